What follows belongs to an exercise in optimizing a design on an open flow for small area, a short achievable clock period and few clock cycles per item; a production flow would make more cautious choices.
Function was checked by simulation only, so behaviour that the tests miss may differ from the original.
The runs stand in the order in which they began. Some may have run side by side, so a run need not build on the results above it, and the first need not be the original design.
Some runs may be left out. An edit can pass the tests and still lose a function that they never use.
Power figures rest on the tool's default switching activity, not on a simulated workload.

<file path="flow/design.v">
package tomasulo_pkg;
	localparam int DATA_W     = 32;
	localparam int REG_ADDR_W = 5;
	typedef logic [DATA_W-1:0]     word_t;
	typedef logic [REG_ADDR_W-1:0] reg_addr_t;
	typedef logic [7:0]            tag_t;
endpackage
module tagged_regs (
	input  logic        clk,
	input  logic        rst,
	input  logic        we,
	input  logic [4:0]  waddr,
	input  logic [31:0] wdata,
	input  logic [4:0]  raddr,
	output logic [31:0] rdata,
	input  logic [4:0]  obs_addr,
	output logic [31:0] obs_data
);
	logic [31:0] regs [1:31];
	logic [31:0] wbus;
	assign wbus = rst ? 32'd0 : wdata;
	always_ff @(posedge clk) begin
		for (int i = 1; i < 32; i++)
			if (rst || (we && waddr == 5'(i))) regs[i] <= wbus;
	end
	assign rdata    = (raddr == 5'd0) ? 32'd0 : regs[raddr];
	assign obs_data = (obs_addr == 5'd0) ? 32'd0 : regs[obs_addr];
endmodule
module alu_unit (
	input  logic [3:0]  op,
	input  logic [31:0] a,
	input  logic [31:0] b,
	output logic [31:0] y
);
	always_comb begin
		case (op)
			4'd0: y = a + b;
			4'd1: y = a - b;
			4'd2: y = a & b;
			4'd3: y = a | b;
			4'd4: y = a ^ b;
			4'd5: y = a << b[4:0];
			4'd6: y = a >> b[4:0];
			4'd7: y = {31'd0, $signed(a) < $signed(b)};
			default: y = 32'd0;
		endcase
	end
endmodule
module mul_unit (
	input  logic [31:0] a,
	input  logic [31:0] b,
	output logic [31:0] p
);
	assign p = a * b;
endmodule
module tomasulo_core (
	input  logic                      clk,
	input  logic                      rst,
	input  logic                      req,
	input  logic [3:0]                op,
	input  tomasulo_pkg::reg_addr_t   rd,
	input  tomasulo_pkg::reg_addr_t   rs1,
	input  tomasulo_pkg::reg_addr_t   rs2,
	input  tomasulo_pkg::word_t       imm,
	input  logic                      use_imm,
	output logic                      ack,
	input  tomasulo_pkg::reg_addr_t   obs_addr,
	output tomasulo_pkg::word_t       obs_data,
	output tomasulo_pkg::tag_t        obs_tag
);
	logic        lv;           
	logic        lph;          
	logic        luimm;
	logic [3:0]  lop;
	logic [4:0]  lrd, lrs1, lrs2;
	logic [31:0] lb;           
	logic        mv;
	logic [4:0]  mrd;
	logic [31:0] ma, mb, mp;
	logic        m_wb;
	logic [4:0]  raddr;
	logic [31:0] rdata, opb, alu_y;
	logic        we;
	logic [4:0]  waddr;
	logic [31:0] wdata;
	logic        accept, l_exec, l_mul;
	assign l_mul  = (lop == 4'd8);
	assign l_exec = lv & lph;
	assign accept = req & ~ack & (~lv | lph);
	assign m_wb   = mv & (mrd != 5'd0);
	assign raddr = lph ? lrs1 : lrs2;
	tagged_regs u_regs (
		.clk(clk), .rst(rst),
		.we(we), .waddr(waddr), .wdata(wdata),
		.raddr(raddr), .rdata(rdata),
		.obs_addr(obs_addr), .obs_data(obs_data)
	);
	alu_unit u_alu (.op(lop), .a(rdata), .b(lb), .y(alu_y));
	mul_unit u_mul (.a(ma), .b(mb), .p(mp));
	assign opb = (m_wb && mrd == lrs2) ? mp : rdata;
	assign we    = m_wb | (l_exec & ~l_mul & (lrd != 5'd0));
	assign waddr = mv ? mrd : lrd;
	assign wdata = mv ? mp : alu_y;
	always_ff @(posedge clk) begin
		if (rst) begin
			ack <= 1'b0;
			lv  <= 1'b0;
			lph <= 1'b0;
			mv  <= 1'b0;
		end else begin
			if (accept) ack <= 1'b1;
			else if (!req) ack <= 1'b0;
			if (accept) begin
				lv  <= 1'b1;
				lph <= 1'b0;
			end else if (lph) begin
				lv  <= 1'b0;
				lph <= 1'b0;
			end else if (lv) begin
				lph <= 1'b1;
			end
			mv <= l_exec & l_mul;
		end
	end
	always_ff @(posedge clk) begin
		if (accept) begin
			lop   <= op;
			lrd   <= rd;
			lrs1  <= rs1;
			lrs2  <= rs2;
			luimm <= use_imm;
			lb    <= imm;
		end else if (lv && !lph && !luimm) begin
			lb    <= opb;
		end
		ma  <= rdata;
		mb  <= lb;
		mrd <= lrd;
	end
	assign obs_tag = {7'd0, (lv & (lrd == obs_addr) & (lrd != 5'd0)) | (m_wb & (mrd == obs_addr))};
endmodule
</file>
<file path="flow/constraint.sdc">
create_clock -name core_clock -period 10.0 [get_ports {clk}]
set_input_delay 2.0000 -clock core_clock [delete_from_list [all_inputs] [get_ports {clk}]]
set_output_delay 2.0000 -clock core_clock [all_outputs]
set_load 0.01 [all_outputs]
</file>
<file path="flow/run.sh">
#!/bin/bash
# synth_recipe.tcl (not shown) runs the flow's synth.tcl, then flattens the netlist and writes it again
# the make line also repeats each setting of config.mk as NAME=value (left out here)
make -C /OpenROAD-flow-scripts/flow DESIGN_CONFIG=/design/flow/config.mk WORK_HOME=/design/flow/orfs CLKGATE_MAP_FILE= SYNTH_SCRIPT=/design/flow/synth_recipe.tcl finish
</file>
<file path="flow/config.mk">
export PLATFORM = sky130hd
export DESIGN_NAME = tomasulo_core
export DESIGN_NICKNAME = tomasulo_core
export VERILOG_FILES = /design/flow/design.v
export SDC_FILE = /design/flow/constraint.sdc
export NUM_CORES = 4
export LEC_CHECK = 0
export CAP_MARGIN = 20
export CORE_MARGIN = 2
export CORE_UTILIZATION = 25
export GPL_ROUTABILITY_DRIVEN = 1
export PLACE_DENSITY = 0.35
export SETUP_SLACK_MARGIN = 0.3
export SLEW_MARGIN = 20
</file>
==> results of run 1 <==
==> flip-flops by register name, summed over array words and instances, names as in the netlist, 4 cells and up <==
| signal | flops |
|---|---|
| u_regs.regs | 992 |
| lb | 32 |
| ma | 32 |
| mb | 32 |
| lrd | 5 |
| lrs1 | 5 |
| lrs2 | 5 |
| mrd | 5 |
| lop | 4 |
==> final cells by class <==
| cell class | instances | area, µm² | share of cell area [%] |
|---|---|---|---|
| tap | 3919 | 4900 | 5.61 |
| timing repair buffer | 594 | 5010 | 5.73 |
| antenna | 44 | 110 | 0.126 |
| sequential | 1117 | 32800 | 37.6 |
| clock inverter | 77 | 868 | 0.993 |
| clock buffer | 161 | 3700 | 4.23 |
| multi-input combinational | 4592 | 38100 | 43.6 |
| inverter | 494 | 1860 | 2.12 |
==> cells in the mapped netlist (39+ instances only) <==
cell type and count:
a211oi_1 39, a221oi_1 184, a22o_1 225, edfxtp_1 1044
o22ai_1 95, dfxtp_1 73, inv_1 491, clkbuf_1 354
o221ai_1 53, a2111oi_0 42, a222oi_1 73, nor3_1 101
ha_1 220, nor2_1 251, a22oi_1 325, nand2_1 512
o21ai_0 311, a21oi_1 284, buf_2 76, o211ai_1 40
a21o_1 66, mux2i_1 57, nand4_1 104, and2_1 322
xnor2_1 79, buf_1 42, fa_1 410, nand3_1 87
==> how the worst max path moves through the flow <==
stage	startpoint	end	slack, ps
3_3_place_gp	obs_addr[1]	obs_data[10]	890
5_1_grt	lrs1[0]	u_regs.regs[10][28]	730
6_report	lrs2[4]	u_regs.regs[27][26]	750
4_1_cts	lrs2[4]	u_regs.regs[31][30]	1130
2_1_floorplan	mb[3]	u_regs.regs[10][24]	1910
3_5_place_dp	obs_addr[4]	obs_data[3]	1140
==> stage by stage <==
step / setup WS [ps] / instance area, µm² / hold WS [ps] / cells
floorplan: 1910 / 74000 / 371 / 6708
global placement: 889 / 82600 / 405 / 10700
detailed placement: 1140 / 82700 / 401 / 10700
CTS: 1130 / 87300 / 421 / 11000
global route: 732 / 87300 / 437 / 11000
finish: 745 / 87400 / 422 / 11000
==> cell families (layout without fill, tap and decap cells) <==
kind of cell / count (synthesis) / in the layout / share of synthesized area, %
AOI/OAI and AO/OA: 2087 / 2087 / 20.7
and+or+nand+nor: 1653 / 1653 / 11.6
DFF: 1117 / 1117 / 44.4
buffers and inverters: 999 / 1326 / 5.44
adders and majority gates: 630 / 630 / 14.8
xor gates and xnor gates: 110 / 110 / 1.30
muxes: 105 / 105 / 1.73
other: 1 / 51 / 0.00507
==> layer usage <==
| layer | GRT usage [%] | part of all wire [%] | up-vias | routed length (µm) |
|---|---|---|---|---|
| met5 | 0 | 0.034 | - | 169 |
| li1 | - | - | 25900 | - |
| met3 | 9.45 | 11 | 1616 | 55400 |
| met4 | 19.8 | 7.6 | 14 | 37900 |
| met1 | 40.4 | 38 | 35800 | 191000 |
| met2 | 48.8 | 43 | 5861 | 215000 |
==> out/qor.csv, run 1 <==
metric,value,unit
status,finished clean,
cts_resized,0,
wl_per_cell,45.5,µm
drv_slew,0,
setup.worst_path.start_class,register,
reg2reg_from,lrs2[4],
crit_required,10590,ps
synthesis.area,0.0740,mm²
worstSetupPathType,reg2reg,
port_buffers,93,
ios,101,
finalCriticalPeriod,9250,ps
crit_path_frequent_cell,buf_4,
layout-drive-gt1-share,14.1,%
worstRegToRegCells,24,
min_path_cells,0,
synthTopCellsByArea,"edfxtp_1, fa_1, ha_1",
grt_pass1_wl,650000,µm
r2r_slack,750,ps
clk_pin_slew,60,ps
grt_start_max_net_pins,59,
syn_to_final_growth,18.2,%
wirelength,500000,µm
r2r_end,u_regs.regs[27][26],
period_share,92.5,%
grt_pass1_vias,66000,
detailedPlacementHpwl,350000,µm
track_usage,32.3,%
die_y,548,µm
root_buffer,clkbuf_16,
skew,81.9,ps
drcViolationCount,0,
numCtsBuffers,140,
ys_ff_latch,1117,
final_cell_mix,"edfxtp_1, nand2_1, inv_1, buf_4, fa_1",
synth-edff-count,1044,
cp_top_family,compound AO/OA/AOI/OAI gates,
clock.fmax,0.108,GHz
ys_warn_count,36,
setup-violations-final,0,
cp_data_arrival_time,9850,ps
critPathCaptureType,register,
worst_path_max_delay_cell,edfxtp_1,
cts_tree,built,
die_w,548,µm
ctsHoldBuffers,0,
crit_cells,24,
synth_top_area_share,42.4,%
critPathMaxStageDelay,1140,ps
hold_class,reg2reg,
clk_path_buf_depth,4,
antenna_left,0,
synthArstFlopShare,0,%
cp_cell_sequence,buf_4 -> nand4bb_1 -> nand2_1 -> a2111oi_0 -> nand4_1 -> nor2_1 -> nor2_1 -> buf_4 -> inv_1 -> fa_1 -> nor2b_1 -> o31a_1 -> o2111ai_1 -> a31oi_1 -> buf_4 -> a311oi_1 -> o21ai_0 -> nand3_1 -> nor2_1 -> a21oi_1 -> xnor2_1 -> o221ai_1 -> o2bb2ai_2 -> buf_4,
netlist_instances,6702,
min_to,mb[15],
synth_seq_area_share,44.4,%
synthFlopType,edfxtp_1,
path_buf_inv,5,
cts_setup_buffers,0,
clkLatencyLatePin,850,ps
die_area,0.300,mm²
ys_types,121,
antenna_found_initial,56,
clock_sinks,1117,
hold_viol,0,
start_util,25.2,%
maxCapViolCount,0,
hold_start,lb[15],
gp_congestion,0.996,
rsz0062_at_grt,no,
h-tree-depth,4,
syn_avg_cell_area,11.0,µm²
first_pass_iters,7,
layout.cells.most_common,edfxtp_1,
timing.slew.headroom,11.4,%
rows,199,
vias,69200,
final_core_utilization,29.7,%
drt-initial-drc-count,12600,
yosysTopAreaCell,edfxtp_1,
tightest_slew,1330,ps
cp_max_fo,31,
nNetsFinal,7629,
via_per_inst,6.29,
grt.overflow.total,0,
coreArea,0.294,mm²
fillers,30200,
tns,0,ps
Testbench counts, summed over its fixed seeds: cycles 6,656, instrs 3,200.
Power of run 1 is not shown: default switching activity piles up to over one toggle a cycle in this logic, so the estimate is an artifact.
==> run 2, diff against run 1 <==
==> flow/design.v (replaced) <==
package tomasulo_pkg;
	localparam int DATA_W     = 32;
	localparam int REG_ADDR_W = 5;
	typedef logic [DATA_W-1:0]     word_t;
	typedef logic [REG_ADDR_W-1:0] reg_addr_t;
	typedef logic [7:0]            tag_t;
endpackage
module tagged_regs (
	input  logic        clk,
	input  logic        rst,
	input  logic        we,
	input  logic [4:0]  waddr,
	input  logic [31:0] wdata,
	input  logic [31:1] rsel,
	output logic [31:0] rdata,
	input  logic [4:0]  obs_addr,
	output logic [31:0] obs_data
);
	logic [31:0] regs [1:31];
	logic [31:0] wbus;
	assign wbus = rst ? 32'd0 : wdata;
	always_ff @(posedge clk) begin
		for (int i = 1; i < 32; i++)
			if (rst || (we && waddr == 5'(i))) regs[i] <= wbus;
	end
	always_comb begin
		rdata = 32'd0;
		for (int i = 1; i < 32; i++) rdata = rdata | (regs[i] & {32{rsel[i]}});
	end
	logic [3:0]  olo;
	logic [7:0]  ohi;
	logic [31:0] ogrp [8];
	always_comb begin
		for (int m = 0; m < 4; m++) olo[m] = (obs_addr[1:0] == 2'(m));
		for (int g = 0; g < 8; g++) ohi[g] = (obs_addr[4:2] == 3'(g));
		for (int g = 0; g < 8; g++) begin
			ogrp[g] = 32'd0;
			for (int m = 0; m < 4; m++)
				if (4 * g + m != 0) ogrp[g] = ogrp[g] | (regs[4 * g + m] & {32{olo[m]}});
		end
		obs_data = 32'd0;
		for (int g = 0; g < 8; g++) obs_data = obs_data | (ogrp[g] & {32{ohi[g]}});
	end
endmodule
module alu_unit (
	input  logic [3:0]  op,
	input  logic [31:0] a,
	input  logic [31:0] b,
	output logic [31:0] y
);
	logic        sub;
	logic [31:0] bx, s;
	logic [32:0] t;
	logic        lt;
	assign sub = op[0];                      
	assign bx  = b ^ {32{sub}};
	assign t   = {a, 1'b1} + {bx, sub};      
	assign s   = t[32:1];
	assign lt  = (a[31] ^ b[31]) ? a[31] : s[31];
	always_comb begin
		case (op[2:0])
			3'd2:    y = a & b;
			3'd3:    y = a | b;
			3'd4:    y = a ^ b;
			3'd7:    y = {31'd0, lt};
			default: y = s;
		endcase
	end
endmodule
module mul_unit (
	input  logic [31:0] x,
	input  logic [31:0] y,
	output logic [127:0] r    
);
	logic one0, two0, neg0;
	logic [31:0] pp0;
	logic one1, two1, neg1;
	logic [29:0] pp1;
	logic one2, two2, neg2;
	logic [27:0] pp2;
	logic one3, two3, neg3;
	logic [25:0] pp3;
	logic one4, two4, neg4;
	logic [23:0] pp4;
	logic one5, two5, neg5;
	logic [21:0] pp5;
	logic one6, two6, neg6;
	logic [19:0] pp6;
	logic one7, two7, neg7;
	logic [17:0] pp7;
	logic one8, two8, neg8;
	logic [15:0] pp8;
	logic one9, two9, neg9;
	logic [13:0] pp9;
	logic one10, two10, neg10;
	logic [11:0] pp10;
	logic one11, two11, neg11;
	logic [9:0] pp11;
	logic one12, two12, neg12;
	logic [7:0] pp12;
	logic one13, two13, neg13;
	logic [5:0] pp13;
	logic one14, two14, neg14;
	logic [3:0] pp14;
	logic one15, two15, neg15;
	logic [1:0] pp15;
	logic s1;
	logic c2;
	logic s3;
	logic c4;
	logic s5;
	logic c6;
	logic s7;
	logic c8;
	logic s9;
	logic c10;
	logic s11;
	logic c12;
	logic s13;
	logic c14;
	logic s15;
	logic c16;
	logic s17;
	logic c18;
	logic s19;
	logic c20;
	logic s21;
	logic c22;
	logic s23;
	logic c24;
	logic s25;
	logic c26;
	logic s27;
	logic c28;
	logic s29;
	logic c30;
	logic s31;
	logic c32;
	logic s33;
	logic c34;
	logic s35;
	logic c36;
	logic s37;
	logic c38;
	logic s39;
	logic c40;
	logic s41;
	logic c42;
	logic s43;
	logic c44;
	logic s45;
	logic c46;
	logic s47;
	logic c48;
	logic s49;
	logic c50;
	logic s51;
	logic c52;
	logic s53;
	logic c54;
	logic s55;
	logic c56;
	logic s57;
	logic c58;
	logic s59;
	logic c60;
	logic s61;
	logic c62;
	logic s63;
	logic c64;
	logic s65;
	logic c66;
	logic s67;
	logic c68;
	logic s69;
	logic c70;
	logic s71;
	logic c72;
	logic s73;
	logic c74;
	logic s75;
	logic c76;
	logic s77;
	logic c78;
	logic s79;
	logic c80;
	logic s81;
	logic c82;
	logic s83;
	logic c84;
	logic s85;
	logic c86;
	logic s87;
	logic c88;
	logic s89;
	logic c90;
	logic s91;
	logic c92;
	logic s93;
	logic c94;
	logic s95;
	logic c96;
	logic s97;
	logic c98;
	logic s99;
	logic c100;
	logic s101;
	logic c102;
	logic s103;
	logic c104;
	logic s105;
	logic c106;
	logic s107;
	logic c108;
	logic s109;
	logic c110;
	logic s111;
	logic c112;
	logic s113;
	logic c114;
	logic s115;
	logic c116;
	logic s117;
	logic c118;
	logic s119;
	logic c120;
	logic s121;
	logic c122;
	logic s123;
	logic c124;
	logic s125;
	logic c126;
	logic s127;
	logic c128;
	logic s129;
	logic c130;
	logic s131;
	logic c132;
	logic s133;
	logic c134;
	logic s135;
	logic c136;
	logic s137;
	logic c138;
	logic s139;
	logic c140;
	logic s141;
	logic c142;
	logic s143;
	logic c144;
	logic s145;
	logic c146;
	logic s147;
	logic c148;
	logic s149;
	logic c150;
	logic s151;
	logic c152;
	logic s153;
	logic c154;
	logic s155;
	logic c156;
	logic s157;
	logic c158;
	logic s159;
	logic c160;
	logic s161;
	logic c162;
	logic s163;
	logic c164;
	logic s165;
	logic c166;
	logic s167;
	logic c168;
	logic s169;
	logic c170;
	logic s171;
	logic c172;
	logic s173;
	logic c174;
	logic s175;
	logic c176;
	logic s177;
	logic c178;
	logic s179;
	logic c180;
	logic s181;
	logic c182;
	logic s183;
	logic c184;
	logic s185;
	logic c186;
	logic s187;
	logic c188;
	logic s189;
	logic c190;
	logic s191;
	logic c192;
	logic s193;
	logic c194;
	logic s195;
	logic c196;
	logic s197;
	logic c198;
	logic s199;
	logic c200;
	logic s201;
	logic c202;
	logic s203;
	logic c204;
	logic s205;
	logic c206;
	logic s207;
	logic c208;
	logic s209;
	logic c210;
	logic s211;
	logic c212;
	logic s213;
	logic c214;
	logic s215;
	logic c216;
	logic s217;
	logic c218;
	logic s219;
	logic c220;
	logic s221;
	logic c222;
	logic s223;
	logic c224;
	logic s225;
	logic c226;
	logic s227;
	logic c228;
	logic s229;
	logic c230;
	logic s231;
	logic c232;
	logic s233;
	logic c234;
	logic s235;
	logic c236;
	logic s237;
	logic c238;
	logic s239;
	logic c240;
	logic s241;
	logic c242;
	logic s243;
	logic c244;
	logic s245;
	logic c246;
	logic s247;
	logic c248;
	logic s249;
	logic c250;
	logic s251;
	logic c252;
	logic s253;
	logic c254;
	logic s255;
	logic c256;
	logic s257;
	logic c258;
	logic s259;
	logic c260;
	logic s261;
	logic c262;
	logic s263;
	logic c264;
	logic s265;
	logic c266;
	logic s267;
	logic c268;
	logic s269;
	logic c270;
	logic s271;
	logic c272;
	logic s273;
	logic c274;
	logic s275;
	logic c276;
	logic s277;
	logic c278;
	logic s279;
	logic c280;
	logic s281;
	logic c282;
	logic s283;
	logic c284;
	logic s285;
	logic c286;
	logic s287;
	logic c288;
	logic s289;
	logic c290;
	logic s291;
	logic c292;
	logic s293;
	logic c294;
	logic s295;
	logic c296;
	logic s297;
	logic c298;
	logic s299;
	logic c300;
	logic s301;
	logic c302;
	logic s303;
	logic c304;
	logic s305;
	logic c306;
	logic s307;
	logic c308;
	logic s309;
	logic c310;
	logic s311;
	logic c312;
	logic s313;
	logic c314;
	logic s315;
	logic c316;
	logic s317;
	logic c318;
	logic s319;
	logic c320;
	logic s321;
	logic c322;
	logic s323;
	logic c324;
	logic s325;
	logic c326;
	logic s327;
	logic c328;
	logic s329;
	logic c330;
	logic s331;
	logic c332;
	logic s333;
	logic c334;
	logic s335;
	logic c336;
	logic s337;
	logic c338;
	logic x339;
	logic x340;
	logic x341;
	logic x342;
	logic x343;
	logic x344;
	logic x345;
	logic x346;
	logic x347;
	logic x348;
	logic x349;
	logic x350;
	logic x351;
	logic x352;
	logic x353;
	logic x354;
	logic x355;
	logic x356;
	logic x357;
	logic x358;
	logic x359;
	logic x360;
	logic x361;
	logic x362;
	logic x363;
	assign one0 = y[0] ^ 1'b0;
	assign two0 = (y[1] & ~y[0] & ~1'b0) | (~y[1] & y[0] & 1'b0);
	assign neg0 = y[1];
	assign pp0[0] = ((one0 & x[0]) | (two0 & 1'b0)) ^ neg0;
	assign pp0[1] = ((one0 & x[1]) | (two0 & x[0])) ^ neg0;
	assign pp0[2] = ((one0 & x[2]) | (two0 & x[1])) ^ neg0;
	assign pp0[3] = ((one0 & x[3]) | (two0 & x[2])) ^ neg0;
	assign pp0[4] = ((one0 & x[4]) | (two0 & x[3])) ^ neg0;
	assign pp0[5] = ((one0 & x[5]) | (two0 & x[4])) ^ neg0;
	assign pp0[6] = ((one0 & x[6]) | (two0 & x[5])) ^ neg0;
	assign pp0[7] = ((one0 & x[7]) | (two0 & x[6])) ^ neg0;
	assign pp0[8] = ((one0 & x[8]) | (two0 & x[7])) ^ neg0;
	assign pp0[9] = ((one0 & x[9]) | (two0 & x[8])) ^ neg0;
	assign pp0[10] = ((one0 & x[10]) | (two0 & x[9])) ^ neg0;
	assign pp0[11] = ((one0 & x[11]) | (two0 & x[10])) ^ neg0;
	assign pp0[12] = ((one0 & x[12]) | (two0 & x[11])) ^ neg0;
	assign pp0[13] = ((one0 & x[13]) | (two0 & x[12])) ^ neg0;
	assign pp0[14] = ((one0 & x[14]) | (two0 & x[13])) ^ neg0;
	assign pp0[15] = ((one0 & x[15]) | (two0 & x[14])) ^ neg0;
	assign pp0[16] = ((one0 & x[16]) | (two0 & x[15])) ^ neg0;
	assign pp0[17] = ((one0 & x[17]) | (two0 & x[16])) ^ neg0;
	assign pp0[18] = ((one0 & x[18]) | (two0 & x[17])) ^ neg0;
	assign pp0[19] = ((one0 & x[19]) | (two0 & x[18])) ^ neg0;
	assign pp0[20] = ((one0 & x[20]) | (two0 & x[19])) ^ neg0;
	assign pp0[21] = ((one0 & x[21]) | (two0 & x[20])) ^ neg0;
	assign pp0[22] = ((one0 & x[22]) | (two0 & x[21])) ^ neg0;
	assign pp0[23] = ((one0 & x[23]) | (two0 & x[22])) ^ neg0;
	assign pp0[24] = ((one0 & x[24]) | (two0 & x[23])) ^ neg0;
	assign pp0[25] = ((one0 & x[25]) | (two0 & x[24])) ^ neg0;
	assign pp0[26] = ((one0 & x[26]) | (two0 & x[25])) ^ neg0;
	assign pp0[27] = ((one0 & x[27]) | (two0 & x[26])) ^ neg0;
	assign pp0[28] = ((one0 & x[28]) | (two0 & x[27])) ^ neg0;
	assign pp0[29] = ((one0 & x[29]) | (two0 & x[28])) ^ neg0;
	assign pp0[30] = ((one0 & x[30]) | (two0 & x[29])) ^ neg0;
	assign pp0[31] = ((one0 & x[31]) | (two0 & x[30])) ^ neg0;
	assign one1 = y[2] ^ y[1];
	assign two1 = (y[3] & ~y[2] & ~y[1]) | (~y[3] & y[2] & y[1]);
	assign neg1 = y[3];
	assign pp1[0] = ((one1 & x[0]) | (two1 & 1'b0)) ^ neg1;
	assign pp1[1] = ((one1 & x[1]) | (two1 & x[0])) ^ neg1;
	assign pp1[2] = ((one1 & x[2]) | (two1 & x[1])) ^ neg1;
	assign pp1[3] = ((one1 & x[3]) | (two1 & x[2])) ^ neg1;
	assign pp1[4] = ((one1 & x[4]) | (two1 & x[3])) ^ neg1;
	assign pp1[5] = ((one1 & x[5]) | (two1 & x[4])) ^ neg1;
	assign pp1[6] = ((one1 & x[6]) | (two1 & x[5])) ^ neg1;
	assign pp1[7] = ((one1 & x[7]) | (two1 & x[6])) ^ neg1;
	assign pp1[8] = ((one1 & x[8]) | (two1 & x[7])) ^ neg1;
	assign pp1[9] = ((one1 & x[9]) | (two1 & x[8])) ^ neg1;
	assign pp1[10] = ((one1 & x[10]) | (two1 & x[9])) ^ neg1;
	assign pp1[11] = ((one1 & x[11]) | (two1 & x[10])) ^ neg1;
	assign pp1[12] = ((one1 & x[12]) | (two1 & x[11])) ^ neg1;
	assign pp1[13] = ((one1 & x[13]) | (two1 & x[12])) ^ neg1;
	assign pp1[14] = ((one1 & x[14]) | (two1 & x[13])) ^ neg1;
	assign pp1[15] = ((one1 & x[15]) | (two1 & x[14])) ^ neg1;
	assign pp1[16] = ((one1 & x[16]) | (two1 & x[15])) ^ neg1;
	assign pp1[17] = ((one1 & x[17]) | (two1 & x[16])) ^ neg1;
	assign pp1[18] = ((one1 & x[18]) | (two1 & x[17])) ^ neg1;
	assign pp1[19] = ((one1 & x[19]) | (two1 & x[18])) ^ neg1;
	assign pp1[20] = ((one1 & x[20]) | (two1 & x[19])) ^ neg1;
	assign pp1[21] = ((one1 & x[21]) | (two1 & x[20])) ^ neg1;
	assign pp1[22] = ((one1 & x[22]) | (two1 & x[21])) ^ neg1;
	assign pp1[23] = ((one1 & x[23]) | (two1 & x[22])) ^ neg1;
	assign pp1[24] = ((one1 & x[24]) | (two1 & x[23])) ^ neg1;
	assign pp1[25] = ((one1 & x[25]) | (two1 & x[24])) ^ neg1;
	assign pp1[26] = ((one1 & x[26]) | (two1 & x[25])) ^ neg1;
	assign pp1[27] = ((one1 & x[27]) | (two1 & x[26])) ^ neg1;
	assign pp1[28] = ((one1 & x[28]) | (two1 & x[27])) ^ neg1;
	assign pp1[29] = ((one1 & x[29]) | (two1 & x[28])) ^ neg1;
	assign one2 = y[4] ^ y[3];
	assign two2 = (y[5] & ~y[4] & ~y[3]) | (~y[5] & y[4] & y[3]);
	assign neg2 = y[5];
	assign pp2[0] = ((one2 & x[0]) | (two2 & 1'b0)) ^ neg2;
	assign pp2[1] = ((one2 & x[1]) | (two2 & x[0])) ^ neg2;
	assign pp2[2] = ((one2 & x[2]) | (two2 & x[1])) ^ neg2;
	assign pp2[3] = ((one2 & x[3]) | (two2 & x[2])) ^ neg2;
	assign pp2[4] = ((one2 & x[4]) | (two2 & x[3])) ^ neg2;
	assign pp2[5] = ((one2 & x[5]) | (two2 & x[4])) ^ neg2;
	assign pp2[6] = ((one2 & x[6]) | (two2 & x[5])) ^ neg2;
	assign pp2[7] = ((one2 & x[7]) | (two2 & x[6])) ^ neg2;
	assign pp2[8] = ((one2 & x[8]) | (two2 & x[7])) ^ neg2;
	assign pp2[9] = ((one2 & x[9]) | (two2 & x[8])) ^ neg2;
	assign pp2[10] = ((one2 & x[10]) | (two2 & x[9])) ^ neg2;
	assign pp2[11] = ((one2 & x[11]) | (two2 & x[10])) ^ neg2;
	assign pp2[12] = ((one2 & x[12]) | (two2 & x[11])) ^ neg2;
	assign pp2[13] = ((one2 & x[13]) | (two2 & x[12])) ^ neg2;
	assign pp2[14] = ((one2 & x[14]) | (two2 & x[13])) ^ neg2;
	assign pp2[15] = ((one2 & x[15]) | (two2 & x[14])) ^ neg2;
	assign pp2[16] = ((one2 & x[16]) | (two2 & x[15])) ^ neg2;
	assign pp2[17] = ((one2 & x[17]) | (two2 & x[16])) ^ neg2;
	assign pp2[18] = ((one2 & x[18]) | (two2 & x[17])) ^ neg2;
	assign pp2[19] = ((one2 & x[19]) | (two2 & x[18])) ^ neg2;
	assign pp2[20] = ((one2 & x[20]) | (two2 & x[19])) ^ neg2;
	assign pp2[21] = ((one2 & x[21]) | (two2 & x[20])) ^ neg2;
	assign pp2[22] = ((one2 & x[22]) | (two2 & x[21])) ^ neg2;
	assign pp2[23] = ((one2 & x[23]) | (two2 & x[22])) ^ neg2;
	assign pp2[24] = ((one2 & x[24]) | (two2 & x[23])) ^ neg2;
	assign pp2[25] = ((one2 & x[25]) | (two2 & x[24])) ^ neg2;
	assign pp2[26] = ((one2 & x[26]) | (two2 & x[25])) ^ neg2;
	assign pp2[27] = ((one2 & x[27]) | (two2 & x[26])) ^ neg2;
	assign one3 = y[6] ^ y[5];
	assign two3 = (y[7] & ~y[6] & ~y[5]) | (~y[7] & y[6] & y[5]);
	assign neg3 = y[7];
	assign pp3[0] = ((one3 & x[0]) | (two3 & 1'b0)) ^ neg3;
	assign pp3[1] = ((one3 & x[1]) | (two3 & x[0])) ^ neg3;
	assign pp3[2] = ((one3 & x[2]) | (two3 & x[1])) ^ neg3;
	assign pp3[3] = ((one3 & x[3]) | (two3 & x[2])) ^ neg3;
	assign pp3[4] = ((one3 & x[4]) | (two3 & x[3])) ^ neg3;
	assign pp3[5] = ((one3 & x[5]) | (two3 & x[4])) ^ neg3;
	assign pp3[6] = ((one3 & x[6]) | (two3 & x[5])) ^ neg3;
	assign pp3[7] = ((one3 & x[7]) | (two3 & x[6])) ^ neg3;
	assign pp3[8] = ((one3 & x[8]) | (two3 & x[7])) ^ neg3;
	assign pp3[9] = ((one3 & x[9]) | (two3 & x[8])) ^ neg3;
	assign pp3[10] = ((one3 & x[10]) | (two3 & x[9])) ^ neg3;
	assign pp3[11] = ((one3 & x[11]) | (two3 & x[10])) ^ neg3;
	assign pp3[12] = ((one3 & x[12]) | (two3 & x[11])) ^ neg3;
	assign pp3[13] = ((one3 & x[13]) | (two3 & x[12])) ^ neg3;
	assign pp3[14] = ((one3 & x[14]) | (two3 & x[13])) ^ neg3;
	assign pp3[15] = ((one3 & x[15]) | (two3 & x[14])) ^ neg3;
	assign pp3[16] = ((one3 & x[16]) | (two3 & x[15])) ^ neg3;
	assign pp3[17] = ((one3 & x[17]) | (two3 & x[16])) ^ neg3;
	assign pp3[18] = ((one3 & x[18]) | (two3 & x[17])) ^ neg3;
	assign pp3[19] = ((one3 & x[19]) | (two3 & x[18])) ^ neg3;
	assign pp3[20] = ((one3 & x[20]) | (two3 & x[19])) ^ neg3;
	assign pp3[21] = ((one3 & x[21]) | (two3 & x[20])) ^ neg3;
	assign pp3[22] = ((one3 & x[22]) | (two3 & x[21])) ^ neg3;
	assign pp3[23] = ((one3 & x[23]) | (two3 & x[22])) ^ neg3;
	assign pp3[24] = ((one3 & x[24]) | (two3 & x[23])) ^ neg3;
	assign pp3[25] = ((one3 & x[25]) | (two3 & x[24])) ^ neg3;
	assign one4 = y[8] ^ y[7];
	assign two4 = (y[9] & ~y[8] & ~y[7]) | (~y[9] & y[8] & y[7]);
	assign neg4 = y[9];
	assign pp4[0] = ((one4 & x[0]) | (two4 & 1'b0)) ^ neg4;
	assign pp4[1] = ((one4 & x[1]) | (two4 & x[0])) ^ neg4;
	assign pp4[2] = ((one4 & x[2]) | (two4 & x[1])) ^ neg4;
	assign pp4[3] = ((one4 & x[3]) | (two4 & x[2])) ^ neg4;
	assign pp4[4] = ((one4 & x[4]) | (two4 & x[3])) ^ neg4;
	assign pp4[5] = ((one4 & x[5]) | (two4 & x[4])) ^ neg4;
	assign pp4[6] = ((one4 & x[6]) | (two4 & x[5])) ^ neg4;
	assign pp4[7] = ((one4 & x[7]) | (two4 & x[6])) ^ neg4;
	assign pp4[8] = ((one4 & x[8]) | (two4 & x[7])) ^ neg4;
	assign pp4[9] = ((one4 & x[9]) | (two4 & x[8])) ^ neg4;
	assign pp4[10] = ((one4 & x[10]) | (two4 & x[9])) ^ neg4;
	assign pp4[11] = ((one4 & x[11]) | (two4 & x[10])) ^ neg4;
	assign pp4[12] = ((one4 & x[12]) | (two4 & x[11])) ^ neg4;
	assign pp4[13] = ((one4 & x[13]) | (two4 & x[12])) ^ neg4;
	assign pp4[14] = ((one4 & x[14]) | (two4 & x[13])) ^ neg4;
	assign pp4[15] = ((one4 & x[15]) | (two4 & x[14])) ^ neg4;
	assign pp4[16] = ((one4 & x[16]) | (two4 & x[15])) ^ neg4;
	assign pp4[17] = ((one4 & x[17]) | (two4 & x[16])) ^ neg4;
	assign pp4[18] = ((one4 & x[18]) | (two4 & x[17])) ^ neg4;
	assign pp4[19] = ((one4 & x[19]) | (two4 & x[18])) ^ neg4;
	assign pp4[20] = ((one4 & x[20]) | (two4 & x[19])) ^ neg4;
	assign pp4[21] = ((one4 & x[21]) | (two4 & x[20])) ^ neg4;
	assign pp4[22] = ((one4 & x[22]) | (two4 & x[21])) ^ neg4;
	assign pp4[23] = ((one4 & x[23]) | (two4 & x[22])) ^ neg4;
	assign one5 = y[10] ^ y[9];
	assign two5 = (y[11] & ~y[10] & ~y[9]) | (~y[11] & y[10] & y[9]);
	assign neg5 = y[11];
	assign pp5[0] = ((one5 & x[0]) | (two5 & 1'b0)) ^ neg5;
	assign pp5[1] = ((one5 & x[1]) | (two5 & x[0])) ^ neg5;
	assign pp5[2] = ((one5 & x[2]) | (two5 & x[1])) ^ neg5;
	assign pp5[3] = ((one5 & x[3]) | (two5 & x[2])) ^ neg5;
	assign pp5[4] = ((one5 & x[4]) | (two5 & x[3])) ^ neg5;
	assign pp5[5] = ((one5 & x[5]) | (two5 & x[4])) ^ neg5;
	assign pp5[6] = ((one5 & x[6]) | (two5 & x[5])) ^ neg5;
	assign pp5[7] = ((one5 & x[7]) | (two5 & x[6])) ^ neg5;
	assign pp5[8] = ((one5 & x[8]) | (two5 & x[7])) ^ neg5;
	assign pp5[9] = ((one5 & x[9]) | (two5 & x[8])) ^ neg5;
	assign pp5[10] = ((one5 & x[10]) | (two5 & x[9])) ^ neg5;
	assign pp5[11] = ((one5 & x[11]) | (two5 & x[10])) ^ neg5;
	assign pp5[12] = ((one5 & x[12]) | (two5 & x[11])) ^ neg5;
	assign pp5[13] = ((one5 & x[13]) | (two5 & x[12])) ^ neg5;
	assign pp5[14] = ((one5 & x[14]) | (two5 & x[13])) ^ neg5;
	assign pp5[15] = ((one5 & x[15]) | (two5 & x[14])) ^ neg5;
	assign pp5[16] = ((one5 & x[16]) | (two5 & x[15])) ^ neg5;
	assign pp5[17] = ((one5 & x[17]) | (two5 & x[16])) ^ neg5;
	assign pp5[18] = ((one5 & x[18]) | (two5 & x[17])) ^ neg5;
	assign pp5[19] = ((one5 & x[19]) | (two5 & x[18])) ^ neg5;
	assign pp5[20] = ((one5 & x[20]) | (two5 & x[19])) ^ neg5;
	assign pp5[21] = ((one5 & x[21]) | (two5 & x[20])) ^ neg5;
	assign one6 = y[12] ^ y[11];
	assign two6 = (y[13] & ~y[12] & ~y[11]) | (~y[13] & y[12] & y[11]);
	assign neg6 = y[13];
	assign pp6[0] = ((one6 & x[0]) | (two6 & 1'b0)) ^ neg6;
	assign pp6[1] = ((one6 & x[1]) | (two6 & x[0])) ^ neg6;
	assign pp6[2] = ((one6 & x[2]) | (two6 & x[1])) ^ neg6;
	assign pp6[3] = ((one6 & x[3]) | (two6 & x[2])) ^ neg6;
	assign pp6[4] = ((one6 & x[4]) | (two6 & x[3])) ^ neg6;
	assign pp6[5] = ((one6 & x[5]) | (two6 & x[4])) ^ neg6;
	assign pp6[6] = ((one6 & x[6]) | (two6 & x[5])) ^ neg6;
	assign pp6[7] = ((one6 & x[7]) | (two6 & x[6])) ^ neg6;
	assign pp6[8] = ((one6 & x[8]) | (two6 & x[7])) ^ neg6;
	assign pp6[9] = ((one6 & x[9]) | (two6 & x[8])) ^ neg6;
	assign pp6[10] = ((one6 & x[10]) | (two6 & x[9])) ^ neg6;
	assign pp6[11] = ((one6 & x[11]) | (two6 & x[10])) ^ neg6;
	assign pp6[12] = ((one6 & x[12]) | (two6 & x[11])) ^ neg6;
	assign pp6[13] = ((one6 & x[13]) | (two6 & x[12])) ^ neg6;
	assign pp6[14] = ((one6 & x[14]) | (two6 & x[13])) ^ neg6;
	assign pp6[15] = ((one6 & x[15]) | (two6 & x[14])) ^ neg6;
	assign pp6[16] = ((one6 & x[16]) | (two6 & x[15])) ^ neg6;
	assign pp6[17] = ((one6 & x[17]) | (two6 & x[16])) ^ neg6;
	assign pp6[18] = ((one6 & x[18]) | (two6 & x[17])) ^ neg6;
	assign pp6[19] = ((one6 & x[19]) | (two6 & x[18])) ^ neg6;
	assign one7 = y[14] ^ y[13];
	assign two7 = (y[15] & ~y[14] & ~y[13]) | (~y[15] & y[14] & y[13]);
	assign neg7 = y[15];
	assign pp7[0] = ((one7 & x[0]) | (two7 & 1'b0)) ^ neg7;
	assign pp7[1] = ((one7 & x[1]) | (two7 & x[0])) ^ neg7;
	assign pp7[2] = ((one7 & x[2]) | (two7 & x[1])) ^ neg7;
	assign pp7[3] = ((one7 & x[3]) | (two7 & x[2])) ^ neg7;
	assign pp7[4] = ((one7 & x[4]) | (two7 & x[3])) ^ neg7;
	assign pp7[5] = ((one7 & x[5]) | (two7 & x[4])) ^ neg7;
	assign pp7[6] = ((one7 & x[6]) | (two7 & x[5])) ^ neg7;
	assign pp7[7] = ((one7 & x[7]) | (two7 & x[6])) ^ neg7;
	assign pp7[8] = ((one7 & x[8]) | (two7 & x[7])) ^ neg7;
	assign pp7[9] = ((one7 & x[9]) | (two7 & x[8])) ^ neg7;
	assign pp7[10] = ((one7 & x[10]) | (two7 & x[9])) ^ neg7;
	assign pp7[11] = ((one7 & x[11]) | (two7 & x[10])) ^ neg7;
	assign pp7[12] = ((one7 & x[12]) | (two7 & x[11])) ^ neg7;
	assign pp7[13] = ((one7 & x[13]) | (two7 & x[12])) ^ neg7;
	assign pp7[14] = ((one7 & x[14]) | (two7 & x[13])) ^ neg7;
	assign pp7[15] = ((one7 & x[15]) | (two7 & x[14])) ^ neg7;
	assign pp7[16] = ((one7 & x[16]) | (two7 & x[15])) ^ neg7;
	assign pp7[17] = ((one7 & x[17]) | (two7 & x[16])) ^ neg7;
	assign one8 = y[16] ^ y[15];
	assign two8 = (y[17] & ~y[16] & ~y[15]) | (~y[17] & y[16] & y[15]);
	assign neg8 = y[17];
	assign pp8[0] = ((one8 & x[0]) | (two8 & 1'b0)) ^ neg8;
	assign pp8[1] = ((one8 & x[1]) | (two8 & x[0])) ^ neg8;
	assign pp8[2] = ((one8 & x[2]) | (two8 & x[1])) ^ neg8;
	assign pp8[3] = ((one8 & x[3]) | (two8 & x[2])) ^ neg8;
	assign pp8[4] = ((one8 & x[4]) | (two8 & x[3])) ^ neg8;
	assign pp8[5] = ((one8 & x[5]) | (two8 & x[4])) ^ neg8;
	assign pp8[6] = ((one8 & x[6]) | (two8 & x[5])) ^ neg8;
	assign pp8[7] = ((one8 & x[7]) | (two8 & x[6])) ^ neg8;
	assign pp8[8] = ((one8 & x[8]) | (two8 & x[7])) ^ neg8;
	assign pp8[9] = ((one8 & x[9]) | (two8 & x[8])) ^ neg8;
	assign pp8[10] = ((one8 & x[10]) | (two8 & x[9])) ^ neg8;
	assign pp8[11] = ((one8 & x[11]) | (two8 & x[10])) ^ neg8;
	assign pp8[12] = ((one8 & x[12]) | (two8 & x[11])) ^ neg8;
	assign pp8[13] = ((one8 & x[13]) | (two8 & x[12])) ^ neg8;
	assign pp8[14] = ((one8 & x[14]) | (two8 & x[13])) ^ neg8;
	assign pp8[15] = ((one8 & x[15]) | (two8 & x[14])) ^ neg8;
	assign one9 = y[18] ^ y[17];
	assign two9 = (y[19] & ~y[18] & ~y[17]) | (~y[19] & y[18] & y[17]);
	assign neg9 = y[19];
	assign pp9[0] = ((one9 & x[0]) | (two9 & 1'b0)) ^ neg9;
	assign pp9[1] = ((one9 & x[1]) | (two9 & x[0])) ^ neg9;
	assign pp9[2] = ((one9 & x[2]) | (two9 & x[1])) ^ neg9;
	assign pp9[3] = ((one9 & x[3]) | (two9 & x[2])) ^ neg9;
	assign pp9[4] = ((one9 & x[4]) | (two9 & x[3])) ^ neg9;
	assign pp9[5] = ((one9 & x[5]) | (two9 & x[4])) ^ neg9;
	assign pp9[6] = ((one9 & x[6]) | (two9 & x[5])) ^ neg9;
	assign pp9[7] = ((one9 & x[7]) | (two9 & x[6])) ^ neg9;
	assign pp9[8] = ((one9 & x[8]) | (two9 & x[7])) ^ neg9;
	assign pp9[9] = ((one9 & x[9]) | (two9 & x[8])) ^ neg9;
	assign pp9[10] = ((one9 & x[10]) | (two9 & x[9])) ^ neg9;
	assign pp9[11] = ((one9 & x[11]) | (two9 & x[10])) ^ neg9;
	assign pp9[12] = ((one9 & x[12]) | (two9 & x[11])) ^ neg9;
	assign pp9[13] = ((one9 & x[13]) | (two9 & x[12])) ^ neg9;
	assign one10 = y[20] ^ y[19];
	assign two10 = (y[21] & ~y[20] & ~y[19]) | (~y[21] & y[20] & y[19]);
	assign neg10 = y[21];
	assign pp10[0] = ((one10 & x[0]) | (two10 & 1'b0)) ^ neg10;
	assign pp10[1] = ((one10 & x[1]) | (two10 & x[0])) ^ neg10;
	assign pp10[2] = ((one10 & x[2]) | (two10 & x[1])) ^ neg10;
	assign pp10[3] = ((one10 & x[3]) | (two10 & x[2])) ^ neg10;
	assign pp10[4] = ((one10 & x[4]) | (two10 & x[3])) ^ neg10;
	assign pp10[5] = ((one10 & x[5]) | (two10 & x[4])) ^ neg10;
	assign pp10[6] = ((one10 & x[6]) | (two10 & x[5])) ^ neg10;
	assign pp10[7] = ((one10 & x[7]) | (two10 & x[6])) ^ neg10;
	assign pp10[8] = ((one10 & x[8]) | (two10 & x[7])) ^ neg10;
	assign pp10[9] = ((one10 & x[9]) | (two10 & x[8])) ^ neg10;
	assign pp10[10] = ((one10 & x[10]) | (two10 & x[9])) ^ neg10;
	assign pp10[11] = ((one10 & x[11]) | (two10 & x[10])) ^ neg10;
	assign one11 = y[22] ^ y[21];
	assign two11 = (y[23] & ~y[22] & ~y[21]) | (~y[23] & y[22] & y[21]);
	assign neg11 = y[23];
	assign pp11[0] = ((one11 & x[0]) | (two11 & 1'b0)) ^ neg11;
	assign pp11[1] = ((one11 & x[1]) | (two11 & x[0])) ^ neg11;
	assign pp11[2] = ((one11 & x[2]) | (two11 & x[1])) ^ neg11;
	assign pp11[3] = ((one11 & x[3]) | (two11 & x[2])) ^ neg11;
	assign pp11[4] = ((one11 & x[4]) | (two11 & x[3])) ^ neg11;
	assign pp11[5] = ((one11 & x[5]) | (two11 & x[4])) ^ neg11;
	assign pp11[6] = ((one11 & x[6]) | (two11 & x[5])) ^ neg11;
	assign pp11[7] = ((one11 & x[7]) | (two11 & x[6])) ^ neg11;
	assign pp11[8] = ((one11 & x[8]) | (two11 & x[7])) ^ neg11;
	assign pp11[9] = ((one11 & x[9]) | (two11 & x[8])) ^ neg11;
	assign one12 = y[24] ^ y[23];
	assign two12 = (y[25] & ~y[24] & ~y[23]) | (~y[25] & y[24] & y[23]);
	assign neg12 = y[25];
	assign pp12[0] = ((one12 & x[0]) | (two12 & 1'b0)) ^ neg12;
	assign pp12[1] = ((one12 & x[1]) | (two12 & x[0])) ^ neg12;
	assign pp12[2] = ((one12 & x[2]) | (two12 & x[1])) ^ neg12;
	assign pp12[3] = ((one12 & x[3]) | (two12 & x[2])) ^ neg12;
	assign pp12[4] = ((one12 & x[4]) | (two12 & x[3])) ^ neg12;
	assign pp12[5] = ((one12 & x[5]) | (two12 & x[4])) ^ neg12;
	assign pp12[6] = ((one12 & x[6]) | (two12 & x[5])) ^ neg12;
	assign pp12[7] = ((one12 & x[7]) | (two12 & x[6])) ^ neg12;
	assign one13 = y[26] ^ y[25];
	assign two13 = (y[27] & ~y[26] & ~y[25]) | (~y[27] & y[26] & y[25]);
	assign neg13 = y[27];
	assign pp13[0] = ((one13 & x[0]) | (two13 & 1'b0)) ^ neg13;
	assign pp13[1] = ((one13 & x[1]) | (two13 & x[0])) ^ neg13;
	assign pp13[2] = ((one13 & x[2]) | (two13 & x[1])) ^ neg13;
	assign pp13[3] = ((one13 & x[3]) | (two13 & x[2])) ^ neg13;
	assign pp13[4] = ((one13 & x[4]) | (two13 & x[3])) ^ neg13;
	assign pp13[5] = ((one13 & x[5]) | (two13 & x[4])) ^ neg13;
	assign one14 = y[28] ^ y[27];
	assign two14 = (y[29] & ~y[28] & ~y[27]) | (~y[29] & y[28] & y[27]);
	assign neg14 = y[29];
	assign pp14[0] = ((one14 & x[0]) | (two14 & 1'b0)) ^ neg14;
	assign pp14[1] = ((one14 & x[1]) | (two14 & x[0])) ^ neg14;
	assign pp14[2] = ((one14 & x[2]) | (two14 & x[1])) ^ neg14;
	assign pp14[3] = ((one14 & x[3]) | (two14 & x[2])) ^ neg14;
	assign one15 = y[30] ^ y[29];
	assign two15 = (y[31] & ~y[30] & ~y[29]) | (~y[31] & y[30] & y[29]);
	assign neg15 = y[31];
	assign pp15[0] = ((one15 & x[0]) | (two15 & 1'b0)) ^ neg15;
	assign pp15[1] = ((one15 & x[1]) | (two15 & x[0])) ^ neg15;
	assign s1 = neg12 ^ pp0[24];
	assign c2 = neg12 & pp0[24];
	assign s3 = pp0[25] ^ pp1[23];
	assign c4 = pp0[25] & pp1[23];
	assign s5 = neg13 ^ pp0[26] ^ pp1[24];
	assign c6 = (neg13 & pp0[26]) | (neg13 & pp1[24]) | (pp0[26] & pp1[24]);
	assign s7 = pp2[22] ^ pp3[20];
	assign c8 = pp2[22] & pp3[20];
	assign s9 = pp0[27] ^ pp1[25] ^ pp2[23];
	assign c10 = (pp0[27] & pp1[25]) | (pp0[27] & pp2[23]) | (pp1[25] & pp2[23]);
	assign s11 = pp3[21] ^ pp4[19];
	assign c12 = pp3[21] & pp4[19];
	assign s13 = neg14 ^ pp0[28] ^ pp1[26];
	assign c14 = (neg14 & pp0[28]) | (neg14 & pp1[26]) | (pp0[28] & pp1[26]);
	assign s15 = pp2[24] ^ pp3[22] ^ pp4[20];
	assign c16 = (pp2[24] & pp3[22]) | (pp2[24] & pp4[20]) | (pp3[22] & pp4[20]);
	assign s17 = pp5[18] ^ pp6[16];
	assign c18 = pp5[18] & pp6[16];
	assign s19 = pp0[29] ^ pp1[27] ^ pp2[25];
	assign c20 = (pp0[29] & pp1[27]) | (pp0[29] & pp2[25]) | (pp1[27] & pp2[25]);
	assign s21 = pp3[23] ^ pp4[21] ^ pp5[19];
	assign c22 = (pp3[23] & pp4[21]) | (pp3[23] & pp5[19]) | (pp4[21] & pp5[19]);
	assign s23 = pp6[17] ^ pp7[15];
	assign c24 = pp6[17] & pp7[15];
	assign s25 = neg15 ^ pp0[30] ^ pp1[28];
	assign c26 = (neg15 & pp0[30]) | (neg15 & pp1[28]) | (pp0[30] & pp1[28]);
	assign s27 = pp2[26] ^ pp3[24] ^ pp4[22];
	assign c28 = (pp2[26] & pp3[24]) | (pp2[26] & pp4[22]) | (pp3[24] & pp4[22]);
	assign s29 = pp5[20] ^ pp6[18] ^ pp7[16];
	assign c30 = (pp5[20] & pp6[18]) | (pp5[20] & pp7[16]) | (pp6[18] & pp7[16]);
	assign s31 = pp8[14] ^ pp9[12];
	assign c32 = pp8[14] & pp9[12];
	assign s33 = neg8 ^ pp0[16];
	assign c34 = neg8 & pp0[16];
	assign s35 = pp0[17] ^ pp1[15];
	assign c36 = pp0[17] & pp1[15];
	assign s37 = neg9 ^ pp0[18] ^ pp1[16];
	assign c38 = (neg9 & pp0[18]) | (neg9 & pp1[16]) | (pp0[18] & pp1[16]);
	assign s39 = pp2[14] ^ pp3[12];
	assign c40 = pp2[14] & pp3[12];
	assign s41 = pp0[19] ^ pp1[17] ^ pp2[15];
	assign c42 = (pp0[19] & pp1[17]) | (pp0[19] & pp2[15]) | (pp1[17] & pp2[15]);
	assign s43 = pp3[13] ^ pp4[11];
	assign c44 = pp3[13] & pp4[11];
	assign s45 = neg10 ^ pp0[20] ^ pp1[18];
	assign c46 = (neg10 & pp0[20]) | (neg10 & pp1[18]) | (pp0[20] & pp1[18]);
	assign s47 = pp2[16] ^ pp3[14] ^ pp4[12];
	assign c48 = (pp2[16] & pp3[14]) | (pp2[16] & pp4[12]) | (pp3[14] & pp4[12]);
	assign s49 = pp5[10] ^ pp6[8];
	assign c50 = pp5[10] & pp6[8];
	assign s51 = pp0[21] ^ pp1[19] ^ pp2[17];
	assign c52 = (pp0[21] & pp1[19]) | (pp0[21] & pp2[17]) | (pp1[19] & pp2[17]);
	assign s53 = pp3[15] ^ pp4[13] ^ pp5[11];
	assign c54 = (pp3[15] & pp4[13]) | (pp3[15] & pp5[11]) | (pp4[13] & pp5[11]);
	assign s55 = pp6[9] ^ pp7[7];
	assign c56 = pp6[9] & pp7[7];
	assign s57 = neg11 ^ pp0[22] ^ pp1[20];
	assign c58 = (neg11 & pp0[22]) | (neg11 & pp1[20]) | (pp0[22] & pp1[20]);
	assign s59 = pp2[18] ^ pp3[16] ^ pp4[14];
	assign c60 = (pp2[18] & pp3[16]) | (pp2[18] & pp4[14]) | (pp3[16] & pp4[14]);
	assign s61 = pp5[12] ^ pp6[10] ^ pp7[8];
	assign c62 = (pp5[12] & pp6[10]) | (pp5[12] & pp7[8]) | (pp6[10] & pp7[8]);
	assign s63 = pp8[6] ^ pp9[4];
	assign c64 = pp8[6] & pp9[4];
	assign s65 = pp0[23] ^ pp1[21] ^ pp2[19];
	assign c66 = (pp0[23] & pp1[21]) | (pp0[23] & pp2[19]) | (pp1[21] & pp2[19]);
	assign s67 = pp3[17] ^ pp4[15] ^ pp5[13];
	assign c68 = (pp3[17] & pp4[15]) | (pp3[17] & pp5[13]) | (pp4[15] & pp5[13]);
	assign s69 = pp6[11] ^ pp7[9] ^ pp8[7];
	assign c70 = (pp6[11] & pp7[9]) | (pp6[11] & pp8[7]) | (pp7[9] & pp8[7]);
	assign s71 = pp9[5] ^ pp10[3];
	assign c72 = pp9[5] & pp10[3];
	assign s73 = pp1[22] ^ pp2[20] ^ pp3[18];
	assign c74 = (pp1[22] & pp2[20]) | (pp1[22] & pp3[18]) | (pp2[20] & pp3[18]);
	assign s75 = pp4[16] ^ pp5[14] ^ pp6[12];
	assign c76 = (pp4[16] & pp5[14]) | (pp4[16] & pp6[12]) | (pp5[14] & pp6[12]);
	assign s77 = pp7[10] ^ pp8[8] ^ pp9[6];
	assign c78 = (pp7[10] & pp8[8]) | (pp7[10] & pp9[6]) | (pp8[8] & pp9[6]);
	assign s79 = pp10[4] ^ pp11[2] ^ pp12[0];
	assign c80 = (pp10[4] & pp11[2]) | (pp10[4] & pp12[0]) | (pp11[2] & pp12[0]);
	assign s81 = pp2[21] ^ pp3[19] ^ pp4[17];
	assign c82 = (pp2[21] & pp3[19]) | (pp2[21] & pp4[17]) | (pp3[19] & pp4[17]);
	assign s83 = pp5[15] ^ pp6[13] ^ pp7[11];
	assign c84 = (pp5[15] & pp6[13]) | (pp5[15] & pp7[11]) | (pp6[13] & pp7[11]);
	assign s85 = pp8[9] ^ pp9[7] ^ pp10[5];
	assign c86 = (pp8[9] & pp9[7]) | (pp8[9] & pp10[5]) | (pp9[7] & pp10[5]);
	assign s87 = pp11[3] ^ pp12[1] ^ s3;
	assign c88 = (pp11[3] & pp12[1]) | (pp11[3] & s3) | (pp12[1] & s3);
	assign s89 = pp4[18] ^ pp5[16] ^ pp6[14];
	assign c90 = (pp4[18] & pp5[16]) | (pp4[18] & pp6[14]) | (pp5[16] & pp6[14]);
	assign s91 = pp7[12] ^ pp8[10] ^ pp9[8];
	assign c92 = (pp7[12] & pp8[10]) | (pp7[12] & pp9[8]) | (pp8[10] & pp9[8]);
	assign s93 = pp10[6] ^ pp11[4] ^ pp12[2];
	assign c94 = (pp10[6] & pp11[4]) | (pp10[6] & pp12[2]) | (pp11[4] & pp12[2]);
	assign s95 = pp13[0] ^ s7 ^ c4;
	assign c96 = (pp13[0] & s7) | (pp13[0] & c4) | (s7 & c4);
	assign s97 = pp5[17] ^ pp6[15] ^ pp7[13];
	assign c98 = (pp5[17] & pp6[15]) | (pp5[17] & pp7[13]) | (pp6[15] & pp7[13]);
	assign s99 = pp8[11] ^ pp9[9] ^ pp10[7];
	assign c100 = (pp8[11] & pp9[9]) | (pp8[11] & pp10[7]) | (pp9[9] & pp10[7]);
	assign s101 = pp11[5] ^ pp12[3] ^ pp13[1];
	assign c102 = (pp11[5] & pp12[3]) | (pp11[5] & pp13[1]) | (pp12[3] & pp13[1]);
	assign s103 = s11 ^ c8 ^ s9;
	assign c104 = (s11 & c8) | (s11 & s9) | (c8 & s9);
	assign s105 = pp7[14] ^ pp8[12] ^ pp9[10];
	assign c106 = (pp7[14] & pp8[12]) | (pp7[14] & pp9[10]) | (pp8[12] & pp9[10]);
	assign s107 = pp10[8] ^ pp11[6] ^ pp12[4];
	assign c108 = (pp10[8] & pp11[6]) | (pp10[8] & pp12[4]) | (pp11[6] & pp12[4]);
	assign s109 = pp13[2] ^ pp14[0] ^ s17;
	assign c110 = (pp13[2] & pp14[0]) | (pp13[2] & s17) | (pp14[0] & s17);
	assign s111 = c12 ^ s13 ^ s15;
	assign c112 = (c12 & s13) | (c12 & s15) | (s13 & s15);
	assign s113 = pp8[13] ^ pp9[11] ^ pp10[9];
	assign c114 = (pp8[13] & pp9[11]) | (pp8[13] & pp10[9]) | (pp9[11] & pp10[9]);
	assign s115 = pp11[7] ^ pp12[5] ^ pp13[3];
	assign c116 = (pp11[7] & pp12[5]) | (pp11[7] & pp13[3]) | (pp12[5] & pp13[3]);
	assign s117 = pp14[1] ^ s23 ^ c18;
	assign c118 = (pp14[1] & s23) | (pp14[1] & c18) | (s23 & c18);
	assign s119 = s19 ^ s21 ^ c14;
	assign c120 = (s19 & s21) | (s19 & c14) | (s21 & c14);
	assign s121 = pp10[10] ^ pp11[8] ^ pp12[6];
	assign c122 = (pp10[10] & pp11[8]) | (pp10[10] & pp12[6]) | (pp11[8] & pp12[6]);
	assign s123 = pp13[4] ^ pp14[2] ^ pp15[0];
	assign c124 = (pp13[4] & pp14[2]) | (pp13[4] & pp15[0]) | (pp14[2] & pp15[0]);
	assign s125 = s31 ^ c24 ^ s25;
	assign c126 = (s31 & c24) | (s31 & s25) | (c24 & s25);
	assign s127 = s27 ^ s29 ^ c20;
	assign c128 = (s27 & s29) | (s27 & c20) | (s29 & c20);
	assign s129 = neg5 ^ pp0[10];
	assign c130 = neg5 & pp0[10];
	assign s131 = pp0[11] ^ pp1[9];
	assign c132 = pp0[11] & pp1[9];
	assign s133 = neg6 ^ pp0[12] ^ pp1[10];
	assign c134 = (neg6 & pp0[12]) | (neg6 & pp1[10]) | (pp0[12] & pp1[10]);
	assign s135 = pp2[8] ^ pp3[6];
	assign c136 = pp2[8] & pp3[6];
	assign s137 = pp0[13] ^ pp1[11] ^ pp2[9];
	assign c138 = (pp0[13] & pp1[11]) | (pp0[13] & pp2[9]) | (pp1[11] & pp2[9]);
	assign s139 = pp3[7] ^ pp4[5];
	assign c140 = pp3[7] & pp4[5];
	assign s141 = neg7 ^ pp0[14] ^ pp1[12];
	assign c142 = (neg7 & pp0[14]) | (neg7 & pp1[12]) | (pp0[14] & pp1[12]);
	assign s143 = pp2[10] ^ pp3[8] ^ pp4[6];
	assign c144 = (pp2[10] & pp3[8]) | (pp2[10] & pp4[6]) | (pp3[8] & pp4[6]);
	assign s145 = pp5[4] ^ pp6[2];
	assign c146 = pp5[4] & pp6[2];
	assign s147 = pp0[15] ^ pp1[13] ^ pp2[11];
	assign c148 = (pp0[15] & pp1[13]) | (pp0[15] & pp2[11]) | (pp1[13] & pp2[11]);
	assign s149 = pp3[9] ^ pp4[7] ^ pp5[5];
	assign c150 = (pp3[9] & pp4[7]) | (pp3[9] & pp5[5]) | (pp4[7] & pp5[5]);
	assign s151 = pp6[3] ^ pp7[1];
	assign c152 = pp6[3] & pp7[1];
	assign s153 = pp1[14] ^ pp2[12] ^ pp3[10];
	assign c154 = (pp1[14] & pp2[12]) | (pp1[14] & pp3[10]) | (pp2[12] & pp3[10]);
	assign s155 = pp4[8] ^ pp5[6] ^ pp6[4];
	assign c156 = (pp4[8] & pp5[6]) | (pp4[8] & pp6[4]) | (pp5[6] & pp6[4]);
	assign s157 = pp7[2] ^ pp8[0] ^ s33;
	assign c158 = (pp7[2] & pp8[0]) | (pp7[2] & s33) | (pp8[0] & s33);
	assign s159 = pp2[13] ^ pp3[11] ^ pp4[9];
	assign c160 = (pp2[13] & pp3[11]) | (pp2[13] & pp4[9]) | (pp3[11] & pp4[9]);
	assign s161 = pp5[7] ^ pp6[5] ^ pp7[3];
	assign c162 = (pp5[7] & pp6[5]) | (pp5[7] & pp7[3]) | (pp6[5] & pp7[3]);
	assign s163 = pp8[1] ^ s35 ^ c34;
	assign c164 = (pp8[1] & s35) | (pp8[1] & c34) | (s35 & c34);
	assign s165 = pp4[10] ^ pp5[8] ^ pp6[6];
	assign c166 = (pp4[10] & pp5[8]) | (pp4[10] & pp6[6]) | (pp5[8] & pp6[6]);
	assign s167 = pp7[4] ^ pp8[2] ^ pp9[0];
	assign c168 = (pp7[4] & pp8[2]) | (pp7[4] & pp9[0]) | (pp8[2] & pp9[0]);
	assign s169 = s39 ^ c36 ^ s37;
	assign c170 = (s39 & c36) | (s39 & s37) | (c36 & s37);
	assign s171 = pp5[9] ^ pp6[7] ^ pp7[5];
	assign c172 = (pp5[9] & pp6[7]) | (pp5[9] & pp7[5]) | (pp6[7] & pp7[5]);
	assign s173 = pp8[3] ^ pp9[1] ^ s43;
	assign c174 = (pp8[3] & pp9[1]) | (pp8[3] & s43) | (pp9[1] & s43);
	assign s175 = c40 ^ s41 ^ c38;
	assign c176 = (c40 & s41) | (c40 & c38) | (s41 & c38);
	assign s177 = pp7[6] ^ pp8[4] ^ pp9[2];
	assign c178 = (pp7[6] & pp8[4]) | (pp7[6] & pp9[2]) | (pp8[4] & pp9[2]);
	assign s179 = pp10[0] ^ s49 ^ c44;
	assign c180 = (pp10[0] & s49) | (pp10[0] & c44) | (s49 & c44);
	assign s181 = s45 ^ s47 ^ c42;
	assign c182 = (s45 & s47) | (s45 & c42) | (s47 & c42);
	assign s183 = pp8[5] ^ pp9[3] ^ pp10[1];
	assign c184 = (pp8[5] & pp9[3]) | (pp8[5] & pp10[1]) | (pp9[3] & pp10[1]);
	assign s185 = s55 ^ c50 ^ s51;
	assign c186 = (s55 & c50) | (s55 & s51) | (c50 & s51);
	assign s187 = s53 ^ c46 ^ c48;
	assign c188 = (s53 & c46) | (s53 & c48) | (c46 & c48);
	assign s189 = pp10[2] ^ pp11[0] ^ s63;
	assign c190 = (pp10[2] & pp11[0]) | (pp10[2] & s63) | (pp11[0] & s63);
	assign s191 = c56 ^ s57 ^ s59;
	assign c192 = (c56 & s57) | (c56 & s59) | (s57 & s59);
	assign s193 = s61 ^ c52 ^ c54;
	assign c194 = (s61 & c52) | (s61 & c54) | (c52 & c54);
	assign s195 = pp11[1] ^ s71 ^ c64;
	assign c196 = (pp11[1] & s71) | (pp11[1] & c64) | (s71 & c64);
	assign s197 = s65 ^ s67 ^ s69;
	assign c198 = (s65 & s67) | (s65 & s69) | (s67 & s69);
	assign s199 = c58 ^ c60 ^ c62;
	assign c200 = (c58 & c60) | (c58 & c62) | (c60 & c62);
	assign s201 = s1 ^ c72 ^ s73;
	assign c202 = (s1 & c72) | (s1 & s73) | (c72 & s73);
	assign s203 = s75 ^ s77 ^ s79;
	assign c204 = (s75 & s77) | (s75 & s79) | (s77 & s79);
	assign s205 = c66 ^ c68 ^ c70;
	assign c206 = (c66 & c68) | (c66 & c70) | (c68 & c70);
	assign s207 = c2 ^ s81 ^ s83;
	assign c208 = (c2 & s81) | (c2 & s83) | (s81 & s83);
	assign s209 = s85 ^ c74 ^ c76;
	assign c210 = (s85 & c74) | (s85 & c76) | (c74 & c76);
	assign s211 = c78 ^ c80 ^ s87;
	assign c212 = (c78 & c80) | (c78 & s87) | (c80 & s87);
	assign s213 = s89 ^ s91 ^ s93;
	assign c214 = (s89 & s91) | (s89 & s93) | (s91 & s93);
	assign s215 = s5 ^ c82 ^ c84;
	assign c216 = (s5 & c82) | (s5 & c84) | (c82 & c84);
	assign s217 = c86 ^ s95 ^ c88;
	assign c218 = (c86 & s95) | (c86 & c88) | (s95 & c88);
	assign s219 = s97 ^ s99 ^ s101;
	assign c220 = (s97 & s99) | (s97 & s101) | (s99 & s101);
	assign s221 = c6 ^ c90 ^ c92;
	assign c222 = (c6 & c90) | (c6 & c92) | (c90 & c92);
	assign s223 = c94 ^ c96 ^ s103;
	assign c224 = (c94 & c96) | (c94 & s103) | (c96 & s103);
	assign s225 = s105 ^ s107 ^ c10;
	assign c226 = (s105 & s107) | (s105 & c10) | (s107 & c10);
	assign s227 = c98 ^ c100 ^ c102;
	assign c228 = (c98 & c100) | (c98 & c102) | (c100 & c102);
	assign s229 = s109 ^ s111 ^ c104;
	assign c230 = (s109 & s111) | (s109 & c104) | (s111 & c104);
	assign s231 = s113 ^ s115 ^ c16;
	assign c232 = (s113 & s115) | (s113 & c16) | (s115 & c16);
	assign s233 = c106 ^ c108 ^ s117;
	assign c234 = (c106 & c108) | (c106 & s117) | (c108 & s117);
	assign s235 = c110 ^ s119 ^ c112;
	assign c236 = (c110 & s119) | (c110 & c112) | (s119 & c112);
	assign s237 = s121 ^ s123 ^ c22;
	assign c238 = (s121 & s123) | (s121 & c22) | (s123 & c22);
	assign s239 = c114 ^ c116 ^ c118;
	assign c240 = (c114 & c116) | (c114 & c118) | (c116 & c118);
	assign s241 = s125 ^ s127 ^ c120;
	assign c242 = (s125 & s127) | (s125 & c120) | (s127 & c120);
	assign s243 = neg3 ^ pp0[6];
	assign c244 = neg3 & pp0[6];
	assign s245 = pp0[7] ^ pp1[5];
	assign c246 = pp0[7] & pp1[5];
	assign s247 = neg4 ^ pp0[8] ^ pp1[6];
	assign c248 = (neg4 & pp0[8]) | (neg4 & pp1[6]) | (pp0[8] & pp1[6]);
	assign s249 = pp2[4] ^ pp3[2];
	assign c250 = pp2[4] & pp3[2];
	assign s251 = pp0[9] ^ pp1[7] ^ pp2[5];
	assign c252 = (pp0[9] & pp1[7]) | (pp0[9] & pp2[5]) | (pp1[7] & pp2[5]);
	assign s253 = pp3[3] ^ pp4[1];
	assign c254 = pp3[3] & pp4[1];
	assign s255 = pp1[8] ^ pp2[6] ^ pp3[4];
	assign c256 = (pp1[8] & pp2[6]) | (pp1[8] & pp3[4]) | (pp2[6] & pp3[4]);
	assign s257 = pp4[2] ^ pp5[0] ^ s129;
	assign c258 = (pp4[2] & pp5[0]) | (pp4[2] & s129) | (pp5[0] & s129);
	assign s259 = pp2[7] ^ pp3[5] ^ pp4[3];
	assign c260 = (pp2[7] & pp3[5]) | (pp2[7] & pp4[3]) | (pp3[5] & pp4[3]);
	assign s261 = pp5[1] ^ s131 ^ c130;
	assign c262 = (pp5[1] & s131) | (pp5[1] & c130) | (s131 & c130);
	assign s263 = pp4[4] ^ pp5[2] ^ pp6[0];
	assign c264 = (pp4[4] & pp5[2]) | (pp4[4] & pp6[0]) | (pp5[2] & pp6[0]);
	assign s265 = s135 ^ c132 ^ s133;
	assign c266 = (s135 & c132) | (s135 & s133) | (c132 & s133);
	assign s267 = pp5[3] ^ pp6[1] ^ s139;
	assign c268 = (pp5[3] & pp6[1]) | (pp5[3] & s139) | (pp6[1] & s139);
	assign s269 = c136 ^ s137 ^ c134;
	assign c270 = (c136 & s137) | (c136 & c134) | (s137 & c134);
	assign s271 = pp7[0] ^ s145 ^ c140;
	assign c272 = (pp7[0] & s145) | (pp7[0] & c140) | (s145 & c140);
	assign s273 = s141 ^ s143 ^ c138;
	assign c274 = (s141 & s143) | (s141 & c138) | (s143 & c138);
	assign s275 = s151 ^ c146 ^ s147;
	assign c276 = (s151 & c146) | (s151 & s147) | (c146 & s147);
	assign s277 = s149 ^ c142 ^ c144;
	assign c278 = (s149 & c142) | (s149 & c144) | (c142 & c144);
	assign s279 = c152 ^ s153 ^ s155;
	assign c280 = (c152 & s153) | (c152 & s155) | (s153 & s155);
	assign s281 = c148 ^ c150 ^ s157;
	assign c282 = (c148 & c150) | (c148 & s157) | (c150 & s157);
	assign s283 = s159 ^ s161 ^ c154;
	assign c284 = (s159 & s161) | (s159 & c154) | (s161 & c154);
	assign s285 = c156 ^ s163 ^ c158;
	assign c286 = (c156 & s163) | (c156 & c158) | (s163 & c158);
	assign s287 = s165 ^ s167 ^ c160;
	assign c288 = (s165 & s167) | (s165 & c160) | (s167 & c160);
	assign s289 = c162 ^ c164 ^ s169;
	assign c290 = (c162 & c164) | (c162 & s169) | (c164 & s169);
	assign s291 = s171 ^ c166 ^ c168;
	assign c292 = (s171 & c166) | (s171 & c168) | (c166 & c168);
	assign s293 = s173 ^ s175 ^ c170;
	assign c294 = (s173 & s175) | (s173 & c170) | (s175 & c170);
	assign s295 = s177 ^ c172 ^ s179;
	assign c296 = (s177 & c172) | (s177 & s179) | (c172 & s179);
	assign s297 = c174 ^ s181 ^ c176;
	assign c298 = (c174 & s181) | (c174 & c176) | (s181 & c176);
	assign s299 = s183 ^ c178 ^ c180;
	assign c300 = (s183 & c178) | (s183 & c180) | (c178 & c180);
	assign s301 = s185 ^ s187 ^ c182;
	assign c302 = (s185 & s187) | (s185 & c182) | (s187 & c182);
	assign s303 = c184 ^ s189 ^ s191;
	assign c304 = (c184 & s189) | (c184 & s191) | (s189 & s191);
	assign s305 = s193 ^ c186 ^ c188;
	assign c306 = (s193 & c186) | (s193 & c188) | (c186 & c188);
	assign s307 = s195 ^ c190 ^ s197;
	assign c308 = (s195 & c190) | (s195 & s197) | (c190 & s197);
	assign s309 = s199 ^ c192 ^ c194;
	assign c310 = (s199 & c192) | (s199 & c194) | (c192 & c194);
	assign s311 = c196 ^ s201 ^ s203;
	assign c312 = (c196 & s201) | (c196 & s203) | (s201 & s203);
	assign s313 = s205 ^ c198 ^ c200;
	assign c314 = (s205 & c198) | (s205 & c200) | (c198 & c200);
	assign s315 = s207 ^ s209 ^ c202;
	assign c316 = (s207 & s209) | (s207 & c202) | (s209 & c202);
	assign s317 = c204 ^ c206 ^ s211;
	assign c318 = (c204 & c206) | (c204 & s211) | (c206 & s211);
	assign s319 = s213 ^ s215 ^ c208;
	assign c320 = (s213 & s215) | (s213 & c208) | (s215 & c208);
	assign s321 = c210 ^ s217 ^ c212;
	assign c322 = (c210 & s217) | (c210 & c212) | (s217 & c212);
	assign s323 = s219 ^ s221 ^ c214;
	assign c324 = (s219 & s221) | (s219 & c214) | (s221 & c214);
	assign s325 = c216 ^ c218 ^ s223;
	assign c326 = (c216 & c218) | (c216 & s223) | (c218 & s223);
	assign s327 = s225 ^ s227 ^ c220;
	assign c328 = (s225 & s227) | (s225 & c220) | (s227 & c220);
	assign s329 = c222 ^ s229 ^ c224;
	assign c330 = (c222 & s229) | (c222 & c224) | (s229 & c224);
	assign s331 = s231 ^ c226 ^ c228;
	assign c332 = (s231 & c226) | (s231 & c228) | (c226 & c228);
	assign s333 = s233 ^ s235 ^ c230;
	assign c334 = (s233 & s235) | (s233 & c230) | (s235 & c230);
	assign s335 = s237 ^ c232 ^ s239;
	assign c336 = (s237 & c232) | (s237 & s239) | (c232 & s239);
	assign s337 = c234 ^ s241 ^ c236;
	assign c338 = (c234 & s241) | (c234 & c236) | (s241 & c236);
	assign x339 = pp0[31] ^ pp1[29];
	assign x340 = pp2[27] ^ pp3[25];
	assign x341 = pp4[23] ^ pp5[21];
	assign x342 = pp6[19] ^ pp7[17];
	assign x343 = pp8[15] ^ pp9[13];
	assign x344 = pp10[11] ^ pp11[9];
	assign x345 = pp12[7] ^ pp13[5];
	assign x346 = pp14[3] ^ pp15[1];
	assign x347 = c32 ^ x339;
	assign x348 = x340 ^ x341;
	assign x349 = x342 ^ x343;
	assign x350 = x344 ^ x345;
	assign x351 = x346 ^ c26;
	assign x352 = c28 ^ c30;
	assign x353 = c122 ^ c124;
	assign x354 = x347 ^ x348;
	assign x355 = x349 ^ x350;
	assign x356 = x351 ^ x352;
	assign x357 = x353 ^ x354;
	assign x358 = x355 ^ c126;
	assign x359 = c128 ^ c238;
	assign x360 = x356 ^ x357;
	assign x361 = c240 ^ x358;
	assign x362 = x359 ^ x360;
	assign x363 = c242 ^ x361;
	assign r[31:0] = {x362, s335, s331, s327, s323, s319, s315, s311, s307, s303, s299, s295, s291, s287, s283, s279, s275, s271, s267, s263, s259, s255, s251, s247, s245, s243, pp0[5], neg2, pp0[3], neg1, pp0[1], neg0};
	assign r[63:32] = {c336, s337, s333, s329, s325, s321, s317, s313, s309, s305, s301, s297, s293, s289, s285, s281, s277, s273, s269, s265, s261, s257, s253, s249, pp2[3], pp1[4], pp1[3], pp0[4], pp1[1], pp0[2], 1'b0, pp0[0]};
	assign r[95:64] = {x363, c332, c328, c324, c320, c316, c312, c308, c304, c300, c296, c292, c288, c284, c280, c276, c272, c268, c264, c260, c256, c252, c248, pp4[0], pp3[1], pp2[2], pp2[1], pp1[2], 1'b0, pp1[0], 1'b0, 1'b0};
	assign r[127:96] = {c338, c334, c330, c326, c322, c318, c314, c310, c306, c302, c298, c294, c290, c286, c282, c278, c274, c270, c266, c262, c258, c254, c250, c246, c244, pp3[0], 1'b0, pp2[0], 1'b0, 1'b0, 1'b0, 1'b0};
endmodule
module mul_sum (
	input  logic [127:0] r,
	output logic [31:0] p
);
	logic ts1;
	logic tc2;
	logic ts3;
	logic tc4;
	logic ts5;
	logic tc6;
	logic ts7;
	logic tc8;
	logic ts9;
	logic tc10;
	logic ts11;
	logic tc12;
	logic ts13;
	logic tc14;
	logic ts15;
	logic tc16;
	logic ts17;
	logic tc18;
	logic ts19;
	logic tc20;
	logic ts21;
	logic tc22;
	logic ts23;
	logic tc24;
	logic ts25;
	logic tc26;
	logic ts27;
	logic tc28;
	logic ts29;
	logic tc30;
	logic ts31;
	logic tc32;
	logic ts33;
	logic tc34;
	logic ts35;
	logic tc36;
	logic ts37;
	logic tc38;
	logic ts39;
	logic tc40;
	logic ts41;
	logic tc42;
	logic ts43;
	logic tc44;
	logic ts45;
	logic tc46;
	logic ts47;
	logic tc48;
	logic ts49;
	logic tc50;
	logic ts51;
	logic tc52;
	logic ts53;
	logic tc54;
	logic ts55;
	logic tc56;
	logic ts57;
	logic tc58;
	logic ts59;
	logic tc60;
	logic ts61;
	logic tc62;
	logic ts63;
	logic tc64;
	logic ts65;
	logic tc66;
	logic ts67;
	logic tc68;
	logic ts69;
	logic tc70;
	logic ts71;
	logic tc72;
	logic ts73;
	logic tc74;
	logic ts75;
	logic tc76;
	logic ts77;
	logic tc78;
	logic ts79;
	logic tc80;
	logic ts81;
	logic tc82;
	logic ts83;
	logic tc84;
	logic ts85;
	logic tc86;
	logic ts87;
	logic tc88;
	logic ts89;
	logic tc90;
	logic ts91;
	logic tc92;
	logic ts93;
	logic tc94;
	logic ts95;
	logic tc96;
	logic ts97;
	logic tc98;
	logic ts99;
	logic tc100;
	logic ts101;
	logic tc102;
	logic ts103;
	logic tc104;
	logic ts105;
	logic tc106;
	logic ts107;
	logic tc108;
	logic ts109;
	logic tc110;
	logic ts111;
	logic tc112;
	logic ts113;
	logic tc114;
	logic ts115;
	logic tc116;
	logic ts117;
	logic tc118;
	logic ts119;
	logic tc120;
	logic ts121;
	logic tc122;
	logic ts123;
	logic tc124;
	logic tx125;
	logic tx126;
	logic tx127;
	logic tx128;
	logic tx129;
	logic [31:0] a0, a1;
	assign ts1 = r[0] ^ r[32];
	assign tc2 = r[0] & r[32];
	assign ts3 = r[1] ^ r[33] ^ r[65];
	assign tc4 = (r[1] & r[33]) | (r[1] & r[65]) | (r[33] & r[65]);
	assign ts5 = r[2] ^ r[34] ^ r[66];
	assign tc6 = (r[2] & r[34]) | (r[2] & r[66]) | (r[34] & r[66]);
	assign ts7 = r[3] ^ r[35] ^ r[67];
	assign tc8 = (r[3] & r[35]) | (r[3] & r[67]) | (r[35] & r[67]);
	assign ts9 = r[4] ^ r[36] ^ r[68];
	assign tc10 = (r[4] & r[36]) | (r[4] & r[68]) | (r[36] & r[68]);
	assign ts11 = r[5] ^ r[37] ^ r[69];
	assign tc12 = (r[5] & r[37]) | (r[5] & r[69]) | (r[37] & r[69]);
	assign ts13 = r[6] ^ r[38] ^ r[70];
	assign tc14 = (r[6] & r[38]) | (r[6] & r[70]) | (r[38] & r[70]);
	assign ts15 = r[7] ^ r[39] ^ r[71];
	assign tc16 = (r[7] & r[39]) | (r[7] & r[71]) | (r[39] & r[71]);
	assign ts17 = r[8] ^ r[40] ^ r[72];
	assign tc18 = (r[8] & r[40]) | (r[8] & r[72]) | (r[40] & r[72]);
	assign ts19 = r[9] ^ r[41] ^ r[73];
	assign tc20 = (r[9] & r[41]) | (r[9] & r[73]) | (r[41] & r[73]);
	assign ts21 = r[10] ^ r[42] ^ r[74];
	assign tc22 = (r[10] & r[42]) | (r[10] & r[74]) | (r[42] & r[74]);
	assign ts23 = r[11] ^ r[43] ^ r[75];
	assign tc24 = (r[11] & r[43]) | (r[11] & r[75]) | (r[43] & r[75]);
	assign ts25 = r[12] ^ r[44] ^ r[76];
	assign tc26 = (r[12] & r[44]) | (r[12] & r[76]) | (r[44] & r[76]);
	assign ts27 = r[13] ^ r[45] ^ r[77];
	assign tc28 = (r[13] & r[45]) | (r[13] & r[77]) | (r[45] & r[77]);
	assign ts29 = r[14] ^ r[46] ^ r[78];
	assign tc30 = (r[14] & r[46]) | (r[14] & r[78]) | (r[46] & r[78]);
	assign ts31 = r[15] ^ r[47] ^ r[79];
	assign tc32 = (r[15] & r[47]) | (r[15] & r[79]) | (r[47] & r[79]);
	assign ts33 = r[16] ^ r[48] ^ r[80];
	assign tc34 = (r[16] & r[48]) | (r[16] & r[80]) | (r[48] & r[80]);
	assign ts35 = r[17] ^ r[49] ^ r[81];
	assign tc36 = (r[17] & r[49]) | (r[17] & r[81]) | (r[49] & r[81]);
	assign ts37 = r[18] ^ r[50] ^ r[82];
	assign tc38 = (r[18] & r[50]) | (r[18] & r[82]) | (r[50] & r[82]);
	assign ts39 = r[19] ^ r[51] ^ r[83];
	assign tc40 = (r[19] & r[51]) | (r[19] & r[83]) | (r[51] & r[83]);
	assign ts41 = r[20] ^ r[52] ^ r[84];
	assign tc42 = (r[20] & r[52]) | (r[20] & r[84]) | (r[52] & r[84]);
	assign ts43 = r[21] ^ r[53] ^ r[85];
	assign tc44 = (r[21] & r[53]) | (r[21] & r[85]) | (r[53] & r[85]);
	assign ts45 = r[22] ^ r[54] ^ r[86];
	assign tc46 = (r[22] & r[54]) | (r[22] & r[86]) | (r[54] & r[86]);
	assign ts47 = r[23] ^ r[55] ^ r[87];
	assign tc48 = (r[23] & r[55]) | (r[23] & r[87]) | (r[55] & r[87]);
	assign ts49 = r[24] ^ r[56] ^ r[88];
	assign tc50 = (r[24] & r[56]) | (r[24] & r[88]) | (r[56] & r[88]);
	assign ts51 = r[25] ^ r[57] ^ r[89];
	assign tc52 = (r[25] & r[57]) | (r[25] & r[89]) | (r[57] & r[89]);
	assign ts53 = r[26] ^ r[58] ^ r[90];
	assign tc54 = (r[26] & r[58]) | (r[26] & r[90]) | (r[58] & r[90]);
	assign ts55 = r[27] ^ r[59] ^ r[91];
	assign tc56 = (r[27] & r[59]) | (r[27] & r[91]) | (r[59] & r[91]);
	assign ts57 = r[28] ^ r[60] ^ r[92];
	assign tc58 = (r[28] & r[60]) | (r[28] & r[92]) | (r[60] & r[92]);
	assign ts59 = r[29] ^ r[61] ^ r[93];
	assign tc60 = (r[29] & r[61]) | (r[29] & r[93]) | (r[61] & r[93]);
	assign ts61 = r[30] ^ r[62] ^ r[94];
	assign tc62 = (r[30] & r[62]) | (r[30] & r[94]) | (r[62] & r[94]);
	assign ts63 = r[64] ^ r[96];
	assign tc64 = r[64] & r[96];
	assign ts65 = r[97] ^ tc2 ^ ts3;
	assign tc66 = (r[97] & tc2) | (r[97] & ts3) | (tc2 & ts3);
	assign ts67 = r[98] ^ ts5 ^ tc4;
	assign tc68 = (r[98] & ts5) | (r[98] & tc4) | (ts5 & tc4);
	assign ts69 = r[99] ^ ts7 ^ tc6;
	assign tc70 = (r[99] & ts7) | (r[99] & tc6) | (ts7 & tc6);
	assign ts71 = r[100] ^ ts9 ^ tc8;
	assign tc72 = (r[100] & ts9) | (r[100] & tc8) | (ts9 & tc8);
	assign ts73 = r[101] ^ ts11 ^ tc10;
	assign tc74 = (r[101] & ts11) | (r[101] & tc10) | (ts11 & tc10);
	assign ts75 = r[102] ^ ts13 ^ tc12;
	assign tc76 = (r[102] & ts13) | (r[102] & tc12) | (ts13 & tc12);
	assign ts77 = r[103] ^ ts15 ^ tc14;
	assign tc78 = (r[103] & ts15) | (r[103] & tc14) | (ts15 & tc14);
	assign ts79 = r[104] ^ ts17 ^ tc16;
	assign tc80 = (r[104] & ts17) | (r[104] & tc16) | (ts17 & tc16);
	assign ts81 = r[105] ^ ts19 ^ tc18;
	assign tc82 = (r[105] & ts19) | (r[105] & tc18) | (ts19 & tc18);
	assign ts83 = r[106] ^ ts21 ^ tc20;
	assign tc84 = (r[106] & ts21) | (r[106] & tc20) | (ts21 & tc20);
	assign ts85 = r[107] ^ ts23 ^ tc22;
	assign tc86 = (r[107] & ts23) | (r[107] & tc22) | (ts23 & tc22);
	assign ts87 = r[108] ^ ts25 ^ tc24;
	assign tc88 = (r[108] & ts25) | (r[108] & tc24) | (ts25 & tc24);
	assign ts89 = r[109] ^ ts27 ^ tc26;
	assign tc90 = (r[109] & ts27) | (r[109] & tc26) | (ts27 & tc26);
	assign ts91 = r[110] ^ ts29 ^ tc28;
	assign tc92 = (r[110] & ts29) | (r[110] & tc28) | (ts29 & tc28);
	assign ts93 = r[111] ^ ts31 ^ tc30;
	assign tc94 = (r[111] & ts31) | (r[111] & tc30) | (ts31 & tc30);
	assign ts95 = r[112] ^ ts33 ^ tc32;
	assign tc96 = (r[112] & ts33) | (r[112] & tc32) | (ts33 & tc32);
	assign ts97 = r[113] ^ ts35 ^ tc34;
	assign tc98 = (r[113] & ts35) | (r[113] & tc34) | (ts35 & tc34);
	assign ts99 = r[114] ^ ts37 ^ tc36;
	assign tc100 = (r[114] & ts37) | (r[114] & tc36) | (ts37 & tc36);
	assign ts101 = r[115] ^ ts39 ^ tc38;
	assign tc102 = (r[115] & ts39) | (r[115] & tc38) | (ts39 & tc38);
	assign ts103 = r[116] ^ ts41 ^ tc40;
	assign tc104 = (r[116] & ts41) | (r[116] & tc40) | (ts41 & tc40);
	assign ts105 = r[117] ^ ts43 ^ tc42;
	assign tc106 = (r[117] & ts43) | (r[117] & tc42) | (ts43 & tc42);
	assign ts107 = r[118] ^ ts45 ^ tc44;
	assign tc108 = (r[118] & ts45) | (r[118] & tc44) | (ts45 & tc44);
	assign ts109 = r[119] ^ ts47 ^ tc46;
	assign tc110 = (r[119] & ts47) | (r[119] & tc46) | (ts47 & tc46);
	assign ts111 = r[120] ^ ts49 ^ tc48;
	assign tc112 = (r[120] & ts49) | (r[120] & tc48) | (ts49 & tc48);
	assign ts113 = r[121] ^ ts51 ^ tc50;
	assign tc114 = (r[121] & ts51) | (r[121] & tc50) | (ts51 & tc50);
	assign ts115 = r[122] ^ ts53 ^ tc52;
	assign tc116 = (r[122] & ts53) | (r[122] & tc52) | (ts53 & tc52);
	assign ts117 = r[123] ^ ts55 ^ tc54;
	assign tc118 = (r[123] & ts55) | (r[123] & tc54) | (ts55 & tc54);
	assign ts119 = r[124] ^ ts57 ^ tc56;
	assign tc120 = (r[124] & ts57) | (r[124] & tc56) | (ts57 & tc56);
	assign ts121 = r[125] ^ ts59 ^ tc58;
	assign tc122 = (r[125] & ts59) | (r[125] & tc58) | (ts59 & tc58);
	assign ts123 = r[126] ^ ts61 ^ tc60;
	assign tc124 = (r[126] & ts61) | (r[126] & tc60) | (ts61 & tc60);
	assign tx125 = r[31] ^ r[63];
	assign tx126 = r[95] ^ r[127];
	assign tx127 = tx125 ^ tx126;
	assign tx128 = tc62 ^ tx127;
	assign tx129 = tx128 ^ tc124;
	assign a0 = {tx129, ts123, ts121, ts119, ts117, ts115, ts113, ts111, ts109, ts107, ts105, ts103, ts101, ts99, ts97, ts95, ts93, ts91, ts89, ts87, ts85, ts83, ts81, ts79, ts77, ts75, ts73, ts71, ts69, ts67, ts65, ts63};
	assign a1 = {1'b0, tc122, tc120, tc118, tc116, tc114, tc112, tc110, tc108, tc106, tc104, tc102, tc100, tc98, tc96, tc94, tc92, tc90, tc88, tc86, tc84, tc82, tc80, tc78, tc76, tc74, tc72, tc70, tc68, tc66, tc64, ts1};
	assign p = a0 + a1;
endmodule
module tomasulo_core (
	input  logic                      clk,
	input  logic                      rst,
	input  logic                      req,
	input  logic [3:0]                op,
	input  tomasulo_pkg::reg_addr_t   rd,
	input  tomasulo_pkg::reg_addr_t   rs1,
	input  tomasulo_pkg::reg_addr_t   rs2,
	input  tomasulo_pkg::word_t       imm,
	input  logic                      use_imm,
	output logic                      ack,
	input  tomasulo_pkg::reg_addr_t   obs_addr,
	output tomasulo_pkg::word_t       obs_data,
	output tomasulo_pkg::tag_t        obs_tag
);
	logic        lv;           
	logic        lph;          
	logic        luimm;
	logic [3:0]  lop;
	logic [4:0]  lrd, lrs1, lrs2;
	logic [31:1] lsel;         
	logic [31:0] lb;           
	logic        mv, msrl;
	logic [4:0]  mrd;
	logic [127:0] ms;         
	logic [31:0] mp, mp_rev, mres;
	logic        m_wb;
	logic [31:0] rdata, rdata_rev, opb, alu_y, mx;
	logic [127:0] mr;
	logic [31:0] lb_in, lb_src, lb_dec;
	logic [4:0]  sel_a;
	logic [31:1] sel_in;
	logic        we;
	logic [4:0]  waddr;
	logic [31:0] wdata;
	logic        accept, l_exec, l_mop, l_sll, l_srl, in_sh, lb_sh;
	assign l_sll  = (lop == 4'd5);
	assign l_srl  = (lop == 4'd6);
	assign l_mop  = (lop == 4'd8) | l_sll | l_srl;
	assign l_exec = lv & lph;
	assign accept = req & ~ack & (~lv | lph);
	assign m_wb   = mv & (mrd != 5'd0);
	assign in_sh  = (op == 4'd5) | (op == 4'd6);
	tagged_regs u_regs (
		.clk(clk), .rst(rst),
		.we(we), .waddr(waddr), .wdata(wdata),
		.rsel(lsel), .rdata(rdata),
		.obs_addr(obs_addr), .obs_data(obs_data)
	);
	alu_unit u_alu (.op(lop), .a(rdata), .b(lb), .y(alu_y));
	always_comb begin
		for (int i = 0; i < 32; i++) begin
			rdata_rev[i] = rdata[31-i];
			mp_rev[i]    = mp[31-i];
		end
	end
	assign mx = l_srl ? rdata_rev : rdata;
	mul_unit u_mul (.x(mx), .y(lb), .r(mr));
	mul_sum u_msum (.r(ms), .p(mp));
	assign mres = msrl ? mp_rev : mp;
	assign opb = (m_wb && mrd == lrs2) ? mres : rdata;
	assign lb_src = accept ? imm : opb;
	assign lb_sh  = accept ? in_sh : (l_sll | l_srl);
	always_comb begin
		for (int i = 0; i < 32; i++) lb_dec[i] = (lb_src[4:0] == 5'(i));
	end
	assign lb_in = lb_sh ? lb_dec : lb_src;
	assign sel_a = accept ? rs2 : lrs1;
	always_comb begin
		for (int i = 1; i < 32; i++) sel_in[i] = (sel_a == 5'(i));
	end
	assign we    = m_wb | (l_exec & ~l_mop & (lrd != 5'd0));
	assign waddr = mv ? mrd : lrd;
	assign wdata = mv ? mres : alu_y;
	always_ff @(posedge clk) begin
		if (rst) begin
			ack <= 1'b0;
			lv  <= 1'b0;
			lph <= 1'b0;
			mv  <= 1'b0;
		end else begin
			if (accept) ack <= 1'b1;
			else if (!req) ack <= 1'b0;
			if (accept) begin
				lv  <= 1'b1;
				lph <= 1'b0;
			end else if (lph) begin
				lv  <= 1'b0;
				lph <= 1'b0;
			end else if (lv) begin
				lph <= 1'b1;
			end
			mv <= l_exec & l_mop;
		end
	end
	always_ff @(posedge clk) begin
		if (accept) begin
			lop   <= op;
			lrd   <= rd;
			lrs1  <= rs1;
			lrs2  <= rs2;
			luimm <= use_imm;
		end
		if (accept || (lv && !lph)) lsel <= sel_in;
		if (accept || (lv && !lph && !luimm)) lb <= lb_in;
		ms   <= mr;
		msrl <= l_srl;
		mrd  <= lrd;
	end
	assign obs_tag = {7'd0, (lv & (lrd == obs_addr) & (lrd != 5'd0)) | (m_wb & (mrd == obs_addr))};
endmodule
==> flow/flow/run.sh (new file) <==
#!/bin/bash
# Standard ORFS layout, with gate sizing free to change a cell's footprint.
set -euo pipefail
bash standard.sh MATCH_CELL_FOOTPRINT=0 finish > make_finish.log 2>&1
==> flow/standard.sh (new file) <==
#!/bin/bash
# synth_recipe.tcl (not shown) runs the flow's synth.tcl, then flattens the netlist and writes it again
# the make line also repeats each setting of config.mk as NAME=value (left out here)
make -C /OpenROAD-flow-scripts/flow DESIGN_CONFIG=/design/flow/config.mk WORK_HOME=/design/flow/orfs CLKGATE_MAP_FILE= SYNTH_SCRIPT=/design/flow/synth_recipe.tcl "${@:-finish}"
--- a/flow/config.mk
+++ b/flow/config.mk
@@ -8,7 +8,8 @@
 export CAP_MARGIN = 20
 export CORE_MARGIN = 2
-export CORE_UTILIZATION = 25
+export CORE_UTILIZATION = 45
 export GPL_ROUTABILITY_DRIVEN = 1
-export PLACE_DENSITY = 0.35
-export SETUP_SLACK_MARGIN = 0.3
+export GPL_TIMING_DRIVEN = 1
+export PLACE_DENSITY = 0.6
+export SETUP_SLACK_MARGIN = 4.2
 export SLEW_MARGIN = 20
removed: flow/run.sh
==> run 2 against run 1 <==
  * Still clean on timing, DRC and antenna
  * Worst setup slack better by 3400 ps
  * Sequential cell count grew 87
  * Cell area fell by 5.3%
  * Critical path type is now in2out
  * Largest cell class is now flip-flops and latches
  * Highest routed layer unchanged
==> out/qor.csv, run 2 <==
metric,value,unit
status,finished clean,
root_buffer,clkbuf_16,
ys_types,89,
numCtsBuffers,132,
period_share,58.5,%
hold_viol,0,
largest_reg_flops,992,
grt.overflow.total,0,
grt_pass1_vias,56200,
cp_max_fo,12,
wirelength,317000,µm
synth-edff-count,1075,
synth_top_area_share,45.7,%
antenna_found_initial,10,
syn_avg_cell_area,11.8,µm²
final_cell_mix,"edfxtp_1, a22oi_1, nor2_1, a21oi_1, buf_4",
h-tree-depth,4,
wl_per_cell,38.4,µm
synthTopCellsByArea,"edfxtp_1, mux4_2, a22oi_1",
drv_slew,0,
comb_power_share,52.6,%
gp_congestion,1.00,
worst_hold_slack,462,ps
clk_path_buf_depth,3,
port_buffers,93,
rows,145,
die_area,0.160,mm²
grt_use_met1,45.9,%
nNetsFinal,6502,
syn_to_final_growth,17.1,%
fillers,13100,
clk_pin_slew,60,ps
min_path_cells,2,
synthMuxAreaShare,8.49,%
layout-drive-gt1-share,19.4,%
synth_compound_area_share,19.0,%
synthFlopType,edfxtp_1,
p_leak,30.2,nW
r2r_end,ms[95],
hold_start,lph,
ys_warn_count,5,
start_util,45.3,%
r2r_slack,4300,ps
tightest_slew,1170,ps
ir_worst_vdd,0.000601,V
hold_class,reg2reg,
rsz0062_at_grt,yes,
die_w,400,µm
grtUsageMet2,55.9,%
swShare,45.9,%
vias,60500,
maxCapViolCount,0,
cp_data_arrival_time,3850,ps
drcViolationCount,0,
p_int,14.1,mW
synth_seq_area_share,49.3,%
powerDensity,316,mW/mm²
min_to,mv,
grt_start_max_net_pins,74,
reg.largest.list,"u_regs.regs: 992 flops, ms: 119 flops, lb: 32 flops",
coreArea,0.156,mm²
worstRegToRegCells,21,
via_per_inst,7.33,
gr-max-usage-layer,met2,
regMostFlops,u_regs.regs,
skew,55.4,ps
track_usage,37.8,%
timing.slew.headroom,19.7,%
synthArstFlopShare,0,%
reg2reg_from,lsel[21],
yosys-top-cells-count,"edfxtp_1, a22oi_1, nor2_1",
p_clk_share,20.2,%
grt_pass1_wl,431000,µm
detailedPlacementHpwl,179000,µm
p_seq_share,27.2,%
antenna_left,0,
crit_required,8000,ps
synth.most_common_cell,edfxtp_1,
setup.worst_path.start_class,input pin,
synth_comb_area_leader,compound AO/OA/AOI/OAI gates,
ios,101,
switchingPower,12.0,mW
synthesis.area,0.0707,mm²
clkLatencyLatePin,810,ps
die_y,400,µm
critPathCaptureType,output port,
finalCriticalPeriod,5850,ps
first_pass_iters,9,
grt_use_met3,13.0,%
clock_sinks,1204,
setup-violations-final,0,
synthSimpleGateAreaFrac,7.55,%
synth_xor_area_share,2.18,%
worstSetupPathType,in2out,
drt-initial-drc-count,12000,
netlist_instances,5999,
synth_fa_ha_area_share,8.59,%
ys_ff_latch,1204,
layout.cells.most_common,edfxtp_1,
yosysTopAreaCell,edfxtp_1,
clock.fmax,0.171,GHz
tns,0,ps
cts_tree,built,
==> run 2: changes by cell type after synthesis, moves of 120 or more <==
cell,before,now
fa_1,410,198
inv_1,491,196
and2_1,322,11
mux4_2,13,224
a22o_1,225,63
nand2_1,512,287
o22ai_1,95,215
a22oi_1,325,551
nor2_1,251,448
==> run 2: worst max path at each step <==
| stage | start | slack, ps | endpoint | cells after the start |
|---|---|---|---|---|
| floorplan | obs_addr[0] | 4090 | obs_data[11] | 6 |
| global placement | obs_addr[0] | 2690 | obs_data[9] | 6 |
| detailed placement | obs_addr[0] | 2650 | obs_data[9] | 6 |
| CTS | obs_addr[0] | 4070 | obs_data[22] | 7 |
| global route | lsel[4] | 4150 | ms[31] | 22 |
| finish | obs_addr[1] | 4150 | obs_data[24] | 7 |
==> run 2: power groups by stage <==
stage               Clock [mW]  Combinational [mW]  Sequential, mW
CTS                       5.29                13.0            7.07
finish                    5.28                13.7            7.11
detailed placement           0                12.6            7.18
global route              5.50                14.4            7.16
global placement             0                12.6            7.18
floorplan                    0                7.61            6.99
==> run 2: timing repair <==
item                                    4_1_cts  5_1_grt
endpoints found under the setup margin      539      303
setup buffers                                95       78
gates cloned                                 34       13
resized for setup                           277      183
hold buffers                                  0        0
pin swaps                                    41       78
==> run 2: logic make-up (layout without fill, tap and decap cells) <==
logic type / after synthesis / after routing
compound gates: 1980 / 1984
flops: 1204 / 1204
simple gates: 1164 / 1165
buf+inv: 796 / 976
fa+ha+maj: 371 / 371
mux: 309 / 315
xor+xnor: 174 / 174
other cells: 1 / 11
==> run 2: per-layer routing <==
metal,wire (µm),share of wire [%],up-vias
met4,29100,9.2,12
met1,105000,33,29400
met2,135000,43,5944
li1,-,-,23600
met3,48500,15,1558
met5,92,0.029,-
==> run 2: stage by stage <==
step / utilization, % / power (mW) / worst slack [ps] / instances / area, µm²
final: 53.0 / 26.1 / 4150 / 8258 / 82800
after global routing: 53.0 / 27.0 / 4150 / 8255 / 82800
after CTS: 52.0 / 25.3 / 4070 / 8159 / 81100
after detailed placement: 47.5 / 19.8 / 2650 / 7794 / 74000
after global placement: 47.4 / 19.7 / 2690 / 7791 / 74000
after floorplan: - / 14.6 / 4090 / 6005 / 70700
==> run 2: area by class of cell <==
class | count | area, µm² | area share (%)
sequential | 1204 | 34900 | 42.1
multi-input combinational | 4016 | 34000 | 41.0
timing repair buffer | 537 | 5910 | 7.14
clock buffer | 159 | 3600 | 4.35
tap | 2058 | 2570 | 3.11
clock inverter | 77 | 1070 | 1.30
inverter | 203 | 769 | 0.930
antenna | 4 | 10.0 | 0.0121
==> run 2: worst max-delay path, cell delays in order <==
cell and delay (ps):
buf_16 190, buf_16 180, buf_4 160, mux4_2 310, a22oi_2 220, nand4_1 420, buf_2 310
Testbench counts for the RTL of run 2, summed over its fixed seeds: cycles 6,656, instrs 3,200.
==> run 3, diff against run 2 <==
--- a/flow/config.mk
+++ b/flow/config.mk
@@ -9,4 +9,7 @@
 export CORE_MARGIN = 2
 export CORE_UTILIZATION = 45
+export CTS_BUF_LIST = sky130_fd_sc_hd__clkbuf_16
+export CTS_CLUSTER_DIAMETER = 100
+export CTS_CLUSTER_SIZE = 20
 export GPL_ROUTABILITY_DRIVEN = 1
 export GPL_TIMING_DRIVEN = 1
==> run 3 against run 2 <==
  * Still clean
  * Total power shrank 7.8%
  * Wire length increased by 0.12%
  * Worst hold slack improved by 16 ps
  * Final cell count fell by 1.3%
  * Clock power fell by about 40%
==> out/qor.csv, run 3 <==
metric,value,unit
status,finished clean,
coreArea,0.156,mm²
hold_class,reg2reg,
drcViolationCount,0,
gp_congestion,1.00,
syn_avg_cell_area,11.8,µm²
track_usage,37.7,%
powerDensity,299,mW/mm²
die_w,400,µm
first_pass_iters,9,
reg.largest.list,"u_regs.regs: 992 flops, ms: 119 flops, lb: 32 flops",
ys_ff_latch,1204,
worst_hold_slack,479,ps
synthArstFlopShare,0,%
p_int,12.4,mW
vias,60600,
tns,0,ps
detailedPlacementHpwl,179000,µm
p_leak,29.1,nW
largest_reg_flops,992,
ctsHoldBuffers,0,
rsz0062_at_grt,yes,
synth.most_common_cell,edfxtp_1,
root_buffer,clkbuf_16,
swShare,48.4,%
setup-violations-final,0,
syn_to_final_growth,14.0,%
cp_max_fo,12,
worst_path_max_delay_cell,clkdlybuf4s50_1,
h-tree-depth,3,
switchingPower,11.6,mW
synth_top_area_share,45.7,%
rows,145,
port_buffers,93,
wl_per_cell,38.9,µm
final_core_utilization,51.7,%
synthMuxAreaShare,8.49,%
path_buf_inv,3,
layout-drive-gt1-share,18.5,%
start_util,45.3,%
ys_types,89,
fin_cells,8152,
synth_comb_area_leader,compound AO/OA/AOI/OAI gates,
skew,94.1,ps
antenna_found_initial,12,
cp_data_arrival_time,3860,ps
numCtsBuffers,74,
synthSimpleGateAreaFrac,7.55,%
synth_xor_area_share,2.18,%
yosysTopAreaCell,edfxtp_1,
placed_cells,7794,
p_clk_share,13.1,%
die_y,400,µm
clkLatencyLatePin,780,ps
drt-initial-drc-count,12100,
antenna_left,0,
clk_path_buf_depth,3,
timing.slew.headroom,20.5,%
critPathCaptureType,output port,
wirelength,317000,µm
grt_start_max_net_pins,74,
via_per_inst,7.43,
die_area,0.160,mm²
ys_warn_count,5,
setup.worst_path.start_class,input pin,
ios,101,
worstSetupPathType,in2out,
crit_required,8000,ps
grt_pass1_vias,55500,
ir_worst_vdd,0.000591,V
hold_viol,0,
maxCapViolCount,0,
netlist_instances,5999,
synthFlopType,edfxtp_1,
synth_seq_area_share,49.3,%
comb_power_share,57.4,%
clock.fmax,0.171,GHz
final_cell_mix,"edfxtp_1, a22oi_1, nor2_1, a21oi_1, buf_4",
regMostFlops,u_regs.regs,
period_share,58.6,%
synth-edff-count,1075,
cp_top_family,buffers and inverters,
fillers,13300,
synth_fa_ha_area_share,8.59,%
p_seq_share,29.5,%
grt_pass1_wl,429000,µm
layout.cells.most_common,edfxtp_1,
nNetsFinal,6469,
synth_compound_area_share,19.0,%
grt.overflow.total,0,
tightest_slew,1160,ps
synthTopCellsByArea,"edfxtp_1, mux4_2, a22oi_1",
cp_cell_sequence,clkbuf_16 -> nor2b_4 -> buf_4 -> a22oi_1 -> nor2_1 -> a21oi_1 -> nand4_1 -> clkdlybuf4s50_1,
finalCriticalPeriod,5860,ps
yosys-top-cells-count,"edfxtp_1, a22oi_1, nor2_1",
clk_pin_slew,60,ps
critPathMaxStageDelay,560,ps
drv_slew,0,
clock_sinks,1204,
synthesis.area,0.0707,mm²
cts_tree,built,
==> run 3: cell counts after synthesis <==
Identical to the previous run, type by type.
==> run 3: area by class of cell <==
cell class / instances / area (µm²) / share of cell area (%)
multi-input cells: 4016 / 34000 / 42.2
clock inverters: 28 / 272 / 0.337
flip-flops and latches: 1204 / 34900 / 43.2
inverters: 203 / 769 / 0.955
diodes: 6 / 15.0 / 0.0186
repair buffers: 562 / 6210 / 7.70
clock buffers: 75 / 1880 / 2.33
well taps: 2058 / 2570 / 3.19
==> run 3: per-stage QoR <==
| step | worst slack, ps | power, mW | cell area (µm²) |
|---|---|---|---|
| 2_1_floorplan | 4090 | 14.6 | 70700 |
| 3_3_place_gp | 2690 | 19.7 | 74000 |
| 3_5_place_dp | 2650 | 19.8 | 74000 |
| 4_1_cts | 4060 | 23.2 | 78700 |
| 5_1_grt | 4070 | 24.9 | 80600 |
| 6_report | 4140 | 24.1 | 80600 |
==> run 3: worst reg2reg max path: cells and delay by family, from the launching register on <==
family | cells | cell delay (ps)
AND/OR/NAND/NOR | 2 | 790
flip-flops | 1 | 460
buffers and inverters | 4 | 650
multiplexers | 1 | 310
XOR/XNOR | 7 | 1250
adder cells (fa/ha/maj) | 3 | 1450
AO/OA/AOI/OAI | 3 | 680
==> run 3: power by group through the flow <==
| stage | Sequential [mW] | Combinational [mW] | Clock (mW) |
|---|---|---|---|
| 2_1_floorplan | 6.99 | 7.61 | 0 |
| 3_3_place_gp | 7.18 | 12.6 | 0 |
| 3_5_place_dp | 7.18 | 12.6 | 0 |
| 5_1_grt | 7.15 | 14.4 | 3.34 |
| 6_report | 7.10 | 13.8 | 3.17 |
| 4_1_cts | 7.06 | 13.0 | 3.17 |
==> run 3: cells by family (layout without fill, tap and decap cells) <==
kind of cell	Yosys count	in the layout
compound gates	1980	1984
xor+xnor	174	174
fa+ha+maj	371	371
buf+inv	796	868
flops	1204	1204
mux	309	315
other cells	1	13
simple gates	1164	1165
==> run 3: final timing paths <==
path / startpoint / to / slack, ps / cells after the start
max reg2reg: lsel[16] / ms[95] / 4240 / 20
max: obs_addr[0] / obs_data[31] / 4140 / 8
min reg2reg: lph / mv / 480 / 2
min: lph / mv / 480 / 2
==> run 3: layer usage <==
metal / global-route usage (%) / wire, µm / part of all wire, %
met2: 56.3 / 135000 / 42
met1: 46.3 / 105000 / 33
met5: 0 / 70 / 0.022
met4: 27.0 / 29800 / 9.4
met3: 11.9 / 47500 / 15
==> run 3: what timing repair did <==
item / in CTS / in global routing
gates cloned: 35 / 15
endpoints found under the hold margin: 0 / 0
setup buffers: 101 / 94
endpoints found under the setup margin: 490 / 336
pin swaps: 44 / 79
gates resized for setup: 291 / 201
==> run 4, diff against run 3 <==
--- a/flow/config.mk
+++ b/flow/config.mk
@@ -6,13 +6,13 @@
 export NUM_CORES = 4
 export LEC_CHECK = 0
-export CAP_MARGIN = 20
+export CAP_MARGIN = 10
 export CORE_MARGIN = 2
 export CORE_UTILIZATION = 45
 export CTS_BUF_LIST = sky130_fd_sc_hd__clkbuf_16
 export CTS_CLUSTER_DIAMETER = 100
-export CTS_CLUSTER_SIZE = 20
+export CTS_CLUSTER_SIZE = 24
 export GPL_ROUTABILITY_DRIVEN = 1
 export GPL_TIMING_DRIVEN = 1
 export PLACE_DENSITY = 0.6
 export SETUP_SLACK_MARGIN = 4.2
-export SLEW_MARGIN = 20
+export SLEW_MARGIN = 10
==> run 4 against run 3 <==
  * Sequential share of layout area is 0.17 points higher
  * Clock-buffer cell count is 8 lower
  * Cell area is 0.38% lower
  * Synthesized cell count stayed put
  * Largest power group unchanged
  * Non-clock buffer count is 12 lower
  * Final cell count is 0.20% lower
  * Critical endpoint is now obs_data[22]
==> out/qor.csv, run 4 <==
metric,value,unit
critPathCaptureType,output port,
period_share,58.3,%
wl_met3,47500,µm
reg2reg_from,lsel[19],
rows,145,
vias,60100,
netlist_instances,5999,
crit_required,8000,ps
drv_slew,0,
grt.overflow.total,0,
grt_pass1_vias,55500,
die_y,400,µm
hold_class,reg2reg,
ys_types,89,
ir_worst_vdd,0.000514,V
ctsHoldBuffers,0,
nNetsFinal,6450,
detailedPlacementHpwl,178000,µm
first_pass_iters,10,
ios,101,
wl_met2,134000,µm
syn_avg_cell_area,11.8,µm²
finalCriticalPeriod,5830,ps
cp_cell_sequence,clkbuf_16 -> nor2b_4 -> buf_4 -> buf_8 -> a22oi_1 -> nor2_1 -> a21oi_1 -> nand4_1 -> dlymetal6s2s_1,
powerDensity,296,mW/mm²
clock.fmax,0.172,GHz
via_per_inst,7.39,
fin_area,0.0803,mm²
setup-violations-final,0,
grt_pass1_wl,427000,µm
port_buffers,93,
drcViolationCount,0,
clkLatencyLatePin,750,ps
met1_length,104000,µm
synthesis.area,0.0707,mm²
grt_start_max_net_pins,74,
maxCapViolCount,0,
synth_top_area_share,45.7,%
clk_path_buf_depth,3,
synthArstFlopShare,0,%
die_w,400,µm
startpoint,obs_addr[0],
ys_warn_count,5,
h-tree-depth,3,
tns,0,ps
total_power,23.7,mW
track_usage,37.4,%
wl_per_cell,38.9,µm
gp_congestion,1.00,
hold_start,lph,
synth_seq_area_share,49.3,%
yosysTopAreaCell,edfxtp_1,
skew,62.0,ps
antenna_left,0,
synth-edff-count,1075,
tightest_slew,1430,ps
setup.worst_path.start_class,input pin,
clk_pin_slew,70,ps
coreArea,0.156,mm²
rsz0062_at_grt,no,
cts_tree,built,
highest_layer,met5,
postPlaceCellArea,0.0740,mm²
ys_ff_latch,1204,
antenna_found_initial,17,
syn_to_final_growth,13.6,%
status,finished clean,
root_buffer,clkbuf_16,
final_cell_mix,"edfxtp_1, a22oi_1, nor2_1, a21oi_1, buf_4",
fillers,13400,
largest_reg_flops,992,
worst_path_max_delay_cell,nand4_1,
reg.largest.list,"u_regs.regs: 992 flops, ms: 119 flops, lb: 32 flops",
layout.cells.most_common,edfxtp_1,
drt-initial-drc-count,11600,
start_util,45.3,%
cp_data_arrival_time,3830,ps
pre_cts_slack,2650,ps
yosys-top-cells-count,"edfxtp_1, a22oi_1, nor2_1",
regMostFlops,u_regs.regs,
clock_sinks,1204,
r2r_slack,4230,ps
timing.slew.headroom,4.79,%
p_leak,29.1,nW
cp_max_fo,15,
synth.most_common_cell,edfxtp_1,
synthTopCellsByArea,"edfxtp_1, mux4_2, a22oi_1",
layout-drive-gt1-share,17.9,%
worstSetupPathType,in2out,
wirelength,316000,µm
die_area,0.160,mm²
critPathMaxStageDelay,330,ps
synthFlopType,edfxtp_1,
hold_viol,0,
setup_ws,4170,ps
numCtsBuffers,66,
run 4: cell counts after synthesis:
No cell type changed its count.
run 4: final timing paths:
| check | cells past startpoint | to |
|---|---|---|
| worst max-delay path | 9 | obs_data[22] |
| worst min-delay path | 2 | mv |
| worst max register to register | 23 | ms[31] |
| worst min register to register | 2 | mv |
run 4: timing repair:
item	CTS	global route
setup buffers	108	76
resized for setup	293	172
gates cloned	35	18
setup endpoints to repair	491	302
pin swaps	39	65
run 4: final cells by class:
cell class | count | area [µm²] | share of cell area, %
Sequential cell | 1204 | 34900 | 43.4
Multi-Input combinational cell | 4017 | 34000 | 42.3
Timing Repair Buffer | 550 | 6080 | 7.58
Tap cell | 2058 | 2570 | 3.21
Clock buffer | 67 | 1680 | 2.09
Inverter | 203 | 769 | 0.958
Clock inverter | 31 | 339 | 0.422
Antenna cell | 6 | 15.0 | 0.0187
run 4: routing by layer:
metal,GRT usage [%],up-vias
li1,-,23500
met3,13.0,1509
met5,0,-
met1,45.2,29300
met4,26.9,14
met2,55.8,5854
run 4: critical path, delay by kind of cell:
family / cells / cell delay (ps)
simple gates: 3 / 550
compound gates: 2 / 390
buf+inv: 4 / 830
run 4: where the power goes:
group	leakage, nW	internal [mW]	switching, mW	total, mW
clock	1.02	1.27	1.78	3.05
combinational	16.1	4.43	9.15	13.6
sequential	12.0	6.58	0.518	7.10
total	29.1	12.3	11.5	23.7
run 4: per-stage QoR:
stage | util [%] | std cells | hold slack (ps)
4_1_cts | 50.4 | 8032 | 477
3_3_place_gp | 47.4 | 7791 | 460
6_report | 51.5 | 8136 | 478
5_1_grt | 51.5 | 8131 | 512
2_1_floorplan | - | 6005 | 375
3_5_place_dp | 47.4 | 7791 | 467
run 4: cells by family (layout without fill, tap and decap cells):
group,count (synthesis),count (layout),synth area share [%]
muxes,309,315,8.49
adders and majority gates,371,371,8.59
buffers and inverters,796,851,4.90
and+or+nand+nor,1164,1166,7.55
other,1,13,0.00531
AOI/OAI and AO/OA,1980,1984,19.0
xor gates and xnor gates,174,174,2.18
DFF,1204,1204,49.3
==> run 5, diff against run 4 <==
==> flow/config.mk (replaced) <==
export PLATFORM = sky130hd
export DESIGN_NAME = tomasulo_core
export DESIGN_NICKNAME = tomasulo_core
export VERILOG_FILES = /design/flow/design.v
export SDC_FILE = /design/flow/constraint.sdc
export NUM_CORES = 4
export LEC_CHECK = 0
export CAP_MARGIN = 20
export CORE_MARGIN = 2
export CORE_UTILIZATION = 50
export CTS_BUF_LIST = sky130_fd_sc_hd__clkbuf_16
export CTS_CLUSTER_DIAMETER = 100
export CTS_CLUSTER_SIZE = 20
export GPL_ROUTABILITY_DRIVEN = 1
export GPL_TIMING_DRIVEN = 1
export PLACE_DENSITY = 0.65
export SETUP_SLACK_MARGIN = 4.2
export SLEW_MARGIN = 20
==> run 5 against run 4 <==
  * Clock skew decreased by 7.4 ps
  * Register-to-register slack got worse by 30 ps
  * Global-route usage increased by 3.1 points
  * Non-clock buffer count decreased by 72
  * First-iteration DRC count increased by 5.6%
  * Synthesized cell count unchanged
  * Sequential cell count unchanged
  * Combinational power about the same
  * Clock-buffer cell count increased by 7
  * Critical path depth decreased by 2
  * Synthesized area unchanged
  * Worst hold slack got worse by 5.5 ps
==> out/qor.csv, run 5 <==
metric,value,unit
synthSimpleGateAreaFrac,7.55,%
cp_top_family,buffers and inverters,
drv_slew,0,
placed_cells,7609,
pre_cts_slack,2880,ps
ios,101,
fin_area,0.0792,mm²
yosysTopAreaCell,edfxtp_1,
seq_area,0.0349,mm²
h-tree-depth,3,
ys_warn_count,5,
setup_ws,4090,ps
timing.slew.headroom,21.8,%
die_area,0.144,mm²
powerDensity,302,mW/mm²
worst_hold_slack,473,ps
synth.most_common_cell,edfxtp_1,
gp_congestion,1.03,
cp_max_fo,8,
die_w,380,µm
drt-initial-drc-count,12300,
largest_reg_flops,992,
clock_sinks,1204,
cts_tree,built,
yosys-top-cells-count,"edfxtp_1, a22oi_1, nor2_1",
critPathCaptureType,output port,
period_share,59.1,%
path_buf_inv,4,
drcViolationCount,0,
synth_compound_area_share,19.0,%
rows,137,
syn_to_final_growth,12.0,%
ir_worst_vdd,0.000546,V
synthMuxAreaShare,8.49,%
layout-drive-gt1-share,16.6,%
cp_cell_sequence,buf_16 -> buf_12 -> clkbuf_16 -> mux4_2 -> a22oi_2 -> nand4_1 -> buf_2,
clk_pin_slew,80,ps
maxCapViolCount,0,
fillers,11400,
synth_fa_ha_area_share,8.59,%
port_buffers,93,
worstSetupPathType,in2out,
wirelength,305000,µm
nNetsFinal,6384,
clkLatencyLatePin,750,ps
regMostFlops,u_regs.regs,
rsz0062_at_grt,yes,
clock.fmax,0.169,GHz
antenna_left,0,
skew,54.6,ps
first_pass_iters,11,
total_power,23.9,mW
critPathMaxStageDelay,530,ps
fin_cells,7886,
synthArstFlopShare,0,%
min_path_cells,2,
ctsHoldBuffers,0,
multiInputGateArea,0.0339,mm²
synth_seq_area_share,49.3,%
tns,0,ps
grt.overflow.total,0,
hold_class,reg2reg,
root_buffer,clkbuf_16,
ys_ff_latch,1204,
start_util,50.5,%
vias,60300,
coreArea,0.140,mm²
synth_xor_area_share,2.18,%
setup.worst_path.start_class,input pin,
setup-violations-final,0,
numCtsBuffers,73,
worst_path_max_delay_cell,mux4_2,
final_core_utilization,56.6,%
finalCriticalPeriod,5910,ps
cp_data_arrival_time,3910,ps
synth_top_area_share,45.7,%
final_cell_mix,"edfxtp_1, a22oi_1, nor2_1, a21oi_1, nand2_1",
track_usage,40.5,%
reg.largest.list,"u_regs.regs: 992 flops, ms: 119 flops, lb: 32 flops",
syn_avg_cell_area,11.8,µm²
crit_cells,7,
die_y,380,µm
grt_pass1_wl,418000,µm
synth-edff-count,1075,
synthesis.area,0.0707,mm²
grt_pass1_vias,55600,
detailedPlacementHpwl,175000,µm
worstRegToRegCells,16,
crit_required,8000,ps
netlist_instances,5999,
ys_types,89,
grt_start_max_net_pins,72,
postPlaceCellArea,0.0737,mm²
status,finished clean,
wl_per_cell,38.7,µm
clk_path_buf_depth,3,
tightest_slew,1170,ps
antenna_found_initial,7,
synthFlopType,edfxtp_1,
hold_viol,0,
synth_comb_area_leader,compound AO/OA/AOI/OAI gates,
layout.cells.most_common,edfxtp_1,
synthTopCellsByArea,"edfxtp_1, mux4_2, a22oi_1",
via_per_inst,7.65,
p_leak,28.5,nW
## run 5: cell counts after synthesis
Identical to the previous run, type by type.
## run 5: cell type report
| cell class | count | area share [%] |
|---|---|---|
| tap | 1876 | 2.96 |
| clock inverter | 26 | 0.367 |
| antenna | 9 | 0.0284 |
| inverter | 203 | 0.967 |
| multi-input combinational | 4016 | 42.8 |
| timing repair buffer | 478 | 6.53 |
| sequential | 1204 | 44.0 |
| clock buffer | 74 | 2.34 |
## run 5: logic make-up (layout without fill, tap and decap cells)
family          count (synthesis)  in the layout
simple gates                 1164           1165
xor+xnor                      174            174
fa+ha+maj                     371            371
mux                           309            316
buf+inv                       796            781
other cells                     1             16
flops                        1204           1204
compound gates               1980           1983
## run 5: worst reg2reg max path: cells and delay by family (launching register included)
kind	cells	cell delay, ps
AOI/OAI and AO/OA	6	2120
xor gates and xnor gates	1	390
and+or+nand+nor	3	590
DFF	1	320
adders and majority gates	3	1360
buffers and inverters	2	100
muxes	1	560
## run 5: layer usage
metal / share of wire [%] / wire length [µm] / track usage, %
met1: 33 / 99700 / 50.3
met2: 42 / 129000 / 60.0
met3: 16 / 48900 / 14.9
met4: 8.9 / 27000 / 25.8
met5: 0.013 / 41 / 0
## run 5: timing repair
item,4_1_cts,5_1_grt
setup endpoints to repair,371,339
gates cloned,32,11
pin swaps,35,45
resized for setup,247,121
setup buffers,73,50
## run 5: path summary, 6_finish.rpt
path,from,to,slack [ps]
setup / recovery,obs_addr[0],obs_data[22],4090
hold reg to reg,lph,mv,470
setup reg to reg,ms[4],u_regs.regs[18][25],4200
hold / removal,lph,mv,470
## run 5: power breakdown
group | leakage (nW) | switching [mW] | internal (mW) | total, mW
combinational | 15.5 | 9.25 | 4.42 | 13.7
sequential | 12.0 | 0.526 | 6.58 | 7.11
clock | 1.08 | 1.76 | 1.39 | 3.16
total | 28.5 | 11.5 | 12.4 | 23.9

port drivers added, routing unchanged:
In the flow no input, the clock included, has a driving cell. The finished layouts below were timed again as built, in two steps.
Step 1 assumes that a clkbuf_16 drives the clock port and a buf_2 every other input.
Step 2, shift: input delay + t, output delay - t, t = (earliest + latest rising clock arrival at the registers) / 2. This alone moves slack from input paths to output paths.
Three values: no drivers, after step 1, after step 2; two values: the first two.
| run | t, ns | setup slack, ns | latest minus earliest clock arrival (ns) | worst register clock-pin slew, ns | cell pins on the clock port's net |
|---|---|---|---|---|---|
| run 1 | 0.914 | 0.745 / 0.710 / 0.710 | 0.082 / 0.082 | 0.08 / 0.08 | 1 |
| run 2 | 0.866 | 4.147 / 3.704 / 3.704 | 0.055 / 0.056 | 0.07 / 0.07 | 1 |
| run 3 | 0.809 | 4.141 / 3.694 / 3.694 | 0.094 / 0.094 | 0.09 / 0.09 | 1 |
| run 4 | 0.802 | 4.173 / 3.734 / 3.734 | 0.062 / 0.062 | 0.11 / 0.11 | 1 |
| run 5 | 0.805 | 4.087 / 3.765 / 3.765 | 0.055 / 0.055 | 0.10 / 0.10 | 1 |
After both steps setup and hold are still met in every run listed. The setup slack of run 3, which loses most, moves by -0.447 ns with the drivers and by -0.447 ns with both steps.
